Background: an optimization exercise with open tools, aiming at small area and few clock cycles per item. Do not read the settings as production practice. Where RTL was checked, it was by simulation tests only, not by an equivalence proof against the original. Runs are listed by start time; runs that overlapped did not see each other's results, and the first one shown may already differ from the original design. Not every run is shown, and edits may drop behaviour that the tests do not exercise. No functional check of the RTL was part of runs 1 to 3, 5, 8 and 15. No driver is modelled on the clock port, so clocking that relies on it looks cheaper here than on a real chip.

--- design.v ---
`default_nettype none
package wfc_pkg;
  localparam int LVL_W  = 16;
  localparam int FRAC_W = 16;
  localparam int QUO_W  = FRAC_W + 1;
  localparam int COL_W  = 8;
  localparam int APB_DW = 32;
  localparam int APB_AW = 3;
endpackage
`default_nettype wire
`default_nettype none
module wfc_apb_regs (
  input  wire logic                             clk,
  input  wire logic                             rst_n,
  input  wire logic                             psel,
  input  wire logic                             penable,
  input  wire logic                             pwrite,
  input  wire logic [wfc_pkg::APB_AW-1:0]       paddr,
  input  wire logic [wfc_pkg::APB_DW-1:0]       pwdata,
  output logic      [wfc_pkg::APB_DW-1:0]       prdata,
  output logic                                  pready,
  output logic signed [wfc_pkg::LVL_W-1:0]      low_level,
  output logic signed [wfc_pkg::LVL_W-1:0]      high_level
);
  logic signed [15:0] low_r;
  logic signed [15:0] high_r;
  logic               wr_en;
  assign pready = 1'b1;
  assign wr_en  = psel & penable & pwrite;
  always_ff @(posedge clk) begin
    if (!rst_n) begin
      low_r  <= 16'sd480;
      high_r <= 16'sd1440;
    end else if (wr_en) begin
      if (paddr[2]) high_r <= pwdata[15:0];
      else          low_r  <= pwdata[15:0];
    end
  end
  logic [15:0] rd;
  assign rd     = paddr[2] ? high_r : low_r;
  assign prdata = {{16{rd[15]}}, rd};
  assign low_level  = low_r;
  assign high_level = high_r;
endmodule
`default_nettype wire
`default_nettype none
module wfc_divider #(
  parameter logic [16:0] REG_AFTER = 17'b1_0100_1001_0010_0101
) (
  input  wire logic                             clk,
  input  wire logic                             rst_n,
  input  wire logic                             en,
  input  wire logic                             in_valid,
  input  wire logic signed [wfc_pkg::LVL_W-1:0] level,
  input  wire logic signed [wfc_pkg::LVL_W-1:0] low_level,
  input  wire logic signed [wfc_pkg::LVL_W-1:0] high_level,
  output logic                                  out_valid,
  output logic [wfc_pkg::QUO_W-1:0]             out_quo,
  output logic                                  out_dz
);
  logic [16:0] rng;
  logic [15:0] d_r;
  assign rng = {high_level[15], high_level} - {low_level[15], low_level};
  always_ff @(posedge clk) d_r <= rng[15:0];
  assign out_dz = (d_r == 16'd0);
  logic [16:0] off;
  logic        neg, rneg, dz0, eq, gt, yellow, black;
  assign off    = {level[15], level} - {low_level[15], low_level};
  assign neg    = off[16];
  assign rneg   = rng[16];
  assign dz0    = (rng[15:0] == 16'd0);
  assign eq     = (off[15:0] == rng[15:0]);
  assign gt     = (off[15:0] >  rng[15:0]);
  assign yellow = ~neg & (rneg | gt);
  assign black  = neg | (~yellow & dz0);
  logic [15:0] rem_c [0:16];
  logic [16:0] quo_c [0:16];
  logic        vld_c [0:16];
  logic [15:0] rem_i [0:16];
  logic [16:0] quo_i [0:16];
  logic        vld_i [0:16];
  assign rem_c[0] = yellow ? 16'd1 : (black | eq) ? 16'd0 : off[15:0];
  assign quo_c[0] = {16'd0, yellow | (~black & eq)};
  assign vld_c[0] = in_valid;
  for (genvar r = 0; r <= 16; r++) begin : g_row
    if (r > 0) begin : g_step
      localparam bit ENTRY = ((REG_AFTER & ((17'd1 << r) - 17'd1)) == 17'd0);
      logic [15:0] dv;
      logic [16:0] t;
      logic [16:0] diff;
      logic        qb;
      assign dv   = ENTRY ? rng[15:0] : d_r;
      assign t    = {rem_i[r-1], 1'b0};
      assign diff = t - {1'b0, dv};
      assign qb   = ~diff[16];
      assign rem_c[r] = qb ? diff[15:0] : t[15:0];
      assign quo_c[r] = {quo_i[r-1][15:0], qb};
      assign vld_c[r] = vld_i[r-1];
    end
    if (REG_AFTER[r]) begin : g_reg
      logic [15:0] rem_q;
      logic [16:0] quo_q;
      logic        vld_q;
      always_ff @(posedge clk) begin
        if (!rst_n)  vld_q <= 1'b0;
        else if (en) vld_q <= vld_c[r];
      end
      always_ff @(posedge clk) begin
        if (en) begin
          quo_q <= quo_c[r];
          if (r < 16) rem_q <= rem_c[r];
        end
      end
      assign rem_i[r] = rem_q;
      assign quo_i[r] = quo_q;
      assign vld_i[r] = vld_q;
    end else begin : g_comb
      assign rem_i[r] = rem_c[r];
      assign quo_i[r] = quo_c[r];
      assign vld_i[r] = vld_c[r];
    end
  end
  assign out_valid = vld_i[16];
  assign out_quo   = quo_i[16];
endmodule
`default_nettype wire
`default_nettype none
module wfc_colormap (
  input  wire logic [wfc_pkg::QUO_W-1:0] quo,
  input  wire logic                      dz,
  output logic [wfc_pkg::COL_W-1:0]      red,
  output logic [wfc_pkg::COL_W-1:0]      green,
  output logic [wfc_pkg::COL_W-1:0]      blue
);
  function automatic logic [7:0] up(input logic [16:0] x);
    logic [24:0] p;
    p  = {x, 8'd0} - {8'd0, x};
    up = p[23:16];
  endfunction
  logic [19:0] p9;
  logic [3:0]  ip;
  logic [16:0] x;
  logic [16:0] xd;
  logic [18:0] m;
  logic [26:0] pw;
  logic [24:0] pg;
  logic [7:0]  u, dn, wr, wg;
  logic        yel, blk;
  assign p9 = {3'b000, quo} + {quo, 3'b000};
  assign ip = p9[19:16];
  always_comb begin
    case (ip)
      4'd0, 4'd1: x = {1'b0, ip[0], p9[15:1]};
      4'd5:       x = {2'b00, p9[15:1]};
      4'd6:       x = {2'b01, p9[15:1]};
      4'd8, 4'd9: x = {ip[0], p9[15:0]};
      default:    x = {1'b0, p9[15:0]};
    endcase
  end
  assign xd = 17'd65536 - x;
  assign u  = up(x);
  assign dn = up(xd);
  assign m  = 19'd262144 - {2'b00, x};
  assign pw = {m, 8'd0} - {8'd0, m};
  assign wr = pw[25:18];
  assign pg = {x, 8'd0} - {8'd0, x};
  assign wg = pg[24:17];
  assign yel = quo[16] & (quo[15:0] != 16'd0);
  assign blk = dz & ~quo[16];
  always_comb begin
    if (yel) begin
      {red, green, blue} = {8'hFF, 8'hFF, 8'h00};
    end else if (blk) begin
      {red, green, blue} = 24'h000000;
    end else begin
      case (ip)
        4'd0, 4'd1: {red, green, blue} = {8'h00, 8'h00, u};
        4'd2:       {red, green, blue} = {8'h00, u, 8'hFF};
        4'd3:       {red, green, blue} = {8'h00, 8'hFF, dn};
        4'd4:       {red, green, blue} = {u, 8'hFF, 8'h00};
        4'd5, 4'd6: {red, green, blue} = {8'hFF, dn, 8'h00};
        4'd7:       {red, green, blue} = {8'hFF, 8'h00, u};
        default:    {red, green, blue} = {wr, wg, 8'hFF};
      endcase
    end
  end
endmodule
`default_nettype wire
`default_nettype none
module waterfall_level_to_rgb_core (
  input  wire logic                        clk,
  input  wire logic                        rst_n,
  input  wire logic                        in_valid,
  output logic                             in_ready,
  input  wire logic [wfc_pkg::LVL_W-1:0]   in_level,
  output logic                             out_valid,
  input  wire logic                        out_ready,
  output logic      [wfc_pkg::COL_W-1:0]   out_red,
  output logic      [wfc_pkg::COL_W-1:0]   out_green,
  output logic      [wfc_pkg::COL_W-1:0]   out_blue,
  input  wire logic                        psel,
  input  wire logic                        penable,
  input  wire logic                        pwrite,
  input  wire logic [wfc_pkg::APB_AW-1:0]  paddr,
  input  wire logic [wfc_pkg::APB_DW-1:0]  pwdata,
  output logic      [wfc_pkg::APB_DW-1:0]  prdata,
  output logic                             pready
);
  logic signed [wfc_pkg::LVL_W-1:0] low_level;
  logic signed [wfc_pkg::LVL_W-1:0] high_level;
  logic                             pipe_en;
  logic [wfc_pkg::QUO_W-1:0]        quo;
  logic                             dz;
  wfc_apb_regs u_regs (
    .clk        (clk),
    .rst_n      (rst_n),
    .psel       (psel),
    .penable    (penable),
    .pwrite     (pwrite),
    .paddr      (paddr),
    .pwdata     (pwdata),
    .prdata     (prdata),
    .pready     (pready),
    .low_level  (low_level),
    .high_level (high_level)
  );
  wfc_divider u_div (
    .clk        (clk),
    .rst_n      (rst_n),
    .en         (pipe_en),
    .in_valid   (in_valid),
    .level      (in_level),
    .low_level  (low_level),
    .high_level (high_level),
    .out_valid  (out_valid),
    .out_quo    (quo),
    .out_dz     (dz)
  );
  wfc_colormap u_cmap (
    .quo   (quo),
    .dz    (dz),
    .red   (out_red),
    .green (out_green),
    .blue  (out_blue)
  );
  assign pipe_en  = out_ready | ~out_valid;
  assign in_ready = pipe_en;
endmodule
`default_nettype wire
--- run.sh ---
#!/bin/bash
# synth_recipe.tcl (not shown) runs the flow's synth.tcl, then flattens the netlist and writes it again
# the make line also repeats each setting of config.mk as NAME=value (left out here)
make -C /OpenROAD-flow-scripts/flow DESIGN_CONFIG=/design/flow/config.mk WORK_HOME=/design/flow/orfs CLKGATE_MAP_FILE= SYNTH_SCRIPT=/design/flow/synth_recipe.tcl finish
--- config.mk ---
export PLATFORM = sky130hd
export DESIGN_NAME = waterfall_level_to_rgb_core
export DESIGN_NICKNAME = waterfall_level_to_rgb_core
export VERILOG_FILES = /design/flow/design.v
export SDC_FILE = /design/flow/constraint.sdc
export NUM_CORES = 4
export LEC_CHECK = 0
export CAP_MARGIN = 20
export CORE_MARGIN = 2
export CORE_UTILIZATION = 40
export SLEW_MARGIN = 20
--- constraint.sdc ---
create_clock -name core_clock -period 5.0 [get_ports {clk}]
set_input_delay 1.0000 -clock core_clock [delete_from_list [all_inputs] [get_ports {clk}]]
set_output_delay 1.0000 -clock core_clock [all_outputs]
set_load 0.01 [all_outputs]
==> impl_metrics.toml, run 1 <==
[outcome]
status = "complete, but fails checks"
check-failures = "setup timing"

[setup_path]
worst_ep_arrival_time_ns = 9.57
cp_common_cell = "buf_4"
cp.required_ns = 5.34
cp-startpoint = "u_div.d_r[2]$_DFF_P_"
setup.worst_path.end_class = "register"
worst-path-max-fanout = 6
timing.setup.critical_path_class = "register to register"
critical-path-slowest-cell = "or3_4"
r2r-start = "u_div.d_r[2]$_DFF_P_"
critical_path_launch_point_type = "register"
worst_path_largest_cell_delay_ns = 0.39

[clocking]
clockRootBuffer = "clkbuf_16"
worstSkewPairLatency_ns = 0.59
cts.clk_slew.worst_paths_ns = 0.06
tritoncts.num_buffers = 27
cts_tree = "done"
ctsLongestPathBuffers = 3
cts_htree_levels = 1
cts.sinks = 214

[floorplan]
die_w_um = 253
io_pins = 117
floorplan.core_area_um2 = 61500
floorplan.die.height_um = 253
start_util_pct = 40.3
die-area_um2 = 64000
placement_rows = 91

[grt]
grt_usage_pct = 26.6
grt_util_met2_pct = 48.3
overflow = 0
grt_antenna_before_repair = 1
largest_net_degree_at_the_start_of_global_routing = 126
grt_first_pass_wirelength_um = 139000
grt_pass1_vias = 27700
grt_most_used_layer = "met2"
global_route.usage.met1_pct = 31.6
grt.met3_usage_pct = 2.91

[drt]
vias_per_cell = 5.38
wl_um = 90200
detail_route.wl_per_cell_um = 17.7
drcViolationCount = 0
drt_pass1_iterations = 5
drt_iter0_drc = 1210
postRouteAntennaNets = 0
dr_total_vias = 27372

[layout]
mostFrequentLayoutCells = "buf_4 (1123), ha_1 (287), nand2_1 (280)"
nets = 4664
drive_gt1_share_pct = 42.4
flow.area_growth_from_synthesis_pct = 60.0
antenna_cells = 0
commonest_non_fill_non_tap_cell_in_the_layout = "buf_4"
post-route-cell-area_um2 = 39700

[logic_synthesis]
mappedNetlistArea_um2 = 24800
syn_inst = 3023
asyncSetResetFlopFracSynth_pct = 0
synth_cell_types = 99
mean_post_synth_cell_area_um2 = 8.20
dominantRegCellSynth = "edfxtp_1"
synth-edff-count = 159
synthesis.yosys.warnings = 9
yosysSeqAreaShare_pct = 23.7
postSynthRegisterBits = 214
synth_nets = 3407

[worst_hold_path]
hold_path.startpoint = "u_div.g_row[14].g_reg.quo_q[11]$_DFFE_PP_"
timing.hold.worst.class = "register to register"

[placed_design]
hpwlAfterDp_um = 65700
dpl-instance-area_um2 = 34100
buffer_ports.inserted = 97
gp_routability_congestion = 0.909

[job]
timing.max_cap.violations = 0

[sta]
timing.max_slew.rel_slack_pct = 39.7
timing.final.setup_violations = 129
rsz_0062_raised_after_global_routing = "true"
post_route_clock_period_utilization_pct = 185
finalCriticalPeriod_ns = 9.23
finalMaxSlewViolations = 0
max_clock_freq_mhz = 108
worstMarginPinSlew_ns = 0.904
report.final.hold_viol_count = 0
skew_ns = 0.0260
finalWorstSetupSlack_ns = -4.23
## stage by stage
| step | setup TNS (ns) | util (%) | cells | setup WS (ns) | hold slack, ns |
|---|---|---|---|---|---|
| 2_1_floorplan | -365.56 | - | 3023 | -4.17 | 0.400 |
| 3_3_place_gp | -410.40 | 55.4 | 4735 | -4.17 | 0.400 |
| 3_5_place_dp | -431.88 | 55.4 | 4736 | -4.32 | 0.405 |
| 4_1_cts | -375.82 | 61.3 | 5003 | -4.05 | 0.420 |
| 5_1_grt | -442.10 | 64.5 | 5091 | -4.68 | 0.421 |
| 6_report | -393.77 | 64.5 | 5091 | -4.23 | 0.416 |
## registers in the layout (all words and copies together), names as in the netlist
| name | flops |
|---|---|
| u_div.g_row.g_reg.quo_q | 63 |
| u_div.d_r | 16 |
| u_div.g_row.g_reg.rem_q | 96 |
| u_regs.low_r | 16 |
| u_regs.high_r | 16 |
| u_div.g_row.g_reg.vld_q | 7 |
## critical path: cells and delay by family (launching register included)
kind / cells / cell delay [ns]
mux: 1 / 0.30
buf+inv: 20 / 2.55
fa+ha+maj: 3 / 0.81
simple gates: 6 / 0.90
xor+xnor: 3 / 0.52
flops: 1 / 0.35
compound gates: 21 / 3.53
## layout make-up
type	instances	area [um2]
fill	5052	21800
multi-input combinational	2511	20400
timing repair buffer	1324	10700
sequential	214	5880
tap	790	988
inverter	202	782
clock buffer	31	691
clock inverter	19	210
## layer usage
layer | wire, um | part of all wire [%]
met1 | 37300 | 41
met2 | 45400 | 50
met3 | 3420 | 3.8
met4 | 4080 | 4.5
met5 | 13 | 0.014
## cells in the mapped netlist, types with 7 or more instances
master	count	share of area (%)
a211oi_1	11	0.33
a21boi_0	73	2.2
a21o_1	73	2.2
a21oi_1	192	3.9
a221o_1	9	0.36
a221oi_1	10	0.35
a22oi_1	13	0.39
a31o_2	7	0.25
a31oi_1	17	0.43
and2_1	20	0.50
and3_1	17	0.43
buf_2	10	0.20
buf_4	18	0.55
clkbuf_1	62	0.94
dfxtp_1	55	4.4
edfxtp_1	159	19
fa_1	9	0.73
ha_1	317	16
inv_1	202	3.1
mux2_2	106	4.8
mux2i_1	20	0.81
nand2_1	305	4.6
nand2b_1	57	1.4
nand3_1	56	1.1
nand4_1	21	0.53
nor2_1	257	3.9
nor2b_1	74	1.9
nor3_1	75	1.5
nor3b_1	8	0.24
nor4_1	13	0.33
o211ai_1	19	0.58
o21a_1	56	1.7
o21ai_0	237	4.8
o21ai_1	17	0.34
o21bai_1	26	0.79
o31ai_1	38	1.2
or3_1	18	0.45
xnor2_1	167	5.9
xor2_1	63	2.2
## logic make-up after synthesis
kind of cell,share of synthesized area (%)
adders and majority gates,16.9
buffers and inverters,4.87
DFF,23.7
xor gates and xnor gates,8.26
other,0.0151
and+or+nand+nor,18.1
muxes,5.67
AOI/OAI and AO/OA,22.5
## repair_timing
item	4_1_cts	5_1_grt
resized for setup	381	334
endpoints found under the setup margin	131	131
setup buffers	216	104
gates cloned	6	2
pin swaps	165	260
hold buffers	0	0
hold endpoints to repair	0	0
## path summary, 6_finish.rpt
kind,end,slack [ns],cells past startpoint
hold / removal,u_div.g_row[16].g_reg.quo_q[13]$_DFFE_PP_,0.42,0
hold reg to reg,u_div.g_row[16].g_reg.quo_q[13]$_DFFE_PP_,0.42,0
setup reg to reg,u_div.g_row[11].g_reg.rem_q[2]$_DFFE_PP_,-4.23,54
setup / recovery,u_div.g_row[11].g_reg.rem_q[2]$_DFFE_PP_,-4.23,54
Power of run 1 is left out: the tool's default activity adds up to more than one toggle a clock period on the data nets, which glitch-free logic cannot reach.
==> inputs of run 2 (changes only) <==
--- a/design.v
+++ b/design.v
@@ -45,7 +45,7 @@
 `default_nettype wire
 `default_nettype none
 module wfc_divider #(
-  parameter logic [16:0] REG_AFTER = 17'b1_0100_1001_0010_0101
+  parameter logic [16:0] REG_AFTER = 17'b1_1001_0010_0100_1001
 ) (
   input  wire logic                             clk,
   input  wire logic                             rst_n,
@@ -55,14 +55,12 @@
   input  wire logic signed [wfc_pkg::LVL_W-1:0] low_level,
   input  wire logic signed [wfc_pkg::LVL_W-1:0] high_level,
   output logic                                  out_valid,
-  output logic [wfc_pkg::QUO_W-1:0]             out_quo,
-  output logic                                  out_dz
+  output logic [19:0]                           out_pos
 );
   logic [16:0] rng;
   logic [15:0] d_r;
   assign rng = {high_level[15], high_level} - {low_level[15], low_level};
   always_ff @(posedge clk) d_r <= rng[15:0];
-  assign out_dz = (d_r == 16'd0);
   logic [16:0] off;
   logic        neg, rneg, dz0, eq, gt, yellow, black;
   assign off    = {level[15], level} - {low_level[15], low_level};
@@ -84,22 +82,24 @@
   assign vld_c[0] = in_valid;
   for (genvar r = 0; r <= 16; r++) begin : g_row
     if (r > 0) begin : g_step
-      localparam bit ENTRY = ((REG_AFTER & ((17'd1 << r) - 17'd1)) == 17'd0);
-      logic [15:0] dv;
-      logic [16:0] t;
-      logic [16:0] diff;
+      logic [16:0] t, dn, gg, pp, co;
       logic        qb;
-      assign dv   = ENTRY ? rng[15:0] : d_r;
-      assign t    = {rem_i[r-1], 1'b0};
-      assign diff = t - {1'b0, dv};
-      assign qb   = ~diff[16];
-      assign rem_c[r] = qb ? diff[15:0] : t[15:0];
+      assign t  = {rem_i[r-1], 1'b0};
+      assign dn = {1'b1, ~d_r};
+      assign gg = {t[16:1] & dn[16:1], dn[0]};
+      assign pp = {t[16:1] | dn[16:1], 1'b0};
+      assign co[0] = gg[0];
+      for (genvar i = 1; i < 17; i++) begin : g_c
+        assign co[i] = gg[i] | (pp[i] & co[i-1]);
+      end
+      assign qb       = co[16];
+      assign rem_c[r] = t[15:0] ^ ({16{qb}} & ~(d_r ^ {co[14:0], 1'b1}));
       assign quo_c[r] = {quo_i[r-1][15:0], qb};
       assign vld_c[r] = vld_i[r-1];
     end
-    if (REG_AFTER[r]) begin : g_reg
+    if (REG_AFTER[r] && r < 16) begin : g_reg
       logic [15:0] rem_q;
-      logic [16:0] quo_q;
+      logic [r:0]  quo_q;
       logic        vld_q;
       always_ff @(posedge clk) begin
         if (!rst_n)  vld_q <= 1'b0;
@@ -107,12 +107,12 @@
       end
       always_ff @(posedge clk) begin
         if (en) begin
-          quo_q <= quo_c[r];
-          if (r < 16) rem_q <= rem_c[r];
+          quo_q <= quo_c[r][r:0];
+          rem_q <= rem_c[r];
         end
       end
       assign rem_i[r] = rem_q;
-      assign quo_i[r] = quo_q;
+      assign quo_i[r] = {{(16-r){1'b0}}, quo_q};
       assign vld_i[r] = vld_q;
     end else begin : g_comb
       assign rem_i[r] = rem_c[r];
@@ -120,69 +120,66 @@
       assign vld_i[r] = vld_c[r];
     end
   end
-  assign out_valid = vld_i[16];
-  assign out_quo   = quo_i[16];
+  logic [16:0] q;
+  logic [19:0] p9;
+  logic        ylw, blk;
+  logic [19:0] pos_q;
+  logic        pos_vld_q;
+  assign q   = quo_c[16];
+  assign p9  = {3'b000, q} + {q, 3'b000};
+  assign ylw = q[16] & (q[15:0] != 16'd0);
+  assign blk = ~q[16] & (d_r == 16'd0);
+  always_ff @(posedge clk) begin
+    if (!rst_n)  pos_vld_q <= 1'b0;
+    else if (en) pos_vld_q <= vld_c[16];
+  end
+  always_ff @(posedge clk) begin
+    if (en) pos_q <= ylw ? 20'h50000 : blk ? 20'h00000 : p9;
+  end
+  assign out_valid = pos_vld_q;
+  assign out_pos   = pos_q;
 endmodule
 `default_nettype wire
 `default_nettype none
 module wfc_colormap (
-  input  wire logic [wfc_pkg::QUO_W-1:0] quo,
-  input  wire logic                      dz,
+  input  wire logic [19:0]               pos,
   output logic [wfc_pkg::COL_W-1:0]      red,
   output logic [wfc_pkg::COL_W-1:0]      green,
   output logic [wfc_pkg::COL_W-1:0]      blue
 );
-  function automatic logic [7:0] up(input logic [16:0] x);
-    logic [24:0] p;
-    p  = {x, 8'd0} - {8'd0, x};
-    up = p[23:16];
-  endfunction
-  logic [19:0] p9;
   logic [3:0]  ip;
-  logic [16:0] x;
-  logic [16:0] xd;
-  logic [18:0] m;
-  logic [26:0] pw;
-  logic [24:0] pg;
-  logic [7:0]  u, dn, wr, wg;
-  logic        yel, blk;
-  assign p9 = {3'b000, quo} + {quo, 3'b000};
-  assign ip = p9[19:16];
+  logic [15:0] x;
+  logic [7:0]  a, b, cu, up, dn, wr, wg;
+  logic [8:0]  c3;
+  logic        nz;
+  assign ip = pos[19:16];
   always_comb begin
     case (ip)
-      4'd0, 4'd1: x = {1'b0, ip[0], p9[15:1]};
-      4'd5:       x = {2'b00, p9[15:1]};
-      4'd6:       x = {2'b01, p9[15:1]};
-      4'd8, 4'd9: x = {ip[0], p9[15:0]};
-      default:    x = {1'b0, p9[15:0]};
+      4'd0, 4'd1: x = {ip[0], pos[15:1]};
+      4'd5, 4'd6: x = {ip[1], pos[15:1]};
+      default:    x = pos[15:0];
     endcase
   end
-  assign xd = 17'd65536 - x;
-  assign u  = up(x);
-  assign dn = up(xd);
-  assign m  = 19'd262144 - {2'b00, x};
-  assign pw = {m, 8'd0} - {8'd0, m};
-  assign wr = pw[25:18];
-  assign pg = {x, 8'd0} - {8'd0, x};
-  assign wg = pg[24:17];
-  assign yel = quo[16] & (quo[15:0] != 16'd0);
-  assign blk = dz & ~quo[16];
+  assign a  = x[15:8];
+  assign b  = x[7:0];
+  assign nz = (x != 16'd0);
+  assign cu = a + {7'd0, (a < b)};
+  assign up = cu - {7'd0, nz};
+  assign dn = ~cu;
+  assign c3 = {1'b0, cu} + 9'd3;
+  assign wr = ~{1'b0, c3[8:2]};
+  assign wg = {1'b0, up[7:1]};
   always_comb begin
-    if (yel) begin
-      {red, green, blue} = {8'hFF, 8'hFF, 8'h00};
-    end else if (blk) begin
-      {red, green, blue} = 24'h000000;
-    end else begin
-      case (ip)
-        4'd0, 4'd1: {red, green, blue} = {8'h00, 8'h00, u};
-        4'd2:       {red, green, blue} = {8'h00, u, 8'hFF};
-        4'd3:       {red, green, blue} = {8'h00, 8'hFF, dn};
-        4'd4:       {red, green, blue} = {u, 8'hFF, 8'h00};
-        4'd5, 4'd6: {red, green, blue} = {8'hFF, dn, 8'h00};
-        4'd7:       {red, green, blue} = {8'hFF, 8'h00, u};
-        default:    {red, green, blue} = {wr, wg, 8'hFF};
-      endcase
-    end
+    case (ip)
+      4'd0, 4'd1: {red, green, blue} = {8'h00, 8'h00, up};
+      4'd2:       {red, green, blue} = {8'h00, up, 8'hFF};
+      4'd3:       {red, green, blue} = {8'h00, 8'hFF, dn};
+      4'd4:       {red, green, blue} = {up, 8'hFF, 8'h00};
+      4'd5, 4'd6: {red, green, blue} = {8'hFF, dn, 8'h00};
+      4'd7:       {red, green, blue} = {8'hFF, 8'h00, up};
+      4'd8:       {red, green, blue} = {wr, wg, 8'hFF};
+      default:    {red, green, blue} = {8'd191, 8'd127, 8'hFF};
+    endcase
   end
 endmodule
 `default_nettype wire
@@ -209,8 +206,7 @@
   logic signed [wfc_pkg::LVL_W-1:0] low_level;
   logic signed [wfc_pkg::LVL_W-1:0] high_level;
   logic                             pipe_en;
-  logic [wfc_pkg::QUO_W-1:0]        quo;
-  logic                             dz;
+  logic [19:0]                      pos;
   wfc_apb_regs u_regs (
     .clk        (clk),
     .rst_n      (rst_n),
@@ -233,12 +229,10 @@
     .low_level  (low_level),
     .high_level (high_level),
     .out_valid  (out_valid),
-    .out_quo    (quo),
-    .out_dz     (dz)
+    .out_pos    (pos)
   );
   wfc_colormap u_cmap (
-    .quo   (quo),
-    .dz    (dz),
+    .pos   (pos),
     .red   (out_red),
     .green (out_green),
     .blue  (out_blue)
--- a/config.mk
+++ b/config.mk
@@ -5,6 +5,7 @@
 export SDC_FILE = /design/flow/constraint.sdc
 export NUM_CORES = 4
 export LEC_CHECK = 0
+export ABC_AREA = 1
 export CAP_MARGIN = 20
 export CORE_MARGIN = 2
 export CORE_UTILIZATION = 40
==> impl_metrics.toml, run 2 <==
[floorplan]
io_pins = 117
placement_rows = 86
floorplan.die.height_um = 241
floorplan.core_area_um2 = 55200
die_w_um = 241
die-area_um2 = 57900
start_util_pct = 40.6

[logic_synthesis]
synth_nets = 3411
syn_inst = 3275
largest_family_of_logic_cells_by_synthesized_area = "simple AND/OR/NAND/NOR gates"
synth.most_common_cell = "nand2_1"
synth_compound_area_share_pct = 5.61
synth.mux.area_fraction_pct = 0.0893
postSynthRegisterBits = 222
netlist.top_cell.by_area = "edfxtp_1"
yosys.area_share.xor_xnor_pct = 13.0
synth_cell_types = 51
post_synth_main_area_contributors = "edfxtp_1 (22%), nand2_1 (17%), xor2_1 (11%)"
yosys.area_share.adder_pct = 4.59
asyncSetResetFlopFracSynth_pct = 0
synth_top_cell_area_share_pct = 22.4
dominantRegCellSynth = "edfxtp_1"
yosysSeqAreaShare_pct = 27.3
synthSimpleGateAreaFrac_pct = 38.0
synth_top_cells_by_count = "nand2_1 (1039), inv_1 (467), xor2_1 (290)"
synth-edff-count = 167
synthesis.yosys.warnings = 9
mean_post_synth_cell_area_um2 = 6.84
mappedNetlistArea_um2 = 22400

[sta]
finalWorstSetupSlack_ns = -1.08
setup_total_negative_slack_ns = -80.68
worstMarginPinSlew_ns = 1.01
timing.max_slew.rel_slack_pct = 32.8
post_route_clock_period_utilization_pct = 122
finalMaxSlewViolations = 0
report.final.hold_viol_count = 0
hold_ws_ns = 0.413
rsz_0062_raised_after_global_routing = "true"
finalCriticalPeriod_ns = 6.08
max_clock_freq_mhz = 165
timing.final.setup_violations = 125
skew_ns = 0.0265

[drt]
detail_route.wl_per_cell_um = 13.4
wl_um = 63400
drt_iter0_drc = 981
postRouteAntennaNets = 0
dr_total_vias = 22456
vias_per_cell = 4.73
drcViolationCount = 0
drt_pass1_iterations = 6

[clocking]
clockRootBuffer = "clkbuf_16"
cts.clk_slew.worst_paths_ns = 0.06
cts_hold_repair.buffers = 0
cts.sinks = 222
tritoncts.num_buffers = 29
cts_tree = "done"
ctsLongestPathBuffers = 3
worstSkewPairLatency_ns = 0.58
cts_htree_levels = 1

[layout]
mostFrequentLayoutCells = "nand2_1 (972), buf_4 (639), inv_1 (452)"
largest_register_ff_count = 96
registers.top_by_ff_count = "u_div.g_row.g_reg.rem_q"
commonest_non_fill_non_tap_cell_in_the_layout = "nand2_1"
antenna_cells = 0
reg.largest.list = "u_div.g_row.g_reg.rem_q (96), u_div.g_row.g_reg.quo_q (51), u_div.pos_q (20)"
post-route-cell-area_um2 = 31800
drive_gt1_share_pct = 30.3
final_util_pct = 57.6
flow.area_growth_from_synthesis_pct = 41.9
layout.filler_cells = 5029
nets = 4109

[setup_path]
worst-r2r-setup-slack_ns = -1.08
setup.worst_path.end_class = "register"
worst_path_largest_cell_delay_ns = 0.35
cp.required_ns = 5.33
reg2reg_to = "u_div.g_row[6].g_reg.rem_q[6]$_DFFE_PP_"
cp.depth = 52
worst_path_dominant_cell_family = "simple AND/OR/NAND/NOR gates"
timing.setup.critical_path_class = "register to register"
cp-startpoint = "u_div.d_r[0]$_DFF_P_"
critical_path_launch_point_type = "register"
worst_setup_path_endpoint = "u_div.g_row[6].g_reg.rem_q[6]$_DFFE_PP_"
worst-path-max-fanout = 6
r2r-start = "u_div.d_r[0]$_DFF_P_"
crit_buf_inv = 21
rr_worst_depth = 52
critical-path-slowest-cell = "dfxtp_4"
worst_ep_arrival_time_ns = 6.41
cp_common_cell = "buf_4"

[grt]
global_route.usage.met1_pct = 23.4
grt.met3_usage_pct = 2.10
grt_antenna_before_repair = 0
grt_first_pass_wirelength_um = 98800
grt_most_used_layer = "met2"
largest_net_degree_at_the_start_of_global_routing = 174
grt_util_met2_pct = 39.6
grt_usage_pct = 20.6
grt_pass1_vias = 21719
overflow = 0

[placed_design]
dpl-instance-area_um2 = 27700
gp_routability_congestion = 0.870
hpwlAfterDp_um = 42700
buffer_ports.inserted = 97

[outcome]
status = "complete, but fails checks"
check-failures = "setup timing"

[worst_hold_path]
timing.hold.worst.class = "register to register"
hold_path.startpoint = "u_div.g_row[9].g_reg.quo_q[4]$_DFFE_PP_"
cells_on_worst_hold_path = 0

[job]
timing.max_cap.violations = 0
==> run 2: timing repair <==
item                       4_1_cts  5_1_grt
cloned                           4       17
pin swaps                       50       74
setup buffers                  140       52
resized for setup              262      150
setup endpoints to repair      135      141
==> run 2: cells by family after synthesis <==
kind of cell    Yosys count
buf+inv                 613
compound gates          226
other cells               1
xor+xnor                328
mux                       2
fa+ha+maj                81
flops                   222
simple gates           1802
==> run 2: worst reg2reg max path, delay by kind of cell (launching register included) <==
| family | cells | cell delay (ns) |
|---|---|---|
| xor+xnor | 2 | 0.36 |
| buf+inv | 21 | 2.53 |
| flops | 1 | 0.35 |
| simple gates | 29 | 2.60 |
==> run 2: worst min path at each step <==
| stage | to | slack (ns) |
|---|---|---|
| finish | u_div.g_row[12].g_reg.quo_q[7]$_DFFE_PP_ | 0.41 |
| global route | u_div.g_row[9].g_reg.quo_q[3]$_DFFE_PP_ | 0.42 |
| CTS | u_div.g_row[9].g_reg.quo_q[7]$_DFFE_PP_ | 0.42 |
| detailed placement | u_div.g_row[6].g_reg.quo_q[6]$_DFFE_PP_ | 0.40 |
| global placement | u_div.g_row[12].g_reg.quo_q[6]$_DFFE_PP_ | 0.40 |
| floorplan | u_div.g_row[12].g_reg.quo_q[10]$_DFFE_PP_ | 0.40 |
==> run 2: final cells by class <==
type                            count  area, um2  area share, %
Multi-Input combinational cell   2448      15300           48.1
Tap cell                          748        936           2.94
Inverter                          477       1810           5.70
Clock inverter                     14        101          0.319
Timing Repair Buffer              795       6690           21.0
Sequential cell                   222       6130           19.3
Clock buffer                       39        826           2.60
==> run 2: per-stage QoR <==
stage,std cells,setup slack [ns]
3_5_place_dp,4481,-0.893
2_1_floorplan,3275,-0.0691
3_3_place_gp,4481,-0.810
5_1_grt,4743,-1.45
6_report,4743,-1.08
4_1_cts,4676,-0.826
==> run 2: layer usage <==
layer / up-vias / wire length [um]
met5: - / 0
met4: 0 / 2990
met3: 136 / 1820
met2: 378 / 33000
met1: 10223 / 25600
li1: 11719 / -
Power of run 2 is left out for the same reason.
==> inputs of run 3 (changes only) <==
--- a/config.mk
+++ b/config.mk
@@ -9,4 +9,5 @@
 export CAP_MARGIN = 20
 export CORE_MARGIN = 2
 export CORE_UTILIZATION = 40
+export GPL_TIMING_DRIVEN = 0
 export SLEW_MARGIN = 20
==> impl_metrics.toml, run 3 <==
[outcome]
status = "complete, but fails checks"
check-failures = "setup timing"

[logic_synthesis]
syn_inst = 3275
postSynthRegisterBits = 222
synth-edff-count = 167
yosysSeqAreaShare_pct = 27.3
synthesis.yosys.warnings = 9
synth_cell_types = 51
mappedNetlistArea_um2 = 22400
dominantRegCellSynth = "edfxtp_1"
synth.most_common_cell = "nand2_1"
synth_top_cell_area_share_pct = 22.4
mean_post_synth_cell_area_um2 = 6.84
post_synth_main_area_contributors = "edfxtp_1 (22%), nand2_1 (17%), xor2_1 (11%)"
asyncSetResetFlopFracSynth_pct = 0
synth_nets = 3411
netlist.top_cell.by_area = "edfxtp_1"
synth_top_cells_by_count = "nand2_1 (1039), inv_1 (467), xor2_1 (290)"

[setup_path]
worst_path_largest_cell_delay_ns = 0.54
timing.setup.critical_path_class = "register to register"
cp.required_ns = 5.32
reg2reg_to = "u_div.g_row[12].g_reg.rem_q[1]$_DFFE_PP_"
setup.worst_path.end_class = "register"
critical-path-slowest-cell = "edfxtp_1"
crit_buf_inv = 5
rr_worst_depth = 53
worst-r2r-setup-slack_ns = -1.26
r2r-start = "u_div.g_row[9].g_reg.rem_q[0]$_DFFE_PP_"
critical_path_launch_point_type = "register"
worst_path_dominant_cell_family = "simple AND/OR/NAND/NOR gates"
worst-path-max-fanout = 8
worst_ep_arrival_time_ns = 6.58
cp_common_cell = "nand3_2"

[clocking]
cts.clk_slew.worst_paths_ns = 0.07
worstSkewPairLatency_ns = 0.59
clockRootBuffer = "clkbuf_16"
cts_htree_levels = 1
cts.sinks = 222
tritoncts.num_buffers = 28
ctsLongestPathBuffers = 3
cts_tree = "done"

[layout]
reg.largest.list = "u_div.g_row.g_reg.rem_q (96), u_div.g_row.g_reg.quo_q (51), u_div.pos_q (20)"
flow.area_growth_from_synthesis_pct = 48.1
drive_gt1_share_pct = 35.6
registers.top_by_ff_count = "u_div.g_row.g_reg.rem_q"
nets = 4087
mostFrequentLayoutCells = "nand2_1 (865), buf_4 (509), inv_1 (425)"
largest_register_ff_count = 96
antenna_cells = 0
final_util_pct = 60.1
final_cells = 4721
layout.filler_cells = 4589
commonest_non_fill_non_tap_cell_in_the_layout = "nand2_1"

[sta]
report.final.hold_viol_count = 0
finalCriticalPeriod_ns = 6.26
finalMaxSlewViolations = 0
worstMarginPinSlew_ns = 1.15
skew_ns = 0.0161
max_clock_freq_mhz = 160
timing.max_slew.rel_slack_pct = 22.8
setup_total_negative_slack_ns = -107.34
rsz_0062_raised_after_global_routing = "true"
hold_ws_ns = 0.417
timing.final.setup_violations = 115
finalWorstSetupSlack_ns = -1.26
post_route_clock_period_utilization_pct = 125

[floorplan]
io_pins = 117
die-area_um2 = 57900
placement_rows = 86
start_util_pct = 40.6
floorplan.die.height_um = 241
floorplan.core_area_um2 = 55200
die_w_um = 241

[drt]
postRouteAntennaNets = 0
wl_um = 78600
drcViolationCount = 0
drt_iter0_drc = 1528
drt_pass1_iterations = 5
detail_route.wl_per_cell_um = 16.7
dr_total_vias = 24042
vias_per_cell = 5.09

[grt]
largest_net_degree_at_the_start_of_global_routing = 32
overflow = 0
grt_usage_pct = 24.8
grt_first_pass_wirelength_um = 114000
grt_antenna_before_repair = 0
grt_pass1_vias = 22862

[placed_design]
buffer_ports.inserted = 97
hpwlAfterDp_um = 49400
dpl.cell_count = 4127
gp_routability_congestion = 0.901

[worst_hold_path]
hold_path.startpoint = "u_div.g_row[12].g_reg.quo_q[7]$_DFFE_PP_"
timing.hold.worst.class = "register to register"
hold_end = "u_div.g_row[15].g_reg.quo_q[10]$_DFFE_PP_"
cells_on_worst_hold_path = 0

[job]
timing.max_cap.violations = 0
## run 3: logic make-up (layout without fill, tap and decap cells)
| logic type | Yosys count | in the layout | share of synthesized area (%) |
|---|---|---|---|
| adder cells (fa/ha/maj) | 81 | 81 | 4.59 |
| AO/OA/AOI/OAI | 226 | 226 | 5.61 |
| buffers and inverters | 613 | 1302 | 11.5 |
| multiplexers | 2 | 2 | 0.0893 |
| flip-flops | 222 | 222 | 27.3 |
| other | 1 | 1 | 0.0167 |
| AND/OR/NAND/NOR | 1802 | 1811 | 38.0 |
| XOR/XNOR | 328 | 328 | 13.0 |
## run 3: worst max-delay path by stage
stage | startpoint | end | slack, ns | cells past startpoint
6_report | u_div.g_row[9].g_reg.rem_q[0]$_DFFE_PP_ | u_div.g_row[12].g_reg.rem_q[1]$_DFFE_PP_ | -1.26 | 53
5_1_grt | u_div.d_r[0]$_DFF_P_ | u_div.g_row[15].g_reg.rem_q[1]$_DFFE_PP_ | -1.59 | 55
4_1_cts | u_div.d_r[0]$_DFF_P_ | u_div.g_row[3].g_reg.rem_q[13]$_DFFE_PP_ | -1.09 | 55
3_5_place_dp | in_level[2] | u_div.g_row[0].g_reg.rem_q[13]$_SDFFCE_PP0P_ | -1.53 | 30
3_3_place_gp | out_ready | in_ready | -2.39 | 4
2_1_floorplan | u_div.d_r[0]$_DFF_P_ | u_div.g_row[3].g_reg.rem_q[10]$_DFFE_PP_ | -0.07 | 60
## run 3: timing repair
action,4_1_cts,5_1_grt
hold buffers,0,0
endpoints found under the setup margin,139,142
pin swaps,100,243
setup buffers,401,136
gates cloned,19,5
gates resized for setup,409,505
## run 3: stage by stage
stage,setup slack (ns),cell area [um2]
detailed placement,-1.53,24600
global placement,-2.39,24500
finish,-1.26,33200
global route,-1.59,33200
CTS,-1.09,30000
floorplan,-0.0691,22600
## run 3: per-layer routing
layer  GRT usage [%]  share of wire [%]
met1            28.4                 39
met2            45.1                 49
met3            2.31                5.1
met4            14.4                6.7
met5               0                  0
## run 3: worst register-to-register path, delay by kind of cell (launching register included)
kind          cells  cell delay [ns]
xor+xnor          2             0.50
simple gates     46             4.28
flops             1             0.54
buf+inv           5             0.64
## run 3: layout make-up
cell class	count	area, um2	area share, %
Timing Repair Buffer	640	5410	16.3
Inverter	477	1870	5.62
Multi-Input combinational cell	2449	16900	51.0
Buffer	133	966	2.91
Clock inverter	17	204	0.614
Sequential cell	222	6130	18.5
Tap cell	748	936	2.82
Clock buffer	35	757	2.28
Power of run 3 is left out for the same reason.
==> inputs of run 4 (changes only) <==
--- a/design.v
+++ b/design.v
@@ -45,7 +45,7 @@
 `default_nettype wire
 `default_nettype none
 module wfc_divider #(
-  parameter logic [16:0] REG_AFTER = 17'b1_1001_0010_0100_1001
+  parameter logic [14:0] REG_AFTER = 15'b101_0101_0101_0101
 ) (
   input  wire logic                             clk,
   input  wire logic                             rst_n,
@@ -55,49 +55,50 @@
   input  wire logic signed [wfc_pkg::LVL_W-1:0] low_level,
   input  wire logic signed [wfc_pkg::LVL_W-1:0] high_level,
   output logic                                  out_valid,
-  output logic [19:0]                           out_pos
+  output logic [3:0]                            out_seg,
+  output logic [15:0]                           out_x
 );
   logic [16:0] rng;
   logic [15:0] d_r;
   assign rng = {high_level[15], high_level} - {low_level[15], low_level};
   always_ff @(posedge clk) d_r <= rng[15:0];
   logic [16:0] off;
-  logic        neg, rneg, dz0, eq, gt, yellow, black;
+  logic        below, above, eq, dz0, yellow, black;
   assign off    = {level[15], level} - {low_level[15], low_level};
-  assign neg    = off[16];
-  assign rneg   = rng[16];
-  assign dz0    = (rng[15:0] == 16'd0);
-  assign eq     = (off[15:0] == rng[15:0]);
-  assign gt     = (off[15:0] >  rng[15:0]);
-  assign yellow = ~neg & (rneg | gt);
-  assign black  = neg | (~yellow & dz0);
-  logic [15:0] rem_c [0:16];
-  logic [16:0] quo_c [0:16];
-  logic        vld_c [0:16];
-  logic [15:0] rem_i [0:16];
-  logic [16:0] quo_i [0:16];
-  logic        vld_i [0:16];
+  assign below  = level < low_level;
+  assign above  = level > high_level;
+  assign eq     = level == high_level;
+  assign dz0    = low_level == high_level;
+  assign yellow = ~below & above;
+  assign black  = below | (~above & dz0);
+  logic [15:0] rem_c [0:14];
+  logic [14:0] quo_c [0:14];
+  logic        vld_c [0:14];
+  logic [15:0] rem_i [0:14];
+  logic [14:0] quo_i [0:14];
+  logic        vld_i [0:14];
   assign rem_c[0] = yellow ? 16'd1 : (black | eq) ? 16'd0 : off[15:0];
-  assign quo_c[0] = {16'd0, yellow | (~black & eq)};
+  assign quo_c[0] = {14'd0, yellow | (~black & eq)};
   assign vld_c[0] = in_valid;
-  for (genvar r = 0; r <= 16; r++) begin : g_row
+  function automatic logic [16:0] div_step(input logic [15:0] rem, input logic [15:0] d);
+    logic [16:0] t, dn, gg, pp, co;
+    t  = {rem, 1'b0};
+    dn = {1'b1, ~d};
+    gg = {t[16:1] & dn[16:1], dn[0]};
+    pp = {t[16:1] | dn[16:1], 1'b0};
+    co[0] = gg[0];
+    for (int i = 1; i < 17; i++) co[i] = gg[i] | (pp[i] & co[i-1]);
+    div_step = {co[16], t[15:0] ^ ({16{co[16]}} & ~(d ^ {co[14:0], 1'b1}))};
+  endfunction
+  for (genvar r = 0; r <= 14; r++) begin : g_row
     if (r > 0) begin : g_step
-      logic [16:0] t, dn, gg, pp, co;
-      logic        qb;
-      assign t  = {rem_i[r-1], 1'b0};
-      assign dn = {1'b1, ~d_r};
-      assign gg = {t[16:1] & dn[16:1], dn[0]};
-      assign pp = {t[16:1] | dn[16:1], 1'b0};
-      assign co[0] = gg[0];
-      for (genvar i = 1; i < 17; i++) begin : g_c
-        assign co[i] = gg[i] | (pp[i] & co[i-1]);
-      end
-      assign qb       = co[16];
-      assign rem_c[r] = t[15:0] ^ ({16{qb}} & ~(d_r ^ {co[14:0], 1'b1}));
-      assign quo_c[r] = {quo_i[r-1][15:0], qb};
+      logic [16:0] s;
+      assign s        = div_step(rem_i[r-1], d_r);
+      assign rem_c[r] = s[15:0];
+      assign quo_c[r] = {quo_i[r-1][13:0], s[16]};
       assign vld_c[r] = vld_i[r-1];
     end
-    if (REG_AFTER[r] && r < 16) begin : g_reg
+    if (REG_AFTER[r]) begin : g_reg
       logic [15:0] rem_q;
       logic [r:0]  quo_q;
       logic        vld_q;
@@ -112,7 +113,11 @@
         end
       end
       assign rem_i[r] = rem_q;
-      assign quo_i[r] = {{(16-r){1'b0}}, quo_q};
+      if (r < 14) begin : g_pad
+        assign quo_i[r] = {{(14-r){1'b0}}, quo_q};
+      end else begin : g_full
+        assign quo_i[r] = quo_q;
+      end
       assign vld_i[r] = vld_q;
     end else begin : g_comb
       assign rem_i[r] = rem_c[r];
@@ -120,57 +125,75 @@
       assign vld_i[r] = vld_c[r];
     end
   end
-  logic [16:0] q;
-  logic [19:0] p9;
+  logic [14:0] qh;
+  logic [16:0] s15, s16;
+  logic        q1, q0;
+  logic [19:0] pa, pb, pc, pd, p;
+  logic [3:0]  ip;
+  logic [15:0] x;
   logic        ylw, blk;
-  logic [19:0] pos_q;
-  logic        pos_vld_q;
-  assign q   = quo_c[16];
-  assign p9  = {3'b000, q} + {q, 3'b000};
-  assign ylw = q[16] & (q[15:0] != 16'd0);
-  assign blk = ~q[16] & (d_r == 16'd0);
+  logic [3:0]  seg_q;
+  logic [15:0] x_q;
+  logic        vld_q;
+  assign qh  = quo_i[14];
+  assign s15 = div_step(rem_i[14], d_r);
+  assign q1  = s15[16];
+  assign s16 = div_step(s15[15:0], d_r);
+  assign q0  = s16[16];
+  assign pa  = {qh, 5'b00000} + {3'b000, qh, 2'b00};
+  assign pb  = pa + 20'd18;
+  assign pc  = q1 ? pb : pa;
+  assign pd  = pc + 20'd9;
+  assign p   = q0 ? pd : pc;
+  assign ip  = p[19:16];
+  assign ylw = qh[14] & ((qh[13:0] != 14'd0) | q1 | q0);
+  assign blk = ~qh[14] & (d_r == 16'd0);
+  always_comb begin
+    case (ip)
+      4'd0, 4'd1: x = {ip[0], p[15:1]};
+      4'd5, 4'd6: x = {ip[1], p[15:1]};
+      default:    x = p[15:0];
+    endcase
+  end
   always_ff @(posedge clk) begin
-    if (!rst_n)  pos_vld_q <= 1'b0;
-    else if (en) pos_vld_q <= vld_c[16];
+    if (!rst_n)  vld_q <= 1'b0;
+    else if (en) vld_q <= vld_i[14];
   end
   always_ff @(posedge clk) begin
-    if (en) pos_q <= ylw ? 20'h50000 : blk ? 20'h00000 : p9;
-  end
-  assign out_valid = pos_vld_q;
-  assign out_pos   = pos_q;
+    if (en) begin
+      seg_q <= ylw ? 4'd5 : blk ? 4'd0 : ip;
+      x_q   <= (ylw | blk) ? 16'd0 : x;
+    end
+  end
+  assign out_valid = vld_q;
+  assign out_seg   = seg_q;
+  assign out_x     = x_q;
 endmodule
 `default_nettype wire
 `default_nettype none
 module wfc_colormap (
-  input  wire logic [19:0]               pos,
+  input  wire logic [3:0]                seg,
+  input  wire logic [15:0]               x,
   output logic [wfc_pkg::COL_W-1:0]      red,
   output logic [wfc_pkg::COL_W-1:0]      green,
   output logic [wfc_pkg::COL_W-1:0]      blue
 );
-  logic [3:0]  ip;
-  logic [15:0] x;
-  logic [7:0]  a, b, cu, up, dn, wr, wg;
-  logic [8:0]  c3;
-  logic        nz;
-  assign ip = pos[19:16];
-  always_comb begin
-    case (ip)
-      4'd0, 4'd1: x = {ip[0], pos[15:1]};
-      4'd5, 4'd6: x = {ip[1], pos[15:1]};
-      default:    x = pos[15:0];
-    endcase
-  end
+  logic [7:0] a, b, am, ap, up, dn, wr, wg;
+  logic [6:0] w4;
+  logic       c, nz;
   assign a  = x[15:8];
   assign b  = x[7:0];
-  assign nz = (x != 16'd0);
-  assign cu = a + {7'd0, (a < b)};
-  assign up = cu - {7'd0, nz};
-  assign dn = ~cu;
-  assign c3 = {1'b0, cu} + 9'd3;
-  assign wr = ~{1'b0, c3[8:2]};
+  assign c  = a < b;
+  assign nz = x != 16'd0;
+  assign am = a - 8'd1;
+  assign ap = a + 8'd1;
+  assign up = (c | ~nz) ? a : am;
+  assign dn = c ? ~ap : ~a;
+  assign w4 = {1'b0, a[7:2]} + {6'd0, c | a[1] | a[0]};
+  assign wr = ~{1'b0, w4};
   assign wg = {1'b0, up[7:1]};
   always_comb begin
-    case (ip)
+    case (seg)
       4'd0, 4'd1: {red, green, blue} = {8'h00, 8'h00, up};
       4'd2:       {red, green, blue} = {8'h00, up, 8'hFF};
       4'd3:       {red, green, blue} = {8'h00, 8'hFF, dn};
@@ -206,7 +229,8 @@
   logic signed [wfc_pkg::LVL_W-1:0] low_level;
   logic signed [wfc_pkg::LVL_W-1:0] high_level;
   logic                             pipe_en;
-  logic [19:0]                      pos;
+  logic [3:0]                       seg;
+  logic [15:0]                      x;
   wfc_apb_regs u_regs (
     .clk        (clk),
     .rst_n      (rst_n),
@@ -229,10 +253,12 @@
     .low_level  (low_level),
     .high_level (high_level),
     .out_valid  (out_valid),
-    .out_pos    (pos)
+    .out_seg    (seg),
+    .out_x      (x)
   );
   wfc_colormap u_cmap (
-    .pos   (pos),
+    .seg   (seg),
+    .x     (x),
     .red   (out_red),
     .green (out_green),
     .blue  (out_blue)
--- a/config.mk
+++ b/config.mk
@@ -9,5 +9,4 @@
 export CAP_MARGIN = 20
 export CORE_MARGIN = 2
 export CORE_UTILIZATION = 40
-export GPL_TIMING_DRIVEN = 0
 export SLEW_MARGIN = 20
==> impl_metrics.toml, run 4 <==
[layout]
drive_gt1_share_pct = 19.3
registers.top_by_ff_count = "u_div.g_row.g_reg.rem_q"
commonest_non_fill_non_tap_cell_in_the_layout = "nand2_1"
regArea_um2 = 7520
reg.largest.list = "u_div.g_row.g_reg.rem_q (128), u_div.g_row.g_reg.quo_q (64)"
antenna_cells = 0
mostFrequentLayoutCells = "nand2_1 (1050), inv_1 (497), xor2_1 (334)"
multi_input_area_um2 = 15700
nets = 3878
layout.filler_cells = 5960
largest_register_ff_count = 128
flow.area_growth_from_synthesis_pct = 22.8

[grt]
grt_antenna_before_repair = 0
grt_first_pass_wirelength_um = 96400
grt_pass1_vias = 20079
overflow = 0
largest_net_degree_at_the_start_of_global_routing = 107
grt_usage_pct = 18.4

[logic_synthesis]
netlist.top_cell.by_area = "edfxtp_1"
postSynthRegisterBits = 269
syn_inst = 3502
mean_post_synth_cell_area_um2 = 7.09
dominantRegCellSynth = "edfxtp_1"
post_synth_main_area_contributors = "edfxtp_1 (26%), nand2_1 (17%), xor2_1 (12%)"
yosysSeqAreaShare_pct = 30.2
synth.most_common_cell = "nand2_1"
synthesis.yosys.warnings = 9
synth_nets = 3637
synth_cell_types = 63
mappedNetlistArea_um2 = 24800
asyncSetResetFlopFracSynth_pct = 0
synth-edff-count = 212
synth_top_cell_area_share_pct = 25.6
synth_top_cells_by_count = "nand2_1 (1125), inv_1 (500), xor2_1 (344)"

[placed_design]
gp_routability_congestion = 0.865
hpwlAfterDp_um = 44200
buffer_ports.inserted = 97
place_ws_ns = -0.258

[setup_path]
cp.required_ns = 5.30
worst_ep_arrival_time_ns = 5.07
worst_path_largest_cell_delay_ns = 0.38
worst-path-max-fanout = 7
crit_buf_inv = 2
cp_common_cell = "nand3_2"
critical-path-slowest-cell = "dfxtp_4"
worst_path_dominant_cell_family = "simple AND/OR/NAND/NOR gates"
setup.worst_path.end_class = "register"
timing.setup.critical_path_class = "register to register"
critical_path_launch_point_type = "register"

[drt]
drcViolationCount = 0
postRouteAntennaNets = 0
detail_route.wl_per_cell_um = 14.1
drt_pass1_iterations = 5
drt_iter0_drc = 1061
dr_total_vias = 21883
wl_um = 64200
vias_per_cell = 4.80

[sta]
hold_ws_ns = 0.415
worstMarginPinSlew_ns = 1.06
report.final.hold_viol_count = 0
skew_ns = 0.0212
timing.max_slew.rel_slack_pct = 29.1
rsz_0062_raised_after_global_routing = "true"
finalCriticalPeriod_ns = 4.77
finalMaxSlewViolations = 0
max_clock_freq_mhz = 210
finalWorstSetupSlack_ns = 0.230
timing.final.setup_violations = 0
post_route_clock_period_utilization_pct = 95.4

[floorplan]
io_pins = 117
die-area_um2 = 64100
start_util_pct = 40.4
die_w_um = 253
placement_rows = 91
floorplan.core_area_um2 = 61500
floorplan.die.height_um = 253

[clocking]
cts_htree_levels = 2
cts_hold_repair.buffers = 0
clockRootBuffer = "clkbuf_16"
cts.clk_slew.worst_paths_ns = 0.06
cts_tree = "done"
ctsLongestPathBuffers = 3
worstSkewPairLatency_ns = 0.56
cts.sinks = 269
tritoncts.num_buffers = 35

[job]
timing.max_cap.violations = 0

[worst_hold_path]
timing.hold.worst.class = "register to register"

[outcome]
status = "finished clean"
==> run 4: cell count changes after synthesis, moves of 44 or more <==
cell      change
edfxtp_1     +45
nand3_2      -60
nand3_1      -44
nand2_1      +86
xor2_1       +54
nand2_2      +53
==> run 4: logic make-up after synthesis <==
group           share of synthesized area [%]
simple gates                             34.9
buf+inv                                  11.5
xor+xnor                                 13.1
compound gates                           6.28
flops                                    30.2
fa+ha+maj                                3.97
other cells                            0.0151
==> run 4: worst paths after layout <==
kind / slack (ns) / from / cells after the start / end
worst max-delay path: 0.23 / u_div.d_r[0]$_DFF_P_ / 46 / u_div.g_row[6].g_reg.rem_q[14]$_DFFE_PP_
worst min-delay path: 0.42 / u_div.g_row[8].g_reg.quo_q[6]$_DFFE_PP_ / 0 / u_div.g_row[10].g_reg.quo_q[8]$_DFFE_PP_
worst max register to register: 0.23 / u_div.d_r[0]$_DFF_P_ / 46 / u_div.g_row[6].g_reg.rem_q[14]$_DFFE_PP_
worst min register to register: 0.42 / u_div.g_row[8].g_reg.quo_q[6]$_DFFE_PP_ / 0 / u_div.g_row[10].g_reg.quo_q[8]$_DFFE_PP_
==> run 4: layer usage <==
layer / vias to the layer above / global-route usage, % / wire [um]
li1: 11496 / - / -
met1: 9950 / 23.5 / 28200
met2: 339 / 32.3 / 32100
met3: 98 / 2.60 / 2100
met4: 0 / 5.04 / 1810
met5: - / 0 / 0
==> run 4: repair_timing <==
action                                  in CTS  in global routing
setup buffers                                0                 95
cloned                                       0                 24
hold endpoints to repair                     0                  0
resized for setup                            1                262
endpoints found under the setup margin       1                156
pin swaps                                    0                101
==> run 4: layout make-up <==
cell class                 count  share of cell area [%]
sequential                   269                    24.7
tap                          790                    3.24
timing repair inverter         2                  0.0493
multi-input combinational   2583                    51.4
timing repair buffer         336                    10.6
clock inverter                16                   0.456
inverter                     516                    6.45
clock buffer                  47                    3.12
==> run 4: worst reg2reg max path, delay by kind of cell, from the launching register on <==
kind | cells | cell delay (ns)
and+or+nand+nor | 41 | 3.45
DFF | 1 | 0.38
buffers and inverters | 2 | 0.36
AOI/OAI and AO/OA | 3 | 0.33
==> run 4: per-stage QoR <==
stage	instances	utilization, %	instance area, um2	setup TNS (ns)
global route	4559	49.6	30500	-5.03
global placement	4377	43.9	27000	-3.54
CTS	4440	45.7	28100	0
detailed placement	4377	43.9	27000	-3.16
finish	4559	49.6	30500	0
floorplan	3502	-	24800	0
Testbench counts for the RTL of run 4, summed over its fixed seeds: cycles 16,288, items 16,000.
Power of run 4 is left out for the same reason.
==> inputs of run 5 (changes only) <==
--- a/design.v
+++ b/design.v
@@ -27,14 +27,17 @@
   logic               wr_en;
   assign pready = 1'b1;
   assign wr_en  = psel & penable & pwrite;
-  always_ff @(posedge clk) begin
-    if (!rst_n) begin
-      low_r  <= 16'sd480;
-      high_r <= 16'sd1440;
-    end else if (wr_en) begin
-      if (paddr[2]) high_r <= pwdata[15:0];
-      else          low_r  <= pwdata[15:0];
-    end
+  logic        ld_lo, ld_hi;
+  logic [15:0] nv_lo, nv_hi;
+  assign ld_lo = ~rst_n | (wr_en & ~paddr[2]);
+  assign ld_hi = ~rst_n | (wr_en &  paddr[2]);
+  assign nv_lo = rst_n ? pwdata[15:0] : 16'sd480;
+  assign nv_hi = rst_n ? pwdata[15:0] : 16'sd1440;
+  always_ff @(posedge clk) begin
+    if (ld_lo) low_r <= nv_lo;
+  end
+  always_ff @(posedge clk) begin
+    if (ld_hi) high_r <= nv_hi;
   end
   logic [15:0] rd;
   assign rd     = paddr[2] ? high_r : low_r;
--- a/config.mk
+++ b/config.mk
@@ -9,4 +9,6 @@
 export CAP_MARGIN = 20
 export CORE_MARGIN = 2
 export CORE_UTILIZATION = 40
+export GPL_TIMING_DRIVEN = 0
+export PLACE_DENSITY = 0.7
 export SLEW_MARGIN = 20
==> impl_metrics.toml, run 5 <==
[floorplan]
io_pins = 117
floorplan.core_area_um2 = 61500
die_w_um = 253
start_util_pct = 40.3
placement_rows = 91
floorplan.die.height_um = 253
die-area_um2 = 64000

[logic_synthesis]
synth.most_common_cell = "nand2_1"
postSynthRegisterBits = 269
synth_top_cell_area_share_pct = 29.6
mappedNetlistArea_um2 = 24800
synth_nets = 3569
synthesis.yosys.warnings = 9
synth_cell_types = 55
asyncSetResetFlopFracSynth_pct = 0
syn_inst = 3434
synth_top_cells_by_count = "nand2_1 (1125), inv_1 (499), xor2_1 (361)"
yosysSeqAreaShare_pct = 31.6
dominantRegCellSynth = "edfxtp_1"
synth-edff-count = 244
post_synth_main_area_contributors = "edfxtp_1 (30%), nand2_1 (17%), xor2_1 (13%)"
mean_post_synth_cell_area_um2 = 7.22
netlist.top_cell.by_area = "edfxtp_1"

[clocking]
clockRootBuffer = "clkbuf_16"
cts_hold_repair.buffers = 0
cts_htree_levels = 2
cts.sinks = 269
cts.clk_slew.worst_paths_ns = 0.06
tritoncts.num_buffers = 34
ctsLongestPathBuffers = 3
cts_tree = "done"
worstSkewPairLatency_ns = 0.56

[drt]
dr_total_vias = 23030
vias_per_cell = 5.04
drcViolationCount = 0
postRouteAntennaNets = 0
drt_iter0_drc = 1422
detail_route.wl_per_cell_um = 15.5
wl_um = 70900
drt_pass1_iterations = 5

[layout]
flow.area_growth_from_synthesis_pct = 28.6
antenna_cells = 0
largest_register_ff_count = 128
commonest_non_fill_non_tap_cell_in_the_layout = "nand2_1"
reg.largest.list = "u_div.g_row.g_reg.rem_q (128), u_div.g_row.g_reg.quo_q (64)"
final_cells = 4569
nets = 3891
drive_gt1_share_pct = 23.7
mostFrequentLayoutCells = "nand2_1 (985), inv_1 (494), xor2_1 (347)"
registers.top_by_ff_count = "u_div.g_row.g_reg.rem_q"

[sta]
report.final.hold_viol_count = 0
setup_total_negative_slack_ns = -2.20
max_clock_freq_mhz = 196
rsz_0062_raised_after_global_routing = "true"
finalWorstSetupSlack_ns = -0.0909
timing.max_slew.rel_slack_pct = 34.0
worstMarginPinSlew_ns = 0.982
finalMaxSlewViolations = 0
finalCriticalPeriod_ns = 5.09
post_route_clock_period_utilization_pct = 102
timing.final.setup_violations = 54
skew_ns = 0.0297

[setup_path]
worst-path-max-fanout = 7
cp_common_cell = "nand3_2"
setup.worst_path.end_class = "register"
cp.required_ns = 5.30
critical-path-slowest-cell = "dfxtp_4"
critical_path_launch_point_type = "register"
worst_ep_arrival_time_ns = 5.39
worst_path_largest_cell_delay_ns = 0.40
timing.setup.critical_path_class = "register to register"

[placed_design]
dpl.cell_count = 4324
hpwlAfterDp_um = 48700
gp_routability_congestion = 0.916
buffer_ports.inserted = 96

[worst_hold_path]
timing.hold.worst.class = "register to register"

[outcome]
check-failures = "setup timing"
status = "complete, but fails checks"

[grt]
overflow = 0
grt_antenna_before_repair = 0
largest_net_degree_at_the_start_of_global_routing = 127
grt_pass1_vias = 21002
grt_first_pass_wirelength_um = 103000
grt_usage_pct = 20.1

[job]
timing.max_cap.violations = 0
run 5: area by class of cell:
cell class                      instances  area [um2]
Fill cell                            5601       29600
Multi-Input combinational cell       2516       16000
Sequential cell                       269        7840
Timing Repair Buffer                  292        3000
Inverter                              513        1980
Buffer                                130        1000
Tap cell                              790         988
Clock buffer                           47         983
Clock inverter                         12        96.3
run 5: critical path: cells and delay by family, from the launching register on:
kind            cells  cell delay, ns
compound gates      4            0.46
xor+xnor            1            0.29
buf+inv             6            0.88
flops               1            0.40
simple gates       33            2.79
run 5: per-stage QoR:
| step | util, % | setup slack (ns) | hold WS, ns | cell area [um2] |
|---|---|---|---|---|
| 2_1_floorplan | - | 0.526 | 0.400 | 24800 |
| 3_3_place_gp | 43.5 | -2.34 | 0.401 | 26700 |
| 3_5_place_dp | 43.6 | -0.523 | 0.405 | 26800 |
| 4_1_cts | 46.2 | -0.0387 | 0.415 | 28400 |
| 5_1_grt | 51.8 | -0.328 | 0.423 | 31900 |
| 6_report | 51.8 | -0.0909 | 0.410 | 31900 |
run 5: kinds of logic after synthesis:
family	Yosys count	share of synthesized area, %
AO/OA/AOI/OAI	213	5.45
buffers and inverters	650	11.0
XOR/XNOR	376	13.3
flip-flops	269	31.6
adder cells (fa/ha/maj)	77	3.98
other	1	0.0151
AND/OR/NAND/NOR	1848	34.7
run 5: layer usage:
layer	part of all wire (%)	global-route usage [%]	wire length [um]
met1	40	23.9	28200
met2	48	35.5	33700
met3	6.2	2.73	4430
met4	6.5	9.75	4600
met5	0	0	0
run 5: final timing paths:
path,endpoint,cells past startpoint,startpoint,slack (ns)
worst max-delay path,u_div.g_row[4].g_reg.rem_q[8]$_DFFE_PP_,44,u_div.d_r[0]$_DFF_P_,-0.09
worst min-delay path,u_div.g_row[14].g_reg.quo_q[2]$_DFFE_PP_,0,u_div.g_row[12].g_reg.quo_q[0]$_DFFE_PP_,0.41
worst max register to register,u_div.g_row[4].g_reg.rem_q[8]$_DFFE_PP_,44,u_div.d_r[0]$_DFF_P_,-0.09
worst min register to register,u_div.g_row[14].g_reg.quo_q[2]$_DFFE_PP_,0,u_div.g_row[12].g_reg.quo_q[0]$_DFFE_PP_,0.41
run 5: what timing repair did:
action                     4_1_cts  5_1_grt
gates resized for setup         57      461
setup buffers                   32      138
pin swaps                       14      209
cloned                           1       22
setup endpoints to repair      143      158
Power of run 5 is left out for the same reason.
==> inputs of run 6 (changes only) <==
--- a/design.v
+++ b/design.v
@@ -27,17 +27,14 @@
   logic               wr_en;
   assign pready = 1'b1;
   assign wr_en  = psel & penable & pwrite;
-  logic        ld_lo, ld_hi;
-  logic [15:0] nv_lo, nv_hi;
-  assign ld_lo = ~rst_n | (wr_en & ~paddr[2]);
-  assign ld_hi = ~rst_n | (wr_en &  paddr[2]);
-  assign nv_lo = rst_n ? pwdata[15:0] : 16'sd480;
-  assign nv_hi = rst_n ? pwdata[15:0] : 16'sd1440;
   always_ff @(posedge clk) begin
-    if (ld_lo) low_r <= nv_lo;
-  end
-  always_ff @(posedge clk) begin
-    if (ld_hi) high_r <= nv_hi;
+    if (!rst_n) begin
+      low_r  <= 16'sd480;
+      high_r <= 16'sd1440;
+    end else if (wr_en) begin
+      if (paddr[2]) high_r <= pwdata[15:0];
+      else          low_r  <= pwdata[15:0];
+    end
   end
   logic [15:0] rd;
   assign rd     = paddr[2] ? high_r : low_r;
--- a/config.mk
+++ b/config.mk
@@ -9,6 +9,5 @@
 export CAP_MARGIN = 20
 export CORE_MARGIN = 2
 export CORE_UTILIZATION = 40
-export GPL_TIMING_DRIVEN = 0
-export PLACE_DENSITY = 0.7
+export CTS_BUF_LIST = sky130_fd_sc_hd__clkbuf_8
 export SLEW_MARGIN = 20
==> impl_metrics.toml, run 6 <==
[grt]
grt_first_pass_wirelength_um = 96500
grt_pass1_vias = 20236
largest_net_degree_at_the_start_of_global_routing = 107
grt_antenna_before_repair = 0
overflow = 0
grt_usage_pct = 18.4

[sta]
report.final.hold_viol_count = 0
hold_ws_ns = 0.403
timing.max_slew.rel_slack_pct = 29.4
finalCriticalPeriod_ns = 4.87
timing.final.setup_violations = 0
skew_ns = 0.0513
max_clock_freq_mhz = 205
post_route_clock_period_utilization_pct = 97.4
worstMarginPinSlew_ns = 1.06
rsz_0062_raised_after_global_routing = "true"
finalMaxSlewViolations = 0

[layout]
drive_gt1_share_pct = 20.1
mostFrequentLayoutCells = "nand2_1 (1029), inv_1 (510), xor2_1 (330)"
nets = 3898
registers.top_by_ff_count = "u_div.g_row.g_reg.rem_q"
commonest_non_fill_non_tap_cell_in_the_layout = "nand2_1"
reg.largest.list = "u_div.g_row.g_reg.rem_q (128), u_div.g_row.g_reg.quo_q (64)"
antenna_cells = 0
flow.area_growth_from_synthesis_pct = 22.8
layout.filler_cells = 5990
largest_register_ff_count = 128

[logic_synthesis]
synth_nets = 3637
synthesis.yosys.warnings = 9
syn_inst = 3502
asyncSetResetFlopFracSynth_pct = 0
post_synth_main_area_contributors = "edfxtp_1 (26%), nand2_1 (17%), xor2_1 (12%)"
synth_cell_types = 63
synth.most_common_cell = "nand2_1"
yosysSeqAreaShare_pct = 30.2
netlist.top_cell.by_area = "edfxtp_1"
synth_top_cell_area_share_pct = 25.6
postSynthRegisterBits = 269
mean_post_synth_cell_area_um2 = 7.09
synth_top_cells_by_count = "nand2_1 (1125), inv_1 (500), xor2_1 (344)"
synth-edff-count = 212
mappedNetlistArea_um2 = 24800
dominantRegCellSynth = "edfxtp_1"

[setup_path]
cp_common_cell = "nand2_2"
r2r-start = "u_div.d_r[0]$_DFF_P_"
worst_ep_arrival_time_ns = 5.26
reg2reg_to = "u_div.g_row[8].g_reg.rem_q[3]$_DFFE_PP_"
timing.setup.critical_path_class = "register to register"
cp.required_ns = 5.39
setup.worst_path.end_class = "register"
worst-path-max-fanout = 8
rr_worst_depth = 49
critical_path_launch_point_type = "register"
worst_path_largest_cell_delay_ns = 0.37
worst-r2r-setup-slack_ns = 0.13
critical-path-slowest-cell = "dfxtp_4"

[placed_design]
gp_routability_congestion = 0.865
hpwlAfterDp_um = 44200
buffer_ports.inserted = 97

[drt]
dr_wl_met3_um = 2420
postRouteAntennaNets = 0
drcViolationCount = 0
wl_um = 63400
drt_iter0_drc = 974
detailroute.wirelength.met2_um = 30800
m1WireLength_um = 27700
dr_total_vias = 21942
vias_per_cell = 4.78
detail_route.wl_per_cell_um = 13.8
drt_pass1_iterations = 5
top_layer = "met4"

[floorplan]
floorplan.die.height_um = 253
start_util_pct = 40.4
placement_rows = 91
die-area_um2 = 64100
floorplan.core_area_um2 = 61500
die_w_um = 253
io_pins = 117

[worst_hold_path]
hold_path.startpoint = "u_div.g_row[8].g_reg.quo_q[0]$_DFFE_PP_"
timing.hold.worst.class = "register to register"
cells_on_worst_hold_path = 0
hold_end = "u_div.g_row[10].g_reg.quo_q[2]$_DFFE_PP_"

[clocking]
ctsLongestPathBuffers = 3
tritoncts.num_buffers = 54
clockRootBuffer = "clkbuf_8"
worstSkewPairLatency_ns = 0.69
cts_hold_repair.buffers = 0
cts.sinks = 269
cts.clk_slew.worst_paths_ns = 0.06
cts_htree_levels = 2
cts_tree = "done"

[outcome]
status = "finished clean"

[job]
timing.max_cap.violations = 0
[run 6: cell count changes in the layout (fill, tap and decap cells not counted), sizes merged, moves of 29 or more]
cell    delta
a21oi     +40
edfxtp    -32
buf       -29
clkbuf    -46
dfxtp     +32
o21ai     +30
[run 6: how the worst max path moves through the flow]
stage	cells past startpoint	end	startpoint	slack, ns
finish	49	u_div.g_row[8].g_reg.rem_q[3]$_DFFE_PP_	u_div.d_r[0]$_DFF_P_	0.13
global route	49	u_div.g_row[8].g_reg.rem_q[3]$_DFFE_PP_	u_div.d_r[0]$_DFF_P_	-0.26
CTS	47	u_div.g_row[8].g_reg.rem_q[1]$_DFFE_PP_	u_div.d_r[0]$_DFF_P_	0.01
detailed placement	33	u_div.g_row[0].g_reg.rem_q[2]$_SDFFCE_PP0P_	in_level[0]	-0.26
global placement	34	u_div.g_row[0].g_reg.rem_q[15]$_SDFFCE_PP0P_	in_level[0]	-0.28
floorplan	2	u_div.g_row[0].g_reg.quo_q$_DFFE_PP_	out_ready	0.53
[run 6: repair_timing]
item	CTS	global route
setup endpoints to repair	1	150
cloned	0	20
setup buffers	0	100
resized for setup	1	275
hold endpoints to repair	0	0
pin swaps	0	104
[run 6: cells by family (layout without fill, tap and decap cells)]
logic type | after synthesis | count (layout) | share of synthesized area (%)
AND/OR/NAND/NOR | 1860 | 1865 | 34.9
buffers and inverters | 656 | 952 | 11.5
XOR/XNOR | 365 | 365 | 13.1
AO/OA/AOI/OAI | 274 | 274 | 6.28
flip-flops | 269 | 269 | 30.2
adder cells (fa/ha/maj) | 77 | 77 | 3.97
other | 1 | 1 | 0.0151
[run 6: final cells by class]
class / instances / area [um2] / area share, %
timing repair buffer: 338 / 3290 / 10.8
multi-input combinational: 2582 / 15600 / 51.1
tap: 790 / 988 / 3.24
clock buffer: 57 / 785 / 2.57
inverter: 516 / 1960 / 6.42
sequential: 269 / 7520 / 24.7
clock inverter: 39 / 342 / 1.12
timing repair inverter: 2 / 15.0 / 0.0493
[run 6: layer usage]
metal | up-vias | track usage, %
met2 | 397 | 32.1
met5 | - | 0
met1 | 9910 | 23.3
met3 | 115 | 2.65
met4 | 0 | 5.82
li1 | 11520 | -
[run 6: through the flow]
stage	instances	setup TNS (ns)	util (%)	setup slack [ns]	instance area [um2]
floorplan	3502	0	-	0.526	24800
global placement	4377	-3.54	43.9	-0.284	27000
detailed placement	4377	-3.16	43.9	-0.258	27000
CTS	4473	0	45.7	0.0123	28100
global route	4593	-14.19	49.6	-0.260	30500
finish	4593	0	49.6	0.130	30500
[run 6: critical path, delay by kind of cell, from the launching register on]
family,cells,cell delay [ns]
and+or+nand+nor,42,3.29
DFF,1,0.37
AOI/OAI and AO/OA,3,0.33
buffers and inverters,4,0.54
Testbench counts for the RTL of run 6, summed over its fixed seeds: cycles 16,288, items 16,000.
Power of run 6 is left out for the same reason.
==> inputs of run 7 (changes only) <==
--- a/config.mk
+++ b/config.mk
@@ -9,5 +9,6 @@
 export CAP_MARGIN = 20
 export CORE_MARGIN = 2
 export CORE_UTILIZATION = 40
-export CTS_BUF_LIST = sky130_fd_sc_hd__clkbuf_8
+export CTS_CLUSTER_DIAMETER = 80
+export CTS_CLUSTER_SIZE = 25
 export SLEW_MARGIN = 20
==> impl_metrics.toml, run 7 <==
[grt]
grt_first_pass_wirelength_um = 95900
grt_usage_pct = 18.1
grt_pass1_vias = 19975
largest_net_degree_at_the_start_of_global_routing = 107
grt_antenna_before_repair = 0
overflow = 0

[layout]
commonest_non_fill_non_tap_cell_in_the_layout = "nand2_1"
registers.top_by_ff_count = "u_div.g_row.g_reg.rem_q"
mostFrequentLayoutCells = "nand2_1 (1031), inv_1 (497), xor2_1 (333)"
final_cells = 4569
antenna_cells = 0
drive_gt1_share_pct = 20.6
largest_register_ff_count = 128
nets = 3895
flow.area_growth_from_synthesis_pct = 23.9
reg.largest.list = "u_div.g_row.g_reg.rem_q (128), u_div.g_row.g_reg.quo_q (64)"

[setup_path]
setup.worst_path.end_class = "register"
critical-path-slowest-cell = "dfxtp_4"
worst-path-max-fanout = 8
cp_common_cell = "nand3_2"
critical_path_launch_point_type = "register"
worst_path_largest_cell_delay_ns = 0.39
cp.required_ns = 5.33
worst_ep_arrival_time_ns = 5.14
timing.setup.critical_path_class = "register to register"

[sta]
worstMarginPinSlew_ns = 1.06
post_route_clock_period_utilization_pct = 96.2
timing.final.setup_violations = 0
report.final.hold_viol_count = 0
finalMaxSlewViolations = 0
timing.max_slew.rel_slack_pct = 29.1
finalCriticalPeriod_ns = 4.81
rsz_0062_raised_after_global_routing = "true"
finalWorstSetupSlack_ns = 0.191
skew_ns = 0.0332
max_clock_freq_mhz = 208

[clocking]
cts_hold_repair.buffers = 0
clockRootBuffer = "clkbuf_16"
cts_htree_levels = 1
cts_tree = "done"
cts.sinks = 269
tritoncts.num_buffers = 26
ctsLongestPathBuffers = 3
worstSkewPairLatency_ns = 0.60
cts.clk_slew.worst_paths_ns = 0.08

[logic_synthesis]
synth_top_cells_by_count = "nand2_1 (1125), inv_1 (500), xor2_1 (344)"
synth_cell_types = 63
post_synth_main_area_contributors = "edfxtp_1 (26%), nand2_1 (17%), xor2_1 (12%)"
synth.most_common_cell = "nand2_1"
synth-edff-count = 212
postSynthRegisterBits = 269
syn_inst = 3502
synth_nets = 3637
asyncSetResetFlopFracSynth_pct = 0
yosysSeqAreaShare_pct = 30.2
netlist.top_cell.by_area = "edfxtp_1"
mappedNetlistArea_um2 = 24800
synth_top_cell_area_share_pct = 25.6
dominantRegCellSynth = "edfxtp_1"
mean_post_synth_cell_area_um2 = 7.09
synthesis.yosys.warnings = 9

[drt]
drt_pass1_iterations = 5
drt_iter0_drc = 1030
postRouteAntennaNets = 0
dr_total_vias = 22020
detail_route.wl_per_cell_um = 14.1
vias_per_cell = 4.82
drcViolationCount = 0
wl_um = 64600

[floorplan]
die-area_um2 = 64100
floorplan.core_area_um2 = 61500
io_pins = 117
placement_rows = 91
start_util_pct = 40.4
die_w_um = 253
floorplan.die.height_um = 253

[placed_design]
gp_routability_congestion = 0.865
hpwlAfterDp_um = 44200
place_ws_ns = -0.258
dpl.cell_count = 4377
buffer_ports.inserted = 97

[worst_hold_path]
timing.hold.worst.class = "register to register"

[outcome]
status = "finished clean"

[job]
timing.max_cap.violations = 0
==> run 7: cell counts after synthesis <==
Identical to the previous run, type by type.
==> run 7: kinds of logic (layout without fill, tap and decap cells) <==
kind of cell / Yosys count / after routing / share of synthesized area (%)
AOI/OAI and AO/OA: 274 / 274 / 6.28
xor gates and xnor gates: 365 / 365 / 13.1
adders and majority gates: 77 / 77 / 3.97
buffers and inverters: 656 / 926 / 11.5
DFF: 269 / 269 / 30.2
other: 1 / 1 / 0.0151
and+or+nand+nor: 1860 / 1867 / 34.9
==> run 7: worst paths after layout <==
check                                                  end                                startpoint  slack, ns  depth (start not counted)
setup / recovery  u_div.g_row[14].g_reg.rem_q[9]$_DFFE_PP_                      u_div.d_r[0]$_DFF_P_       0.19                         47
hold / removal    u_div.g_row[14].g_reg.quo_q[3]$_DFFE_PP_  u_div.g_row[12].g_reg.quo_q[1]$_DFFE_PP_       0.42                          0
setup reg to reg  u_div.g_row[14].g_reg.rem_q[9]$_DFFE_PP_                      u_div.d_r[0]$_DFF_P_       0.19                         47
hold reg to reg   u_div.g_row[14].g_reg.quo_q[3]$_DFFE_PP_  u_div.g_row[12].g_reg.quo_q[1]$_DFFE_PP_       0.42                          0
==> run 7: worst max-delay path, delay by kind of cell, from the launching register on <==
family / cells / cell delay, ns
AND/OR/NAND/NOR: 41 / 3.39
AO/OA/AOI/OAI: 3 / 0.35
buffers and inverters: 3 / 0.39
flip-flops: 1 / 0.39
==> run 7: area by class of cell <==
cell class / instances / area [um2]
repair buffers: 362 / 3570
clock inverters: 21 / 308
inverters: 516 / 1970
multi-input cells: 2584 / 15800
fillers: 5913 / 30700
well taps: 790 / 988
clock buffers: 26 / 651
flip-flops and latches: 269 / 7520
repair inverters: 1 / 7.51
==> run 7: layer usage <==
layer / vias to the layer above / GRT usage, % / share of wire, %
li1: 11513 / - / -
met2: 363 / 32.7 / 50
met1: 10038 / 23.4 / 43
met3: 106 / 1.74 / 3.3
met5: - / 0 / 0
met4: 0 / 4.07 / 3.7
==> run 7: through the flow <==
stage	area (um2)	hold slack [ns]	setup TNS (ns)	utilization (%)
after global routing	30800	0.432	-7.92	50.0
final	30800	0.425	0	50.0
after global placement	27000	0.401	-3.54	43.9
after floorplan	24800	0.400	0	-
after CTS	27900	0.426	0	45.5
after detailed placement	27000	0.405	-3.16	43.9
==> run 7: repair_timing <==
item | in CTS | in global routing
gates cloned | 0 | 28
setup buffers | 0 | 117
gates resized for setup | 1 | 299
pin swaps | 0 | 154
setup endpoints to repair | 10 | 155
Power of run 7 is left out for the same reason.
==> inputs of run 8 (changes only) <==
--- a/design.v
+++ b/design.v
@@ -27,14 +27,17 @@
   logic               wr_en;
   assign pready = 1'b1;
   assign wr_en  = psel & penable & pwrite;
-  always_ff @(posedge clk) begin
-    if (!rst_n) begin
-      low_r  <= 16'sd480;
-      high_r <= 16'sd1440;
-    end else if (wr_en) begin
-      if (paddr[2]) high_r <= pwdata[15:0];
-      else          low_r  <= pwdata[15:0];
-    end
+  logic        ld_lo, ld_hi;
+  logic [15:0] nv_lo, nv_hi;
+  assign ld_lo = ~rst_n | (wr_en & ~paddr[2]);
+  assign ld_hi = ~rst_n | (wr_en &  paddr[2]);
+  assign nv_lo = rst_n ? pwdata[15:0] : 16'sd480;
+  assign nv_hi = rst_n ? pwdata[15:0] : 16'sd1440;
+  always_ff @(posedge clk) begin
+    if (ld_lo) low_r <= nv_lo;
+  end
+  always_ff @(posedge clk) begin
+    if (ld_hi) high_r <= nv_hi;
   end
   logic [15:0] rd;
   assign rd     = paddr[2] ? high_r : low_r;
@@ -60,8 +63,12 @@
 );
   logic [16:0] rng;
   logic [15:0] d_r;
+  logic [15:0] dn_r;
   assign rng = {high_level[15], high_level} - {low_level[15], low_level};
-  always_ff @(posedge clk) d_r <= rng[15:0];
+  always_ff @(posedge clk) begin
+    d_r  <= rng[15:0];
+    dn_r <= ~rng[15:0];
+  end
   logic [16:0] off;
   logic        below, above, eq, dz0, yellow, black;
   assign off    = {level[15], level} - {low_level[15], low_level};
@@ -93,7 +100,7 @@
   for (genvar r = 0; r <= 14; r++) begin : g_row
     if (r > 0) begin : g_step
       logic [16:0] s;
-      assign s        = div_step(rem_i[r-1], d_r);
+      assign s        = div_step(rem_i[r-1], (r > 8) ? ~dn_r : d_r);
       assign rem_c[r] = s[15:0];
       assign quo_c[r] = {quo_i[r-1][13:0], s[16]};
       assign vld_c[r] = vld_i[r-1];
@@ -136,9 +143,9 @@
   logic [15:0] x_q;
   logic        vld_q;
   assign qh  = quo_i[14];
-  assign s15 = div_step(rem_i[14], d_r);
+  assign s15 = div_step(rem_i[14], ~dn_r);
   assign q1  = s15[16];
-  assign s16 = div_step(s15[15:0], d_r);
+  assign s16 = div_step(s15[15:0], ~dn_r);
   assign q0  = s16[16];
   assign pa  = {qh, 5'b00000} + {3'b000, qh, 2'b00};
   assign pb  = pa + 20'd18;
--- a/config.mk
+++ b/config.mk
@@ -9,6 +9,4 @@
 export CAP_MARGIN = 20
 export CORE_MARGIN = 2
 export CORE_UTILIZATION = 40
-export CTS_CLUSTER_DIAMETER = 80
-export CTS_CLUSTER_SIZE = 25
 export SLEW_MARGIN = 20
==> impl_metrics.toml, run 8 <==
[drt]
drt_iter0_drc = 854
drt_pass1_iterations = 5
detail_route.wl_per_cell_um = 13.8
dr_total_vias = 21627
drcViolationCount = 0
wl_um = 62600
vias_per_cell = 4.76
postRouteAntennaNets = 0

[logic_synthesis]
synthesis.yosys.warnings = 9
synth_cell_types = 55
synth_top_cells_by_count = "nand2_1 (1122), inv_1 (518), xor2_1 (356)"
synth_nets = 3613
syn_inst = 3477
synth-edff-count = 244
yosysSeqAreaShare_pct = 32.6
post_synth_main_area_contributors = "edfxtp_1 (29%), nand2_1 (17%), xor2_1 (12%)"
synth.most_common_cell = "nand2_1"
asyncSetResetFlopFracSynth_pct = 0
dominantRegCellSynth = "edfxtp_1"
netlist.top_cell.by_area = "edfxtp_1"
mappedNetlistArea_um2 = 25000
postSynthRegisterBits = 285
synth_top_cell_area_share_pct = 29.3
mean_post_synth_cell_area_um2 = 7.19

[clocking]
cts_hold_repair.buffers = 0
cts_tree = "done"
clockRootBuffer = "clkbuf_16"
ctsLongestPathBuffers = 3
cts.clk_slew.worst_paths_ns = 0.06
cts.sinks = 285
cts_htree_levels = 2
worstSkewPairLatency_ns = 0.56
tritoncts.num_buffers = 37

[setup_path]
worst_ep_arrival_time_ns = 5.03
rr_worst_depth = 47
cp_common_cell = "nand2_2"
critical_path_launch_point_type = "register"
timing.setup.critical_path_class = "register to register"
cp.required_ns = 5.29
cp-startpoint = "u_div.g_row[8].g_reg.rem_q[1]$_DFFE_PP_"
worst-path-max-fanout = 7
critical-path-slowest-cell = "edfxtp_1"
setup.worst_path.end_class = "register"
r2r-start = "u_div.g_row[8].g_reg.rem_q[1]$_DFFE_PP_"
worst_path_largest_cell_delay_ns = 0.52

[floorplan]
start_util_pct = 40.5
io_pins = 117
floorplan.core_area_um2 = 61800
die_w_um = 254
placement_rows = 91
floorplan.die.height_um = 254
die-area_um2 = 64600

[grt]
overflow = 0
grt_usage_pct = 17.3
largest_net_degree_at_the_start_of_global_routing = 183
grt_antenna_before_repair = 0
grt_first_pass_wirelength_um = 91900
grt_pass1_vias = 19853

[sta]
worstMarginPinSlew_ns = 1.33
rsz_0062_raised_after_global_routing = "true"
timing.max_slew.rel_slack_pct = 11.2
report.final.hold_viol_count = 0
finalCriticalPeriod_ns = 4.74
max_clock_freq_mhz = 211
timing.final.setup_violations = 0
skew_ns = 0.0369
finalMaxSlewViolations = 0
finalWorstSetupSlack_ns = 0.261
post_route_clock_period_utilization_pct = 94.8

[layout]
registers.top_by_ff_count = "u_div.g_row.g_reg.rem_q"
flow.area_growth_from_synthesis_pct = 22.2
regArea_um2 = 8170
largest_register_ff_count = 128
final_cells = 4540
commonest_non_fill_non_tap_cell_in_the_layout = "nand2_1"
layout.filler_cells = 5972
mostFrequentLayoutCells = "nand2_1 (1054), inv_1 (511), xor2_1 (346)"
drive_gt1_share_pct = 18.0
nets = 3811
reg.largest.list = "u_div.g_row.g_reg.rem_q (128), u_div.g_row.g_reg.quo_q (64)"
antenna_cells = 0
multi_input_area_um2 = 15300

[placed_design]
hpwlAfterDp_um = 42300
dpl.cell_count = 4362
gp_routability_congestion = 0.876
buffer_ports.inserted = 97
place_ws_ns = -0.0376

[job]
timing.max_cap.violations = 0

[worst_hold_path]
hold_path.startpoint = "u_div.g_row[8].g_reg.quo_q[3]$_DFFE_PP_"
timing.hold.worst.class = "register to register"
cells_on_worst_hold_path = 0

[outcome]
status = "finished clean"
## run 8: changes by cell type in the layout (fill, tap and decap cells not counted), moves of 11 or more
cell	change
xor2_2	-11
edfxtp_1	+32
o21ai_0	-36
buf_4	-69
a21oi_1	-28
nand3_2	-18
nor2_1	-11
nand2_2	-18
nand2_1	+23
nand2_4	+14
nand3_1	+29
dfxtp_1	-19
xor2_1	+13
inv_1	+14
## run 8: final timing paths
| check | end | slack [ns] |
|---|---|---|
| min reg2reg | u_div.g_row[10].g_reg.quo_q[5]$_DFFE_PP_ | 0.41 |
| max reg2reg | u_div.g_row[10].g_reg.rem_q[13]$_DFFE_PP_ | 0.26 |
| max | u_div.g_row[10].g_reg.rem_q[13]$_DFFE_PP_ | 0.26 |
| min | u_div.g_row[10].g_reg.quo_q[5]$_DFFE_PP_ | 0.41 |
## run 8: cells by family after synthesis
| kind of cell | Yosys count | synth area share [%] |
|---|---|---|
| and+or+nand+nor | 1863 | 34.2 |
| DFF | 285 | 32.6 |
| xor gates and xnor gates | 370 | 13.0 |
| adders and majority gates | 78 | 3.99 |
| other | 1 | 0.0150 |
| buffers and inverters | 664 | 11.2 |
| AOI/OAI and AO/OA | 216 | 5.10 |
## run 8: per-layer routing
metal | wire, um | global-route usage (%) | vias to the layer above
met2 | 32000 | 31.1 | 305
met3 | 2040 | 2.41 | 97
met1 | 26200 | 21.0 | 9927
met5 | 0 | 0 | -
met4 | 2240 | 6.40 | 0
li1 | - | - | 11298
## run 8: layout make-up
cell class,instances,share of cell area [%]
timing repair buffer,276,9.14
inverter,537,6.66
multi-input combinational,2537,49.9
timing repair inverter,1,0.0245
sequential,285,26.7
clock buffer,41,3.15
tap,837,3.42
clock inverter,26,1.00
## run 8: worst max-delay path: cells and delay by family, from the launching register on
| family | cells | cell delay (ns) |
|---|---|---|
| simple gates | 43 | 3.40 |
| flops | 1 | 0.52 |
| compound gates | 2 | 0.27 |
| buf+inv | 2 | 0.24 |
## run 8: what timing repair did
item,in CTS,in global routing
cloned,0,27
setup buffers,0,84
pin swaps,0,81
gates resized for setup,8,264
setup endpoints to repair,40,147
## run 8: through the flow
step	hold slack [ns]	utilization, %	cell area, um2	TNS (ns)
3_3_place_gp	0.401	43.7	27000	-0.00280
4_1_cts	0.417	45.8	28300	0
3_5_place_dp	0.405	43.7	27000	-0.301
2_1_floorplan	0.400	-	25000	0
6_report	0.413	49.5	30600	0
5_1_grt	0.421	49.5	30600	-6.27
Power of run 8 is left out for the same reason.
==> inputs of run 9 (changes only) <==
--- a/design.v
+++ b/design.v
@@ -27,17 +27,14 @@
   logic               wr_en;
   assign pready = 1'b1;
   assign wr_en  = psel & penable & pwrite;
-  logic        ld_lo, ld_hi;
-  logic [15:0] nv_lo, nv_hi;
-  assign ld_lo = ~rst_n | (wr_en & ~paddr[2]);
-  assign ld_hi = ~rst_n | (wr_en &  paddr[2]);
-  assign nv_lo = rst_n ? pwdata[15:0] : 16'sd480;
-  assign nv_hi = rst_n ? pwdata[15:0] : 16'sd1440;
-  always_ff @(posedge clk) begin
-    if (ld_lo) low_r <= nv_lo;
-  end
-  always_ff @(posedge clk) begin
-    if (ld_hi) high_r <= nv_hi;
+  always_ff @(posedge clk) begin
+    if (!rst_n) begin
+      low_r  <= 16'sd480;
+      high_r <= 16'sd1440;
+    end else if (wr_en) begin
+      if (paddr[2]) high_r <= pwdata[15:0];
+      else          low_r  <= pwdata[15:0];
+    end
   end
   logic [15:0] rd;
   assign rd     = paddr[2] ? high_r : low_r;
==> impl_metrics.toml, run 9 <==
[drt]
drt_pass1_iterations = 5
vias_per_cell = 4.78
postRouteAntennaNets = 0
drcViolationCount = 0
drt_iter0_drc = 1016
wl_um = 63500
detail_route.wl_per_cell_um = 13.9
dr_total_vias = 21884

[worst_hold_path]
cells_on_worst_hold_path = 0
hold_path.startpoint = "u_div.g_row[12].g_reg.quo_q[10]$_DFFE_PP_"
hold_end = "u_div.g_row[14].g_reg.quo_q[12]$_DFFE_PP_"
timing.hold.worst.class = "register to register"

[sta]
rsz_0062_raised_after_global_routing = "true"
finalCriticalPeriod_ns = 4.73
worstMarginPinSlew_ns = 1.09
timing.final.setup_violations = 0
skew_ns = 0.0172
post_route_clock_period_utilization_pct = 94.7
timing.max_slew.rel_slack_pct = 27.5
hold_ws_ns = 0.400
finalMaxSlewViolations = 0
report.final.hold_viol_count = 0
max_clock_freq_mhz = 211

[logic_synthesis]
synth-edff-count = 212
post_synth_main_area_contributors = "edfxtp_1 (25%), nand2_1 (17%), xor2_1 (12%)"
synth_cell_types = 55
yosysSeqAreaShare_pct = 31.2
synthesis.yosys.warnings = 9
synth_top_cells_by_count = "nand2_1 (1147), inv_1 (537), xor2_1 (357)"
dominantRegCellSynth = "edfxtp_1"
asyncSetResetFlopFracSynth_pct = 0
postSynthRegisterBits = 285
synth.most_common_cell = "nand2_1"
mappedNetlistArea_um2 = 25100
synth_top_cell_area_share_pct = 25.4
synth_nets = 3713
mean_post_synth_cell_area_um2 = 7.01
netlist.top_cell.by_area = "edfxtp_1"
syn_inst = 3577

[grt]
grt.met3_usage_pct = 2.53
grt_most_used_layer = "met2"
grt_antenna_before_repair = 3
grt_util_met2_pct = 32.4
grt_first_pass_wirelength_um = 95100
largest_net_degree_at_the_start_of_global_routing = 169
grt_pass1_vias = 19833
overflow = 0
grt_usage_pct = 18.0
global_route.usage.met1_pct = 22.2

[setup_path]
timing.setup.critical_path_class = "register to output port"
worst-path-max-fanout = 6
cp.required_ns = 4.00
worst_ep_arrival_time_ns = 3.73
cp-startpoint = "u_div.x_q[9]$_SDFFCE_PP0P_"
worst-r2r-setup-slack_ns = 0.35
critical_path_launch_point_type = "register"
r2r-start = "u_div.dn_r[0]$_DFF_P_"
reg2reg_to = "u_div.g_row[14].g_reg.rem_q[8]$_DFFE_PP_"
setup.worst_path.end_class = "output port"
rr_worst_depth = 47

[layout]
reg.largest.list = "u_div.g_row.g_reg.rem_q (128), u_div.g_row.g_reg.quo_q (64)"
nets = 3850
drive_gt1_share_pct = 13.8
final_cells = 4580
flow.area_growth_from_synthesis_pct = 18.2
commonest_non_fill_non_tap_cell_in_the_layout = "nand2_1"
registers.top_by_ff_count = "u_div.g_row.g_reg.rem_q"
mostFrequentLayoutCells = "nand2_1 (1116), inv_1 (534), xor2_1 (350)"
largest_register_ff_count = 128
final_util_pct = 47.9

[floorplan]
die_w_um = 254
die-area_um2 = 64700
floorplan.core_area_um2 = 61800
start_util_pct = 40.5
placement_rows = 91
io_pins = 117
floorplan.die.height_um = 254

[clocking]
tritoncts.num_buffers = 37
cts_htree_levels = 2
clockRootBuffer = "clkbuf_16"
cts.clk_slew.worst_paths_ns = 0.06
ctsLongestPathBuffers = 3
cts.sinks = 285
worstSkewPairLatency_ns = 0.56
cts_hold_repair.buffers = 0
cts_tree = "done"

[job]
timing.max_cap.violations = 0

[placed_design]
hpwlAfterDp_um = 43600
dpl.cell_count = 4436
buffer_ports.inserted = 97
gp_routability_congestion = 0.877

[outcome]
status = "finished clean"
==> run 9: final cells by class <==
| cell class | instances | area (um2) |
|---|---|---|
| fill | 6085 | 32200 |
| multi-input combinational | 2607 | 15100 |
| sequential | 285 | 7840 |
| timing repair buffer | 219 | 2280 |
| inverter | 564 | 2140 |
| clock buffer | 48 | 1070 |
| tap | 837 | 1050 |
| clock inverter | 19 | 126 |
| antenna | 1 | 2.50 |
==> run 9: metal layers <==
| layer | vias to the layer above | share of wire, % |
|---|---|---|
| met5 | - | 0 |
| li1 | 11484 | - |
| met3 | 82 | 3.1 |
| met2 | 285 | 51 |
| met4 | 0 | 2.4 |
| met1 | 10033 | 44 |
==> run 9: how the worst max path moves through the flow <==
stage                                      endpoint  slack (ns)  cells after the start
2_1_floorplan  u_div.g_row[0].g_reg.quo_q$_DFFE_PP_        0.53                      2
3_3_place_gp             u_div.x_q[4]$_SDFFCE_PP0P_        0.07                     43
3_5_place_dp             u_div.x_q[7]$_SDFFCE_PP0P_        0.01                     43
4_1_cts                  u_div.x_q[7]$_SDFFCE_PP0P_       0.003                     43
5_1_grt                 u_div.x_q[13]$_SDFFCE_PP0P_       -0.11                     38
6_report                                 out_red[6]        0.27                     17
==> run 9: repair_timing <==
action,4_1_cts,5_1_grt
setup endpoints to repair,0,139
setup buffers,0,53
gates resized for setup,0,173
==> run 9: worst max-delay path, stage by stage, from the launching register on <==
cell	delay, ns
edfxtp_1	0.45
ha_1	0.29
a21boi_0	0.12
o211ai_1	0.18
nand2_1	0.07
nand4_1	0.07
o211ai_1	0.19
nand2_1	0.12
inv_1	0.06
nand2_1	0.06
ha_1	0.25
ha_1	0.20
inv_1	0.07
nor2_2	0.20
nand3_1	0.09
a21oi_1	0.14
o21ai_0	0.11
clkdlybuf4s50_1	0.51
==> run 9: metrics by stage <==
step	setup TNS, ns	setup WS (ns)	cell area, um2
after floorplan	0	0.526	25100
after global placement	0	0.0702	26800
after detailed placement	0	0.0144	26800
after CTS	0	0.00345	28000
after global routing	-2.60	-0.111	29600
final	0	0.265	29600
==> run 9: cells by family (layout without fill, tap and decap cells) <==
group,Yosys count,in the layout,synth area share (%)
AO/OA/AOI/OAI,271,273,6.04
XOR/XNOR,367,367,12.8
adder cells (fa/ha/maj),78,78,3.98
buffers and inverters,696,850,11.9
flip-flops,285,285,31.2
other,1,2,0.0150
AND/OR/NAND/NOR,1879,1888,34.0
Testbench counts for the RTL of run 9, summed over its fixed seeds: cycles 16,288, items 16,000.
Power of run 9 is left out for the same reason.
==> inputs of run 10 (changes only) <==
--- a/config.mk
+++ b/config.mk
@@ -9,4 +9,5 @@
 export CAP_MARGIN = 20
 export CORE_MARGIN = 2
 export CORE_UTILIZATION = 40
+export GPL_ROUTABILITY_DRIVEN = 0
 export SLEW_MARGIN = 20
==> impl_metrics.toml, run 10 <==
[sta]
timing.max_slew.rel_slack_pct = 27.5
post_route_clock_period_utilization_pct = 94.7
hold_ws_ns = 0.400
finalCriticalPeriod_ns = 4.73
finalMaxSlewViolations = 0
report.final.hold_viol_count = 0
rsz_0062_raised_after_global_routing = "true"
finalWorstSetupSlack_ns = 0.265
skew_ns = 0.0172
max_clock_freq_mhz = 211
timing.final.setup_violations = 0
worstMarginPinSlew_ns = 1.09

[layout]
nets = 3850
layout.filler_cells = 6085
commonest_non_fill_non_tap_cell_in_the_layout = "nand2_1"
largest_register_ff_count = 128
registers.top_by_ff_count = "u_div.g_row.g_reg.rem_q"
flow.area_growth_from_synthesis_pct = 18.2
final_util_pct = 47.9
reg.largest.list = "u_div.g_row.g_reg.rem_q (128), u_div.g_row.g_reg.quo_q (64)"
drive_gt1_share_pct = 13.8
mostFrequentLayoutCells = "nand2_1 (1116), inv_1 (534), xor2_1 (350)"

[drt]
wl_um = 63500
detail_route.wl_per_cell_um = 13.9
drt_pass1_iterations = 5
drt_iter0_drc = 1016
drcViolationCount = 0
postRouteAntennaNets = 0
vias_per_cell = 4.78
dr_total_vias = 21884

[floorplan]
floorplan.core_area_um2 = 61800
start_util_pct = 40.5
io_pins = 117
floorplan.die.height_um = 254
die_w_um = 254
die-area_um2 = 64700
placement_rows = 91

[placed_design]
hpwlAfterDp_um = 43600
buffer_ports.inserted = 97
place_ws_ns = 0.0144

[logic_synthesis]
synthesis.yosys.warnings = 9
synth_cell_types = 55
mappedNetlistArea_um2 = 25100
dominantRegCellSynth = "edfxtp_1"
synth_top_cell_area_share_pct = 25.4
mean_post_synth_cell_area_um2 = 7.01
synth_nets = 3713
post_synth_main_area_contributors = "edfxtp_1 (25%), nand2_1 (17%), xor2_1 (12%)"
yosysSeqAreaShare_pct = 31.2
syn_inst = 3577
netlist.top_cell.by_area = "edfxtp_1"
synth_top_cells_by_count = "nand2_1 (1147), inv_1 (537), xor2_1 (357)"
asyncSetResetFlopFracSynth_pct = 0
postSynthRegisterBits = 285
synth-edff-count = 212
synth.most_common_cell = "nand2_1"

[clocking]
cts_tree = "done"
cts.clk_slew.worst_paths_ns = 0.06
tritoncts.num_buffers = 37
cts.sinks = 285
cts_htree_levels = 2
ctsLongestPathBuffers = 3
clockRootBuffer = "clkbuf_16"
cts_hold_repair.buffers = 0
worstSkewPairLatency_ns = 0.56

[setup_path]
cp.required_ns = 4.00
worst-path-max-fanout = 6
critical-path-slowest-cell = "clkdlybuf4s50_1"
timing.setup.critical_path_class = "register to output port"
critical_path_launch_point_type = "register"
worst_ep_arrival_time_ns = 3.73
worst_path_largest_cell_delay_ns = 0.51
setup.worst_path.end_class = "output port"
crit_chain = "ha_1 -> a21boi_0 -> o211ai_1 -> nand2_1 -> nand4_1 -> o211ai_1 -> nand2_1 -> inv_1 -> nand2_1 -> ha_1 -> ha_1 -> inv_1 -> nor2_2 -> nand3_1 -> a21oi_1 -> o21ai_0 -> clkdlybuf4s50_1"

[grt]
grt_antenna_before_repair = 3
largest_net_degree_at_the_start_of_global_routing = 169
grt_usage_pct = 18.0
overflow = 0
grt_first_pass_wirelength_um = 95100
grt_pass1_vias = 19833

[worst_hold_path]
timing.hold.worst.class = "register to register"

[job]
timing.max_cap.violations = 0

[outcome]
status = "finished clean"
## run 10: area by class of cell
type / count / area (um2) / share of cell area [%]
Antenna cell: 1 / 2.50 / 0.00844
Clock buffer: 48 / 1070 / 3.61
Clock inverter: 19 / 126 / 0.426
Inverter: 564 / 2140 / 7.22
Multi-Input combinational cell: 2607 / 15100 / 51.1
Sequential cell: 285 / 7840 / 26.5
Tap cell: 837 / 1050 / 3.53
Timing Repair Buffer: 219 / 2280 / 7.68
## run 10: stage by stage
step	area (um2)	TNS, ns	std cells
after floorplan	25100	0	3577
after detailed placement	26800	0	4436
final	29600	0	4580
after CTS	28000	0	4503
after global routing	29600	-2.60	4579
after global placement	26800	0	4436
## run 10: worst max-delay path: cells and delay by family (launching register included)
family          cells  cell delay (ns)
compound gates      5             0.74
flops               1             0.45
simple gates        6             0.61
buf+inv             3             0.64
fa+ha+maj           3             0.74
## run 10: cells by family after synthesis
kind of cell | Yosys count | synth area share, %
AOI/OAI and AO/OA | 271 | 6.04
xor gates and xnor gates | 367 | 12.8
adders and majority gates | 78 | 3.98
buffers and inverters | 696 | 11.9
DFF | 285 | 31.2
other | 1 | 0.0150
and+or+nand+nor | 1879 | 34.0
## run 10: final timing paths
path / depth (start not counted) / endpoint / startpoint / slack [ns]
worst min register to register: 0 / u_div.g_row[14].g_reg.quo_q[12]$_DFFE_PP_ / u_div.g_row[12].g_reg.quo_q[10]$_DFFE_PP_ / 0.40
worst max-delay path: 17 / out_red[6] / u_div.x_q[9]$_SDFFCE_PP0P_ / 0.27
worst max register to register: 47 / u_div.g_row[14].g_reg.rem_q[8]$_DFFE_PP_ / u_div.dn_r[0]$_DFF_P_ / 0.35
worst min-delay path: 0 / u_div.g_row[14].g_reg.quo_q[12]$_DFFE_PP_ / u_div.g_row[12].g_reg.quo_q[10]$_DFFE_PP_ / 0.40
## run 10: per-layer routing
layer	up-vias	wire [um]	part of all wire (%)	global-route usage [%]
li1	11484	-	-	-
met1	10033	27700	44	22.2
met2	285	32300	51	32.4
met3	82	1970	3.1	2.53
met4	0	1490	2.4	5.16
met5	-	0	0	0
## run 10: timing repair
action                                  CTS  global route
endpoints found under the setup margin    0           139
gates resized for setup                   0           173
setup buffers                             0            53
Power of run 10 is left out for the same reason.
==> inputs of run 11 (changes only) <==
==> flow/run.sh (new file) <==
#!/bin/bash
# Standard layout, with the port buffers made from the smallest buffer cell
# instead of the default clkdlybuf4s50_1. Everything else is the standard
# flow (standard synthesis included). Each tool's output goes to a log here.
set -euo pipefail
export BUFFER_PORTS_ARGS="-buffer_cell sky130_fd_sc_hd__buf_1"
bash standard.sh > flow_make.log 2>&1
==> standard.sh (new file) <==
#!/bin/bash
# synth_recipe.tcl (not shown) runs the flow's synth.tcl, then flattens the netlist and writes it again
# the make line also repeats each setting of config.mk as NAME=value (left out here)
make -C /OpenROAD-flow-scripts/flow DESIGN_CONFIG=/design/flow/config.mk WORK_HOME=/design/flow/orfs CLKGATE_MAP_FILE= SYNTH_SCRIPT=/design/flow/synth_recipe.tcl "${@:-finish}"
--- a/config.mk
+++ b/config.mk
@@ -9,5 +9,4 @@
 export CAP_MARGIN = 20
 export CORE_MARGIN = 2
 export CORE_UTILIZATION = 40
-export GPL_ROUTABILITY_DRIVEN = 0
 export SLEW_MARGIN = 20
removed: run.sh
==> impl_metrics.toml, run 11 <==
[logic_synthesis]
yosys.area_share.xor_xnor_pct = 12.8
asyncSetResetFlopFracSynth_pct = 0
synth_top_cell_area_share_pct = 25.4
postSynthRegisterBits = 285
synth-edff-count = 212
post_synth_main_area_contributors = "edfxtp_1 (25%), nand2_1 (17%), xor2_1 (12%)"
mean_post_synth_cell_area_um2 = 7.01
syn_inst = 3577
synth_nets = 3713
synth_top_cells_by_count = "nand2_1 (1147), inv_1 (537), xor2_1 (357)"
synth.most_common_cell = "nand2_1"
yosysSeqAreaShare_pct = 31.2
synth_cell_types = 55
dominantRegCellSynth = "edfxtp_1"
synth.mux.area_fraction_pct = 0
largest_family_of_logic_cells_by_synthesized_area = "simple AND/OR/NAND/NOR gates"
mappedNetlistArea_um2 = 25100
yosys.area_share.adder_pct = 3.98
synth_compound_area_share_pct = 6.04
netlist.top_cell.by_area = "edfxtp_1"
synthSimpleGateAreaFrac_pct = 34.0
synthesis.yosys.warnings = 9

[drt]
postRouteAntennaNets = 0
drt_pass1_iterations = 5
dr_total_vias = 21842
drcViolationCount = 0
drt_iter0_drc = 1074
detail_route.wl_per_cell_um = 13.8
vias_per_cell = 4.77
wl_um = 63000

[clocking]
worstSkewPairLatency_ns = 0.56
cts_htree_levels = 2
ctsLongestPathBuffers = 3
tritoncts.num_buffers = 36
clockRootBuffer = "clkbuf_16"
cts.sinks = 285
cts.clk_slew.worst_paths_ns = 0.06
cts_tree = "done"

[floorplan]
placement_rows = 91
start_util_pct = 40.5
die_w_um = 254
io_pins = 117
floorplan.core_area_um2 = 61800
die-area_um2 = 64700
floorplan.die.height_um = 254

[sta]
report.final.hold_viol_count = 0
post_route_clock_period_utilization_pct = 93.6
finalCriticalPeriod_ns = 4.68
max_clock_freq_mhz = 214
finalMaxSlewViolations = 0
timing.max_slew.rel_slack_pct = 25.2
timing.final.setup_violations = 0
worstMarginPinSlew_ns = 1.12
skew_ns = 0.0229
setup_total_negative_slack_ns = 0

[grt]
grt_usage_pct = 17.8
largest_net_degree_at_the_start_of_global_routing = 113
grt_first_pass_wirelength_um = 94400
grt_antenna_before_repair = 0
grt_pass1_vias = 19830
overflow = 0

[layout]
commonest_non_fill_non_tap_cell_in_the_layout = "nand2_1"
layout.filler_cells = 6149
nets = 3849
post-route-cell-area_um2 = 28900
reg.largest.list = "u_div.g_row.g_reg.rem_q (128), u_div.g_row.g_reg.quo_q (64)"
registers.top_by_ff_count = "u_div.g_row.g_reg.rem_q"
flow.area_growth_from_synthesis_pct = 15.1
largest_register_ff_count = 128
drive_gt1_share_pct = 13.5
mostFrequentLayoutCells = "nand2_1 (1116), inv_1 (533), xor2_1 (353)"

[setup_path]
cp-startpoint = "u_div.g_row[4].g_reg.rem_q[0]$_DFFE_PP_"
timing.setup.critical_path_class = "register to register"
critical-path-slowest-cell = "edfxtp_1"
worst-r2r-setup-slack_ns = 0.32
setup.worst_path.end_class = "register"
worst-path-max-fanout = 7
cp.required_ns = 5.31
cp_common_cell = "nand3_2"
worst_path_largest_cell_delay_ns = 0.52
worst_ep_arrival_time_ns = 4.98
critical_path_launch_point_type = "register"
r2r-start = "u_div.g_row[4].g_reg.rem_q[0]$_DFFE_PP_"
rr_worst_depth = 44
reg2reg_to = "u_div.g_row[6].g_reg.rem_q[3]$_DFFE_PP_"

[outcome]
status = "finished clean"

[placed_design]
dpl-instance-area_um2 = 26100
hpwlAfterDp_um = 43400
buffer_ports.inserted = 97
gp_routability_congestion = 0.871

[job]
timing.max_cap.violations = 0

[worst_hold_path]
timing.hold.worst.class = "register to register"
hold_end = "u_div.g_row[12].g_reg.quo_q[11]$_DFFE_PP_"
cells_on_worst_hold_path = 0
hold_path.startpoint = "u_div.g_row[10].g_reg.quo_q[9]$_DFFE_PP_"
[run 11: cell type report]
cell class                 instances  area, um2  share of cell area [%]
antenna                            3       7.51                  0.0260
inverter                         564       2130                    7.38
timing repair buffer             218       1680                    5.83
clock inverter                    14        116                   0.403
sequential                       285       7850                    27.2
clock buffer                      51       1070                    3.72
multi-input combinational       2608      15000                    51.8
tap                              837       1050                    3.63
[run 11: worst max-delay path: cells and delay by family, from the launching register on]
kind            cells  cell delay, ns
simple gates       40            3.22
compound gates      2            0.32
buf+inv             2            0.35
flops               1            0.52
[run 11: logic make-up after synthesis]
kind of cell    count (synthesis)
xor+xnor                      367
flops                         285
simple gates                 1879
other cells                     1
compound gates                271
buf+inv                       696
fa+ha+maj                      78
[run 11: worst max path at each step]
| stage | to | slack (ns) | depth (start not counted) |
|---|---|---|---|
| finish | u_div.g_row[6].g_reg.rem_q[3]$_DFFE_PP_ | 0.32 | 44 |
| global route | u_div.g_row[10].g_reg.rem_q[2]$_DFFE_PP_ | -0.04 | 45 |
| CTS | u_div.g_row[8].g_reg.rem_q[1]$_DFFE_PP_ | 0.1 | 43 |
| detailed placement | u_div.x_q[5]$_SDFFCE_PP0P_ | 0.02 | 43 |
| global placement | u_div.x_q[4]$_SDFFCE_PP0P_ | 0.07 | 43 |
| floorplan | u_div.g_row[0].g_reg.quo_q$_DFFE_PP_ | 0.53 | 2 |
[run 11: metal layers]
metal	vias up	track usage, %	part of all wire (%)
met5	-	0	0
met4	0	4.39	2.2
met3	76	2.26	3.3
met2	280	32.9	52
met1	10013	21.6	42
li1	11473	-	-
[run 11: metrics by stage]
step	utilization, %	setup slack, ns	hold slack [ns]	std cells
detailed placement	42.3	0.0201	0.405	4434
finish	46.7	0.322	0.415	4580
global route	46.7	-0.0424	0.423	4577
floorplan	-	0.526	0.400	3577
CTS	44.2	0.0993	0.416	4500
global placement	42.3	0.0666	0.401	4434
[run 11: timing repair]
| item | in CTS | in global routing |
|---|---|---|
| setup buffers | 0 | 53 |
| pin swaps | 1 | 44 |
| gates cloned | 1 | 24 |
| hold buffers | 0 | 0 |
| resized for setup | 0 | 143 |
| endpoints found under the setup margin | 6 | 131 |
Power of run 11 is left out for the same reason.
==> inputs of run 12 (changes only) <==
==> flow/run.sh (replaced) <==
#!/bin/bash
# Standard layout, with the port buffers made from the smallest buffer cell
# instead of the default clkdlybuf4s50_1, no gate cloning in timing repair, and
# power recovery (downsizing gates on paths with positive slack) after global
# routing. Everything else is the standard flow (standard synthesis
# included). The make output goes to a log here; ORFS keeps each step's log.
set -euo pipefail
export BUFFER_PORTS_ARGS="-buffer_cell sky130_fd_sc_hd__buf_1"
export SKIP_GATE_CLONING=1
export RECOVER_POWER=100
bash standard.sh > flow_make.log 2>&1
==> impl_metrics.toml, run 12 <==
[logic_synthesis]
dominantRegCellSynth = "edfxtp_1"
synth_top_cells_by_count = "nand2_1 (1147), inv_1 (537), xor2_1 (357)"
mappedNetlistArea_um2 = 25100
post_synth_main_area_contributors = "edfxtp_1 (25%), nand2_1 (17%), xor2_1 (12%)"
synth-edff-count = 212
yosys.area_share.adder_pct = 3.98
asyncSetResetFlopFracSynth_pct = 0
netlist.top_cell.by_area = "edfxtp_1"
postSynthRegisterBits = 285
synth_cell_types = 55
synth.mux.area_fraction_pct = 0
largest_family_of_logic_cells_by_synthesized_area = "simple AND/OR/NAND/NOR gates"
yosysSeqAreaShare_pct = 31.2
synth_compound_area_share_pct = 6.04
syn_inst = 3577
mean_post_synth_cell_area_um2 = 7.01
synthSimpleGateAreaFrac_pct = 34.0
yosys.area_share.xor_xnor_pct = 12.8
synthesis.yosys.warnings = 9
synth.most_common_cell = "nand2_1"
synth_top_cell_area_share_pct = 25.4
synth_nets = 3713

[clocking]
worstSkewPairLatency_ns = 0.56
tritoncts.num_buffers = 36
cts_hold_repair.buffers = 0
clockRootBuffer = "clkbuf_16"
cts_tree = "done"
cts_htree_levels = 2
ctsLongestPathBuffers = 3
cts.sinks = 285
cts.clk_slew.worst_paths_ns = 0.06

[job]
timing.max_cap.violations = 0

[sta]
worstMarginPinSlew_ns = 1.23
timing.final.setup_violations = 0
report.final.hold_viol_count = 0
finalMaxSlewViolations = 0
timing.max_slew.rel_slack_pct = 18.1
post_route_clock_period_utilization_pct = 93.3
max_clock_freq_mhz = 214
skew_ns = 0.0188
finalCriticalPeriod_ns = 4.66
hold_ws_ns = 0.415

[setup_path]
timing.setup.critical_path_class = "register to register"
critical_path_launch_point_type = "register"
setup.worst_path.end_class = "register"
rr_worst_depth = 45
cp_common_cell = "nand3_2"
worst-r2r-setup-slack_ns = 0.34
r2r-start = "u_div.dn_r[0]$_DFF_P_"
worst_ep_arrival_time_ns = 4.97
cp.required_ns = 5.31
worst-path-max-fanout = 14
critical-path-slowest-cell = "dfxtp_4"
reg2reg_to = "u_div.g_row[12].g_reg.rem_q[1]$_DFFE_PP_"
worst_path_largest_cell_delay_ns = 0.37

[layout]
final_util_pct = 46.0
largest_register_ff_count = 128
commonest_non_fill_non_tap_cell_in_the_layout = "nand2_1"
nets = 3830
mostFrequentLayoutCells = "nand2_1 (1113), inv_1 (534), xor2_1 (350)"
post-route-cell-area_um2 = 28500
final_cells = 4560
drive_gt1_share_pct = 13.2
registers.top_by_ff_count = "u_div.g_row.g_reg.rem_q"
flow.area_growth_from_synthesis_pct = 13.6
reg.largest.list = "u_div.g_row.g_reg.rem_q (128), u_div.g_row.g_reg.quo_q (64)"

[placed_design]
buffer_ports.inserted = 97
dpl-instance-area_um2 = 26100
dpl.cell_count = 4434
gp_routability_congestion = 0.871
hpwlAfterDp_um = 43400

[floorplan]
placement_rows = 91
floorplan.core_area_um2 = 61800
start_util_pct = 40.5
io_pins = 117
floorplan.die.height_um = 254
die-area_um2 = 64700
die_w_um = 254

[grt]
grt_first_pass_wirelength_um = 94200
grt_antenna_before_repair = 0
grt_usage_pct = 17.7
grt_pass1_vias = 19817
overflow = 0
largest_net_degree_at_the_start_of_global_routing = 113

[drt]
wl_um = 60700
drcViolationCount = 0
drt_iter0_drc = 901
dr_total_vias = 21530
drt_pass1_iterations = 5
vias_per_cell = 4.72
postRouteAntennaNets = 0
detail_route.wl_per_cell_um = 13.3

[worst_hold_path]
cells_on_worst_hold_path = 0
hold_path.startpoint = "u_div.g_row[10].g_reg.quo_q[9]$_DFFE_PP_"
timing.hold.worst.class = "register to register"
hold_end = "u_div.g_row[12].g_reg.quo_q[11]$_DFFE_PP_"

[outcome]
status = "finished clean"
## run 12: cell types whose count changed in the layout (fill, tap and decap cells not counted), moves of 3 or more
| cell | before | now |
|---|---|---|
| xor2_1 | 353 | 350 |
| buf_8 | 2 | 5 |
| clkbuf_16 | 53 | 40 |
| nand3_2 | 131 | 135 |
| clkbuf_4 | 0 | 4 |
| xor2_2 | 4 | 7 |
| nand2_2 | 80 | 90 |
| nand2_4 | 26 | 10 |
| buf_12 | 13 | 16 |
| buf_4 | 92 | 83 |
| nand2_1 | 1116 | 1113 |
## run 12: cells by family (layout without fill, tap and decap cells)
family / after synthesis / in the layout
adders and majority gates: 78 / 78
AOI/OAI and AO/OA: 271 / 271
xor gates and xnor gates: 367 / 367
other: 1 / 3
DFF: 285 / 285
buffers and inverters: 696 / 840
and+or+nand+nor: 1879 / 1879
## run 12: worst max-delay path by stage
stage | start | endpoint | cells past startpoint
after floorplan | out_ready | u_div.g_row[0].g_reg.quo_q$_DFFE_PP_ | 2
after global placement | u_div.dn_r[1]$_DFF_P_ | u_div.x_q[4]$_SDFFCE_PP0P_ | 43
after detailed placement | u_div.dn_r[1]$_DFF_P_ | u_div.x_q[5]$_SDFFCE_PP0P_ | 43
after CTS | u_div.dn_r[1]$_DFF_P_ | u_div.x_q[15]$_SDFFCE_PP0P_ | 36
after global routing | u_div.dn_r[1]$_DFF_P_ | u_div.g_row[10].g_reg.rem_q[2]$_DFFE_PP_ | 47
final | u_div.dn_r[0]$_DFF_P_ | u_div.g_row[12].g_reg.rem_q[1]$_DFFE_PP_ | 45
## run 12: critical path: cells and delay by family (launching register included)
family	cells	cell delay (ns)
simple gates	41	3.41
flops	1	0.37
buf+inv	2	0.30
compound gates	1	0.06
xor+xnor	1	0.20
## run 12: stage by stage
stage               TNS [ns]  setup WS (ns)
floorplan                  0          0.526
global placement           0         0.0666
detailed placement         0         0.0201
CTS                        0         0.0145
global route           -1.43        -0.0578
finish                     0          0.336
## run 12: cell type report
type                    instances  area (um2)
multi-input cells            2596       14800
clock inverters                14         116
fillers                      6206       33400
clock buffers                  51        1070
repair buffers                211        1470
inverters                     564        2130
diodes                          2        5.00
flip-flops and latches        285        7840
well taps                     837        1050
## run 12: metal layers
layer / wire length (um) / vias up / part of all wire, % / track usage, %
met5: 0 / - / 0 / 0
li1: - / 11416 / - / -
met3: 1760 / 75 / 2.9 / 2.26
met2: 30900 / 234 / 51 / 32.8
met4: 1470 / 0 / 2.4 / 4.39
met1: 26600 / 9805 / 44 / 21.6
## run 12: what timing repair did
| item | CTS | global route |
|---|---|---|
| endpoints found under the setup margin | 6 | 131 |
| endpoints found under the hold margin | 0 | 0 |
| pin swaps | 1 | 31 |
| setup buffers | 1 | 58 |
| gates resized for setup | 0 | 153 |
Power of run 12 is left out for the same reason.
==> inputs of run 13 (changes only) <==
--- a/config.mk
+++ b/config.mk
@@ -6,7 +6,7 @@
 export NUM_CORES = 4
 export LEC_CHECK = 0
 export ABC_AREA = 1
-export CAP_MARGIN = 20
+export CAP_MARGIN = 0
 export CORE_MARGIN = 2
 export CORE_UTILIZATION = 40
-export SLEW_MARGIN = 20
+export SLEW_MARGIN = 0
==> impl_metrics.toml, run 13 <==
[logic_synthesis]
synth_nets = 3713
synth-edff-count = 212
synth_top_cells_by_count = "nand2_1 (1147), inv_1 (537), xor2_1 (357)"
synth.most_common_cell = "nand2_1"
asyncSetResetFlopFracSynth_pct = 0
post_synth_main_area_contributors = "edfxtp_1 (25%), nand2_1 (17%), xor2_1 (12%)"
netlist.top_cell.by_area = "edfxtp_1"
synth_top_cell_area_share_pct = 25.4
synthesis.yosys.warnings = 9
dominantRegCellSynth = "edfxtp_1"
yosysSeqAreaShare_pct = 31.2
syn_inst = 3577
postSynthRegisterBits = 285
mean_post_synth_cell_area_um2 = 7.01
synth_cell_types = 55
mappedNetlistArea_um2 = 25100

[setup_path]
r2r-start = "u_div.dn_r[0]$_DFF_P_"
worst_ep_arrival_time_ns = 4.97
timing.setup.critical_path_class = "register to register"
cp.required_ns = 5.31
rr_worst_depth = 45
worst_path_largest_cell_delay_ns = 0.37
worst-r2r-setup-slack_ns = 0.34
cp_common_cell = "nand3_2"
critical_path_launch_point_type = "register"
worst-path-max-fanout = 14
critical-path-slowest-cell = "dfxtp_4"
reg2reg_to = "u_div.g_row[12].g_reg.rem_q[1]$_DFFE_PP_"
setup.worst_path.end_class = "register"

[outcome]
status = "finished clean"

[drt]
vias_per_cell = 4.72
drcViolationCount = 0
wl_um = 60700
drt_iter0_drc = 901
postRouteAntennaNets = 0
dr_total_vias = 21530
detail_route.wl_per_cell_um = 13.3
drt_pass1_iterations = 5

[sta]
timing.max_slew.rel_slack_pct = 18.1
max_clock_freq_mhz = 214
hold_ws_ns = 0.415
finalWorstSetupSlack_ns = 0.336
finalCriticalPeriod_ns = 4.66
worstMarginPinSlew_ns = 1.23
skew_ns = 0.0188
finalMaxSlewViolations = 0
report.final.hold_viol_count = 0
timing.final.setup_violations = 0
post_route_clock_period_utilization_pct = 93.3

[grt]
grt_first_pass_wirelength_um = 94200
grt_antenna_before_repair = 0
largest_net_degree_at_the_start_of_global_routing = 113
grt_usage_pct = 17.7
overflow = 0
grt_pass1_vias = 19817

[placed_design]
gp_routability_congestion = 0.871
hpwlAfterDp_um = 43400
place_ws_ns = 0.0201
dpl.cell_count = 4434
buffer_ports.inserted = 97

[layout]
flow.area_growth_from_synthesis_pct = 13.6
drive_gt1_share_pct = 13.2
layout.filler_cells = 6206
registers.top_by_ff_count = "u_div.g_row.g_reg.rem_q"
multi_input_area_um2 = 14800
nets = 3830
largest_register_ff_count = 128
commonest_non_fill_non_tap_cell_in_the_layout = "nand2_1"
mostFrequentLayoutCells = "nand2_1 (1113), inv_1 (534), xor2_1 (350)"
regArea_um2 = 7840
reg.largest.list = "u_div.g_row.g_reg.rem_q (128), u_div.g_row.g_reg.quo_q (64)"
final_cells = 4560

[floorplan]
die-area_um2 = 64700
floorplan.die.height_um = 254
io_pins = 117
die_w_um = 254
floorplan.core_area_um2 = 61800
start_util_pct = 40.5
placement_rows = 91

[worst_hold_path]
timing.hold.worst.class = "register to register"
cells_on_worst_hold_path = 0
hold_end = "u_div.g_row[12].g_reg.quo_q[11]$_DFFE_PP_"
hold_path.startpoint = "u_div.g_row[10].g_reg.quo_q[9]$_DFFE_PP_"

[job]
timing.max_cap.violations = 0

[clocking]
cts.sinks = 285
worstSkewPairLatency_ns = 0.56
cts_htree_levels = 2
cts_tree = "done"
cts.clk_slew.worst_paths_ns = 0.06
ctsLongestPathBuffers = 3
tritoncts.num_buffers = 36
clockRootBuffer = "clkbuf_16"
cts_hold_repair.buffers = 0
## run 13: per-layer routing
layer / global-route usage, % / vias to the layer above / routed length (um)
met5: 0 / - / 0
met4: 4.39 / 0 / 1470
met3: 2.26 / 75 / 1760
met2: 32.8 / 234 / 30900
met1: 21.6 / 9805 / 26600
li1: - / 11416 / -
## run 13: final cells by class
| type | count | share of cell area (%) |
|---|---|---|
| multi-input cells | 2596 | 51.9 |
| repair buffers | 211 | 5.16 |
| clock buffers | 51 | 3.77 |
| inverters | 564 | 7.48 |
| clock inverters | 14 | 0.409 |
| diodes | 2 | 0.0176 |
| well taps | 837 | 3.68 |
| flip-flops and latches | 285 | 27.6 |
## run 13: worst max-delay path, delay by kind of cell, from the launching register on
family / cells / cell delay [ns]
and+or+nand+nor: 41 / 3.41
DFF: 1 / 0.37
buffers and inverters: 2 / 0.30
xor gates and xnor gates: 1 / 0.20
AOI/OAI and AO/OA: 1 / 0.06
## run 13: kinds of logic after synthesis
logic type               Yosys count  share of synthesized area [%]
other                              1                         0.0150
flip-flops                       285                           31.2
adder cells (fa/ha/maj)           78                           3.98
XOR/XNOR                         367                           12.8
buffers and inverters            696                           11.9
AO/OA/AOI/OAI                    271                           6.04
AND/OR/NAND/NOR                 1879                           34.0
## run 13: how the worst max path moves through the flow
stage	slack (ns)	to	cells after the start	startpoint
after floorplan	0.53	u_div.g_row[0].g_reg.quo_q$_DFFE_PP_	2	out_ready
after global placement	0.07	u_div.x_q[4]$_SDFFCE_PP0P_	43	u_div.dn_r[1]$_DFF_P_
after detailed placement	0.02	u_div.x_q[5]$_SDFFCE_PP0P_	43	u_div.dn_r[1]$_DFF_P_
after CTS	0.01	u_div.x_q[15]$_SDFFCE_PP0P_	36	u_div.dn_r[1]$_DFF_P_
after global routing	-0.06	u_div.g_row[10].g_reg.rem_q[2]$_DFFE_PP_	47	u_div.dn_r[1]$_DFF_P_
final	0.34	u_div.g_row[12].g_reg.rem_q[1]$_DFFE_PP_	45	u_div.dn_r[0]$_DFF_P_
## run 13: timing repair
item                                    4_1_cts  5_1_grt
endpoints found under the setup margin        6      131
setup buffers                                 1       58
hold endpoints to repair                      0        0
gates cloned                                  0        0
pin swaps                                     1       31
resized for setup                             0      153
## run 13: through the flow
step / cell area, um2 / TNS (ns) / utilization, %
after global placement: 26100 / 0 / 42.3
after global routing: 28500 / -1.43 / 46.0
after detailed placement: 26100 / 0 / 42.3
after CTS: 27300 / 0 / 44.2
after floorplan: 25100 / 0 / -
final: 28500 / 0 / 46.0
Power of run 13 is left out for the same reason.
==> inputs of run 14 (changes only) <==
==> flow/run.sh (replaced) <==
#!/bin/bash
# Standard layout, with the port buffers made from the smallest buffer cell
# instead of the default clkdlybuf4s50_1, smaller clock-tree buffers after CTS
# at the leaves (flow/post_cts.tcl), no gate cloning in timing repair, and power recovery
# (downsizing gates on paths with positive slack) after global routing.
# Everything else is the standard flow (standard synthesis included). The
# make output goes to a log here; ORFS keeps each step's log.
set -euo pipefail
export BUFFER_PORTS_ARGS="-buffer_cell sky130_fd_sc_hd__buf_1"
export SKIP_GATE_CLONING=1
export RECOVER_POWER=100
export POST_CTS_TCL="$PWD/flow/post_cts.tcl"
bash standard.sh > flow_make.log 2>&1
==> flow/post_cts.tcl (new file) <==
set n 0
foreach inst [get_cells clkbuf_leaf_* -filter "ref_name == sky130_fd_sc_hd__clkbuf_16"] {
  replace_cell $inst sky130_fd_sc_hd__clkbuf_8
  incr n
}
foreach inst [get_cells clkload* -filter "ref_name == sky130_fd_sc_hd__clkbuf_16"] {
  replace_cell $inst sky130_fd_sc_hd__clkbuf_1
  incr n
}
foreach inst [get_cells clkload* -filter "ref_name == sky130_fd_sc_hd__clkbuf_8"] {
  replace_cell $inst sky130_fd_sc_hd__clkbuf_1
  incr n
}
puts "post_cts: resized $n clock tree cells"
estimate_parasitics -placement
report_clock_skew
report_worst_slack -max
report_worst_slack -min
--- a/config.mk
+++ b/config.mk
@@ -6,7 +6,7 @@
 export NUM_CORES = 4
 export LEC_CHECK = 0
 export ABC_AREA = 1
-export CAP_MARGIN = 0
+export CAP_MARGIN = 20
 export CORE_MARGIN = 2
 export CORE_UTILIZATION = 40
-export SLEW_MARGIN = 0
+export SLEW_MARGIN = 20
==> impl_metrics.toml, run 14 <==
[logic_synthesis]
synth_cell_types = 55
netlist.top_cell.by_area = "edfxtp_1"
asyncSetResetFlopFracSynth_pct = 0
postSynthRegisterBits = 285
mappedNetlistArea_um2 = 25100
synth_top_cell_area_share_pct = 25.4
synth_nets = 3713
mean_post_synth_cell_area_um2 = 7.01
synthesis.yosys.warnings = 9
post_synth_main_area_contributors = "edfxtp_1 (25%), nand2_1 (17%), xor2_1 (12%)"
synth_top_cells_by_count = "nand2_1 (1147), inv_1 (537), xor2_1 (357)"
yosysSeqAreaShare_pct = 31.2
syn_inst = 3577
synth-edff-count = 212
synth.most_common_cell = "nand2_1"
dominantRegCellSynth = "edfxtp_1"

[drt]
drcViolationCount = 0
postRouteAntennaNets = 0
detail_route.wl_per_cell_um = 13.3
wl_um = 60500
dr_total_vias = 21504
vias_per_cell = 4.72
drt_iter0_drc = 928
drt_pass1_iterations = 7

[grt]
overflow = 0
grt_first_pass_wirelength_um = 94100
grt_usage_pct = 17.7
grt_pass1_vias = 19829
largest_net_degree_at_the_start_of_global_routing = 113
grt_antenna_before_repair = 0

[setup_path]
worst-path-max-fanout = 16
rr_worst_depth = 43
worst_setup_path_endpoint = "u_div.g_row[6].g_reg.rem_q[3]$_DFFE_PP_"
crit_buf_inv = 3
reg2reg_to = "u_div.g_row[6].g_reg.rem_q[3]$_DFFE_PP_"
cp.required_ns = 5.29
r2r-start = "u_div.g_row[4].g_reg.rem_q[0]$_DFFE_PP_"
cp-startpoint = "u_div.g_row[4].g_reg.rem_q[0]$_DFFE_PP_"
cp_common_cell = "nand3_2"
worst-r2r-setup-slack_ns = 0.37
timing.setup.critical_path_class = "register to register"
setup.worst_path.end_class = "register"
worst_path_dominant_cell_family = "simple AND/OR/NAND/NOR gates"
worst_ep_arrival_time_ns = 4.92
worst_path_largest_cell_delay_ns = 0.55
critical-path-slowest-cell = "edfxtp_1"
critical_path_launch_point_type = "register"
cp.depth = 43

[outcome]
status = "finished clean"

[floorplan]
start_util_pct = 40.5
io_pins = 117
placement_rows = 91
die-area_um2 = 64700
die_w_um = 254
floorplan.core_area_um2 = 61800
floorplan.die.height_um = 254

[sta]
post_route_clock_period_utilization_pct = 92.6
max_clock_freq_mhz = 216
skew_ns = 0.0206
timing.final.setup_violations = 0
report.final.hold_viol_count = 0
finalMaxSlewViolations = 0
timing.max_slew.rel_slack_pct = 18.0
finalCriticalPeriod_ns = 4.63
worstMarginPinSlew_ns = 1.23

[clocking]
cts.sinks = 285
cts.clk_slew.worst_paths_ns = 0.08
worstSkewPairLatency_ns = 0.54
cts_tree = "done"

[placed_design]
buffer_ports.inserted = 97
hpwlAfterDp_um = 43400
gp_routability_congestion = 0.871
dpl-instance-area_um2 = 26100

[worst_hold_path]
timing.hold.worst.class = "register to register"

[layout]
layout.filler_cells = 6269
registers.top_by_ff_count = "u_div.g_row.g_reg.rem_q"
post-route-cell-area_um2 = 28000
mostFrequentLayoutCells = "nand2_1 (1112), inv_1 (533), xor2_1 (351)"
reg.largest.list = "u_div.g_row.g_reg.rem_q (128), u_div.g_row.g_reg.quo_q (64)"
flow.area_growth_from_synthesis_pct = 11.7
largest_register_ff_count = 128
drive_gt1_share_pct = 13.0
commonest_non_fill_non_tap_cell_in_the_layout = "nand2_1"
nets = 3828

[job]
timing.max_cap.violations = 0
[run 14: cell counts after synthesis]
No cell type changed its count.
[run 14: cells by family (layout without fill, tap and decap cells)]
logic type,count (synthesis),count (layout),synth area share [%]
AND/OR/NAND/NOR,1879,1879,34.0
buffers and inverters,696,838,11.9
XOR/XNOR,367,367,12.8
flip-flops,285,285,31.2
AO/OA/AOI/OAI,271,271,6.04
adder cells (fa/ha/maj),78,78,3.98
other,1,3,0.0150
[run 14: worst min-delay path by stage]
stage                                                        start                                         to  slack, ns  cells past startpoint
final                     u_div.g_row[10].g_reg.quo_q[3]$_DFFE_PP_   u_div.g_row[12].g_reg.quo_q[5]$_DFFE_PP_       0.42                      0
after floorplan            u_div.g_row[8].g_reg.quo_q[8]$_DFFE_PP_  u_div.g_row[10].g_reg.quo_q[10]$_DFFE_PP_       0.40                      0
after detailed placement  u_div.g_row[10].g_reg.quo_q[9]$_DFFE_PP_  u_div.g_row[12].g_reg.quo_q[11]$_DFFE_PP_       0.40                      0
after global placement    u_div.g_row[12].g_reg.quo_q[7]$_DFFE_PP_   u_div.g_row[14].g_reg.quo_q[9]$_DFFE_PP_       0.40                      0
after global routing          u_div.g_row[0].g_reg.quo_q$_DFFE_PP_    u_div.g_row[2].g_reg.quo_q[2]$_DFFE_PP_       0.43                      0
[run 14: area by class of cell]
type                            count  area [um2]  share of cell area (%)
Clock inverter                     14         116                   0.416
Clock buffer                       51         608                    2.17
Antenna cell                        2        5.00                  0.0179
Sequential cell                   285        7840                    28.0
Timing Repair Buffer              209        1460                    5.20
Multi-Input combinational cell   2596       14800                    52.8
Inverter                          564        2130                    7.61
Tap cell                          837        1050                    3.74
[run 14: worst reg2reg max path, delay by kind of cell, from the launching register on]
kind	cells	cell delay, ns
AND/OR/NAND/NOR	38	3.05
flip-flops	1	0.55
buffers and inverters	3	0.48
AO/OA/AOI/OAI	2	0.33
[run 14: per-stage QoR]
| stage | setup WS (ns) | hold slack [ns] | TNS, ns | utilization, % | std cells |
|---|---|---|---|---|---|
| 2_1_floorplan | 0.526 | 0.400 | 0 | - | 3577 |
| 3_3_place_gp | 0.0666 | 0.401 | 0 | 42.3 | 4434 |
| 3_5_place_dp | 0.0201 | 0.405 | 0 | 42.3 | 4434 |
| 5_1_grt | -0.0610 | 0.428 | -1.27 | 45.3 | 4556 |
| 6_report | 0.371 | 0.419 | 0 | 45.3 | 4558 |
[run 14: layer usage]
metal | GRT usage [%] | part of all wire, %
met5 | 0 | 0
met1 | 21.5 | 44
met2 | 32.8 | 51
met4 | 4.44 | 2.6
met3 | 2.26 | 3.1
Power of run 14 is left out for the same reason.
==> inputs of run 15 (changes only) <==
--- a/design.v
+++ b/design.v
@@ -27,14 +27,17 @@
   logic               wr_en;
   assign pready = 1'b1;
   assign wr_en  = psel & penable & pwrite;
-  always_ff @(posedge clk) begin
-    if (!rst_n) begin
-      low_r  <= 16'sd480;
-      high_r <= 16'sd1440;
-    end else if (wr_en) begin
-      if (paddr[2]) high_r <= pwdata[15:0];
-      else          low_r  <= pwdata[15:0];
-    end
+  logic        ld_lo, ld_hi;
+  logic [15:0] nv_lo, nv_hi;
+  assign ld_lo = ~rst_n | (wr_en & ~paddr[2]);
+  assign ld_hi = ~rst_n | (wr_en &  paddr[2]);
+  assign nv_lo = rst_n ? pwdata[15:0] : 16'sd480;
+  assign nv_hi = rst_n ? pwdata[15:0] : 16'sd1440;
+  always_ff @(posedge clk) begin
+    if (ld_lo) low_r <= nv_lo;
+  end
+  always_ff @(posedge clk) begin
+    if (ld_hi) high_r <= nv_hi;
   end
   logic [15:0] rd;
   assign rd     = paddr[2] ? high_r : low_r;
==> impl_metrics.toml, run 15 <==
[logic_synthesis]
mean_post_synth_cell_area_um2 = 7.19
synth.most_common_cell = "nand2_1"
netlist.top_cell.by_area = "edfxtp_1"
synth-edff-count = 244
yosysSeqAreaShare_pct = 32.6
postSynthRegisterBits = 285
asyncSetResetFlopFracSynth_pct = 0
synth_top_cell_area_share_pct = 29.3
synth_cell_types = 55
synth_top_cells_by_count = "nand2_1 (1122), inv_1 (518), xor2_1 (356)"
synth_nets = 3613
post_synth_main_area_contributors = "edfxtp_1 (29%), nand2_1 (17%), xor2_1 (12%)"
dominantRegCellSynth = "edfxtp_1"
syn_inst = 3477
synthesis.yosys.warnings = 9
mappedNetlistArea_um2 = 25000

[drt]
wl_um = 60600
detail_route.wl_per_cell_um = 13.4
dr_wl_met3_um = 2250
top_layer = "met4"
m1WireLength_um = 25400
dr_total_vias = 21346
postRouteAntennaNets = 0
vias_per_cell = 4.72
detailroute.wirelength.met2_um = 30600
drcViolationCount = 0
drt_iter0_drc = 825
drt_pass1_iterations = 5

[outcome]
status = "complete, but fails checks"
check-failures = "capacitance limit, slew limit"

[layout]
commonest_non_fill_non_tap_cell_in_the_layout = "nand2_1"
registers.top_by_ff_count = "u_div.g_row.g_reg.rem_q"
multi_input_area_um2 = 14900
reg.largest.list = "u_div.g_row.g_reg.rem_q (128), u_div.g_row.g_reg.quo_q (64)"
regArea_um2 = 8170
nets = 3795
layout.filler_cells = 6175
flow.area_growth_from_synthesis_pct = 15.9
final_util_pct = 46.9
post-route-cell-area_um2 = 29000
mostFrequentLayoutCells = "nand2_1 (1078), inv_1 (512), xor2_1 (346)"
largest_register_ff_count = 128
drive_gt1_share_pct = 16.7

[sta]
finalCriticalPeriod_ns = 4.77
rsz_0062_raised_after_global_routing = "true"
max_clock_freq_mhz = 210
post_route_clock_period_utilization_pct = 95.4
finalWorstSetupSlack_ns = 0.228
skew_ns = 0.0224
worstMarginPinSlew_ns = 2.09
report.final.hold_viol_count = 0
finalMaxSlewViolations = 148
timing.final.setup_violations = 0
timing.max_slew.rel_slack_pct = -39.5

[floorplan]
floorplan.core_area_um2 = 61800
floorplan.die.height_um = 254
start_util_pct = 40.5
io_pins = 117
die-area_um2 = 64600
die_w_um = 254
placement_rows = 91

[setup_path]
cp.depth = 39
cp.required_ns = 5.28
worst-path-max-fanout = 15
setup.worst_path.end_class = "register"
cp_common_cell = "nand3_2"
worst_path_largest_cell_delay_ns = 0.42
timing.setup.critical_path_class = "register to register"
critical-path-slowest-cell = "dfxtp_4"
worst_path_dominant_cell_family = "simple AND/OR/NAND/NOR gates"
rr_worst_depth = 39
critical_path_launch_point_type = "register"
worst_ep_arrival_time_ns = 5.05
crit_buf_inv = 8

[placed_design]
buffer_ports.inserted = 97
gp_routability_congestion = 0.869
place_ws_ns = -0.0411
dpl-instance-area_um2 = 26300
hpwlAfterDp_um = 42100

[job]
timing.max_cap.violations = 1

[grt]
grt_antenna_before_repair = 0
grt_first_pass_wirelength_um = 91600
largest_net_degree_at_the_start_of_global_routing = 148
overflow = 0
grt_usage_pct = 17.4
grt_pass1_vias = 19496

[clocking]
cts.sinks = 285
worstSkewPairLatency_ns = 0.54
cts_tree = "done"
cts.clk_slew.worst_paths_ns = 0.08

[worst_hold_path]
cells_on_worst_hold_path = 0
timing.hold.worst.class = "register to register"
## run 15: changes by cell type in the layout (fill, tap and decap cells not counted), moves of 27 or more
cell,previous run,this run
a21oi_1,110,61
o21ai_0,94,67
nand2_1,1112,1078
nand3_1,219,192
edfxtp_1,212,244
buf_4,80,126
dfxtp_1,64,33
## run 15: cell type report
cell class                 count  share of cell area (%)
clock buffer                  44                    2.04
clock inverter                22                   0.742
sequential                   285                    28.2
inverter                     537                    7.04
antenna                        1                 0.00863
tap                          837                    3.61
timing repair buffer         270                    6.82
multi-input combinational   2528                    51.6
## run 15: stage by stage
stage | TNS (ns) | hold WS, ns | cells
2_1_floorplan | 0 | 0.400 | 3477
3_3_place_gp | -0.0174 | 0.402 | 4356
3_5_place_dp | -0.369 | 0.405 | 4356
5_1_grt | -6.38 | 0.426 | 4523
6_report | 0 | 0.416 | 4524
## run 15: path summary, 6_finish.rpt
| check | to | slack, ns | from |
|---|---|---|---|
| worst min register to register | u_div.g_row[2].g_reg.quo_q[2]$_DFFE_PP_ | 0.42 | u_div.g_row[0].g_reg.quo_q$_DFFE_PP_ |
| worst max register to register | u_div.x_q[12]$_SDFFCE_PP0P_ | 0.23 | u_div.dn_r[0]$_DFF_P_ |
| worst max-delay path | u_div.x_q[12]$_SDFFCE_PP0P_ | 0.23 | u_div.dn_r[0]$_DFF_P_ |
| worst min-delay path | u_div.g_row[2].g_reg.quo_q[2]$_DFFE_PP_ | 0.42 | u_div.g_row[0].g_reg.quo_q$_DFFE_PP_ |
## run 15: worst register-to-register path: cells and delay by family, from the launching register on
kind / cells / cell delay [ns]
AND/OR/NAND/NOR: 27 / 2.42
AO/OA/AOI/OAI: 1 / 0.14
buffers and inverters: 8 / 0.99
flip-flops: 1 / 0.42
adder cells (fa/ha/maj): 1 / 0.19
XOR/XNOR: 2 / 0.37
## run 15: per-layer routing
metal	global-route usage, %	vias up
li1	-	11236
met1	21.1	9730
met2	31.9	289
met3	2.26	91
met4	5.33	0
met5	0	-
## run 15: kinds of logic (layout without fill, tap and decap cells)
logic type | after synthesis | in the layout | share of synthesized area [%]
xor gates and xnor gates | 370 | 370 | 13.0
buffers and inverters | 664 | 873 | 11.2
adders and majority gates | 78 | 78 | 3.99
other | 1 | 2 | 0.0150
DFF | 285 | 285 | 32.6
and+or+nand+nor | 1863 | 1863 | 34.2
AOI/OAI and AO/OA | 216 | 216 | 5.10
Power of run 15 is left out for the same reason.

## static timing again, ports no longer ideal
How much do the figures lean on ideal ports? The routed layouts below were timed once more, with nothing changed but the port constraints.
Step 1 sets driving cells, clkbuf_16 on the clock port and buf_2 on the other inputs (assumed; they add their load-dependent delay and slew).
Step 2 also shifts input and output timing later by t, the mid clock arrival at the registers, as if the neighbouring blocks saw the same clock.
Three values: ideal ports, drivers, drivers and shift; two values: the first two.
run | t, ns | slack for setup (ns) | clock arrival spread, ns
run 1 | 0.638 | -4.227 / -4.227 / -4.227 | 0.031 / 0.030
run 2 | 0.625 | -1.079 / -1.079 / -1.079 | 0.026 / 0.026
run 3 | 0.632 | -1.259 / -1.259 / -1.259 | 0.016 / 0.016
run 4 | 0.599 | 0.230 / 0.188 / -0.161 | 0.024 / 0.023
run 5 | 0.596 | -0.091 / -0.091 / -0.125 | 0.030 / 0.030
run 6 | 0.710 | 0.130 / 0.130 / -0.137 | 0.052 / 0.052
run 7 | 0.639 | 0.191 / 0.189 / -0.122 | 0.036 / 0.035
run 8 | 0.605 | 0.261 / 0.261 / 0.153 | 0.037 / 0.037
run 9 | 0.604 | 0.265 / 0.208 / 0.185 | 0.018 / 0.018
run 10 | 0.604 | 0.265 / 0.208 / 0.185 | 0.018 / 0.018
run 11 | 0.609 | 0.322 / 0.322 / 0.322 | 0.023 / 0.024
run 12 | 0.605 | 0.336 / 0.336 / 0.336 | 0.020 / 0.019
run 13 | 0.605 | 0.336 / 0.336 / 0.336 | 0.020 / 0.019
run 14 | 0.583 | 0.371 / 0.371 / 0.371 | 0.024 / 0.025
run 15 | 0.588 | 0.228 / 0.228 / 0.228 | 0.022 / 0.022
With both steps, setup timing fails in run 4, run 6 and run 7, where it was met with ideal ports. For run 4, which loses most, drivers alone change the setup slack by -0.042 ns; drivers and shift together by -0.391 ns.
